This design comes from an exercise in tuning for a short achievable clock period and few clock cycles per item on the open sky130 flow, not from production work. At most, simulation tests tie the RTL to the original design; equivalence was not proved. Order is by start time. A run may have started before the one above it ended, and the first run may already hold edits. Some runs may be left out. An edit can pass the tests and still lose a function that they never use. No functional check of the RTL was part of runs 3 and 4. No activity file was given, so power comes from the tool's default toggle rates.

### constraint.sdc
create_clock -name core_clock -period 10.5 [get_ports {clk}]
set_input_delay 2.1000 -clock core_clock [delete_from_list [all_inputs] [get_ports {clk}]]
set_output_delay 2.1000 -clock core_clock [all_outputs]
set_load 0.01 [all_outputs]
### design.v
package mipsPkg;
  typedef enum logic [5:0] {
    opRtype = 6'b000000,
    opLw    = 6'b100011,
    opSw    = 6'b101011,
    opBeq   = 6'b000100
  } opcodeE;
  typedef enum logic [5:0] {
    fnAdd = 6'b100000,
    fnSub = 6'b100010,
    fnAnd = 6'b100100,
    fnOr  = 6'b100101,
    fnSlt = 6'b101010
  } functE;
  typedef enum logic [2:0] {
    aluAnd = 3'b000,
    aluOr  = 3'b001,
    aluAdd = 3'b010,
    aluSub = 3'b110,
    aluSlt = 3'b111
  } aluOpE;
  typedef struct packed {
    logic  regWrite;
    logic  regDst;
    logic  aluSrc;
    logic  branch;
    logic  memWrite;
    logic  memToReg;
    aluOpE aluOp;
  } ctrlSignalsS;
endpackage
`timescale 1ns/1ps
module mainDecoder (
  input  mipsPkg::opcodeE opcode,
  output logic            regWrite,
  output logic            regDst,
  output logic            aluSrc,
  output logic            branch,
  output logic            memWrite,
  output logic            memToReg,
  output logic            known
);
  always_comb begin
    regWrite = 1'b0;
    regDst   = 1'b0;
    aluSrc   = 1'b0;
    branch   = 1'b0;
    memWrite = 1'b0;
    memToReg = 1'b0;
    known    = 1'b1;
    case (opcode)
      mipsPkg::opRtype: begin
        regWrite = 1'b1;
        regDst   = 1'b1;
      end
      mipsPkg::opLw: begin
        regWrite = 1'b1;
        aluSrc   = 1'b1;
        memToReg = 1'b1;
      end
      mipsPkg::opSw: begin
        aluSrc   = 1'b1;
        memWrite = 1'b1;
      end
      mipsPkg::opBeq: begin
        branch = 1'b1;
      end
      default: begin
        known = 1'b0;
      end
    endcase
  end
endmodule
`timescale 1ns/1ps
module aluDecoder (
  input  mipsPkg::opcodeE opcode,
  input  mipsPkg::functE  funct,
  output mipsPkg::aluOpE  aluOp,
  output logic            known
);
  always_comb begin
    aluOp = mipsPkg::aluAdd;
    known = 1'b1;
    case (opcode)
      mipsPkg::opLw,
      mipsPkg::opSw: begin
        aluOp = mipsPkg::aluAdd;
      end
      mipsPkg::opBeq: begin
        aluOp = mipsPkg::aluSub;
      end
      mipsPkg::opRtype: begin
        case (funct)
          mipsPkg::fnAdd: aluOp = mipsPkg::aluAdd;
          mipsPkg::fnSub: aluOp = mipsPkg::aluSub;
          mipsPkg::fnAnd: aluOp = mipsPkg::aluAnd;
          mipsPkg::fnOr:  aluOp = mipsPkg::aluOr;
          mipsPkg::fnSlt: aluOp = mipsPkg::aluSlt;
          default: begin
            known = 1'b0;
          end
        endcase
      end
      default: begin
        known = 1'b0;
      end
    endcase
  end
endmodule
`timescale 1ns/1ps
module controlUnit (
  input  logic                 rst,
  input  mipsPkg::opcodeE      opcode,
  input  mipsPkg::functE       funct,
  output mipsPkg::ctrlSignalsS ctrl,
  output logic                 illegal
);
  logic           regWrite;
  logic           regDst;
  logic           aluSrc;
  logic           branch;
  logic           memWrite;
  logic           memToReg;
  logic           mainKnown;
  logic           aluKnown;
  mipsPkg::aluOpE aluOp;
  mainDecoder u_mainDecoder (
    .opcode   (opcode),
    .regWrite (regWrite),
    .regDst   (regDst),
    .aluSrc   (aluSrc),
    .branch   (branch),
    .memWrite (memWrite),
    .memToReg (memToReg),
    .known    (mainKnown)
  );
  aluDecoder u_aluDecoder (
    .opcode (opcode),
    .funct  (funct),
    .aluOp  (aluOp),
    .known  (aluKnown)
  );
  assign illegal = ~(mainKnown & aluKnown);
  always_comb begin
    if (rst || illegal) begin
      ctrl.regWrite = 1'b0;
      ctrl.regDst   = 1'b0;
      ctrl.aluSrc   = 1'b0;
      ctrl.branch   = 1'b0;
      ctrl.memWrite = 1'b0;
      ctrl.memToReg = 1'b0;
      ctrl.aluOp    = mipsPkg::aluAnd;
    end else begin
      ctrl.regWrite = regWrite;
      ctrl.regDst   = regDst;
      ctrl.aluSrc   = aluSrc;
      ctrl.branch   = branch;
      ctrl.memWrite = memWrite;
      ctrl.memToReg = memToReg;
      ctrl.aluOp    = aluOp;
    end
  end
endmodule
`timescale 1ns/1ps
module regFile (
  input  logic        clk,
  input  logic        rst,
  input  logic        we,
  input  logic [4:0]  ra1,
  input  logic [4:0]  ra2,
  input  logic [4:0]  wa,
  input  logic [31:0] wd,
  output logic [31:0] rd1,
  output logic [31:0] rd2
);
  logic [31:0] regs [32];
  always_ff @(posedge clk) begin
    if (rst) begin
      for (int i = 0; i < 32; i++) begin
        regs[i] <= 32'h0;
      end
    end else if (we && (wa != 5'd0)) begin
      regs[wa] <= wd;
    end
  end
  assign rd1 = (ra1 == 5'd0) ? 32'h0 : regs[ra1];
  assign rd2 = (ra2 == 5'd0) ? 32'h0 : regs[ra2];
endmodule
`timescale 1ns/1ps
module alu (
  input  logic [31:0]    a,
  input  logic [31:0]    b,
  input  mipsPkg::aluOpE op,
  output logic [31:0]    y,
  output logic           zero
);
  always_comb begin
    case (op)
      mipsPkg::aluAnd: y = a & b;
      mipsPkg::aluOr:  y = a | b;
      mipsPkg::aluAdd: y = a + b;
      mipsPkg::aluSub: y = a - b;
      mipsPkg::aluSlt: y = {31'h0, $signed(a) < $signed(b)};
      default:         y = 32'h0;
    endcase
  end
  assign zero = (y == 32'h0);
endmodule
`timescale 1ns/1ps
module dataPath #(
  parameter logic [31:0] ResetPc = 32'h0
) (
  input  logic                 clk,
  input  logic                 rst,
  input  mipsPkg::ctrlSignalsS ctrl,
  input  logic [31:0]          instr,
  input  logic [31:0]          readData,
  output logic [31:0]          pc,
  output logic [31:0]          dataAddr,
  output logic [31:0]          writeData
);
  logic [31:0] pcReg;
  logic [31:0] pcNext;
  logic [31:0] pcPlus4;
  logic [31:0] pcBranch;
  logic        pcSrc;
  logic [31:0] signImm;
  logic [4:0]  writeReg;
  logic [31:0] result;
  logic [31:0] srcA;
  logic [31:0] srcB;
  logic [31:0] rd2;
  logic [31:0] aluY;
  logic        zero;
  always_ff @(posedge clk) begin
    if (rst) begin
      pcReg <= ResetPc;
    end else begin
      pcReg <= pcNext;
    end
  end
  assign pcPlus4  = pcReg + 32'd4;
  assign pcBranch = pcPlus4 + {signImm[29:0], 2'b00};
  assign pcSrc    = ctrl.branch & zero;
  assign pcNext   = pcSrc ? pcBranch : pcPlus4;
  assign pc       = pcReg;
  assign signImm  = {{16{instr[15]}}, instr[15:0]};
  assign writeReg = ctrl.regDst ? instr[15:11] : instr[20:16];
  assign result   = ctrl.memToReg ? readData : aluY;
  regFile u_regFile (
    .clk (clk),
    .rst (rst),
    .we  (ctrl.regWrite),
    .ra1 (instr[25:21]),
    .ra2 (instr[20:16]),
    .wa  (writeReg),
    .wd  (result),
    .rd1 (srcA),
    .rd2 (rd2)
  );
  assign srcB = ctrl.aluSrc ? signImm : rd2;
  alu u_alu (
    .a    (srcA),
    .b    (srcB),
    .op   (ctrl.aluOp),
    .y    (aluY),
    .zero (zero)
  );
  assign dataAddr  = aluY;
  assign writeData = rd2;
endmodule
`timescale 1ns/1ps
module mipsCore #(
  parameter logic [31:0] ResetPc = 32'h0
) (
  input  logic        clk,
  input  logic        rst,
  output logic [31:0] pc,
  input  logic [31:0] instr,
  output logic [31:0] dataAddr,
  output logic [31:0] writeData,
  output logic        memWrite,
  input  logic [31:0] readData,
  output logic        illegal
);
  mipsPkg::ctrlSignalsS ctrl;
  controlUnit u_controlUnit (
    .rst     (rst),
    .opcode  (mipsPkg::opcodeE'(instr[31:26])),
    .funct   (mipsPkg::functE'(instr[5:0])),
    .ctrl    (ctrl),
    .illegal (illegal)
  );
  dataPath #(
    .ResetPc (ResetPc)
  ) u_dataPath (
    .clk       (clk),
    .rst       (rst),
    .ctrl      (ctrl),
    .instr     (instr),
    .readData  (readData),
    .pc        (pc),
    .dataAddr  (dataAddr),
    .writeData (writeData)
  );
  assign memWrite = ctrl.memWrite;
endmodule
### run.sh
#!/bin/bash
# synth_recipe.tcl (not shown) runs the flow's synth.tcl, then flattens the netlist and writes it again
# the make line also repeats each setting of config.mk as NAME=value (left out here)
make -C /OpenROAD-flow-scripts/flow DESIGN_CONFIG=/design/flow/config.mk WORK_HOME=/design/flow/orfs CLKGATE_MAP_FILE= SYNTH_SCRIPT=/design/flow/synth_recipe.tcl finish
### config.mk
export PLATFORM = sky130hd
export DESIGN_NAME = mipsCore
export DESIGN_NICKNAME = mipsCore
export VERILOG_FILES = /design/flow/design.v
export SDC_FILE = /design/flow/constraint.sdc
export NUM_CORES = 4
export LEC_CHECK = 0
export CAP_MARGIN = 20
export CORE_MARGIN = 2
export CORE_UTILIZATION = 40
export SETUP_SLACK_MARGIN = 0.2
export SLEW_MARGIN = 20
==> summary.txt, run 1 <==
CP cell instances -> clkdlybuf4s50_1 -> inv_8 -> buf_4 -> mux4_2 -> mux2i_1 -> buf_4 -> nor3_1 -> a21o_1 -> ha_1 -> or2_1 -> nor3_2 -> o21ai_0 -> or3_1 -> o22a_1 -> a2111oi_4 -> o31ai_1 -> nor3_2 -> xnor2_1 -> a21o_1 -> clkdlybuf4s50_1
PwrDens -> 156 mW/mm^2
status -> no timing/DRC/antenna violations
R2R Setup Slk -> 2920 ps
initial DRC count -> 6861
Hold Path Class -> reg -> reg
Ys Warns -> 6
critical path's slowest cell -> mux4_2
largest net degree at the start of global routing -> 52
post-CTS setup-driven buffer insertion count -> 0
leakage power -> 25.0 nW
CP Capture Type -> output port
Least-Margin Pin Slew -> 1110 ps
Placeable Area -> 0.150 sq mm
HPWL Detailed -> 145 mm
Die Wd -> 393 um
Max Cap Viol -> 0
Synth Cell Area -> 0.0604 sq mm
Die ar. -> 0.154 sq mm
final WL -> 228 mm
Tmin final -> 10170 ps
Pre-antenna DRT Iters -> 6
register bit total from synthesis -> 1054
RSZ-0062 raised after global routing -> yes
data arrival time of the worst path -> 8070 ps
DRC Markers -> 0
Post-synth EDFFs -> 1024
Worst-path clk slew -> 60 ps
post-synthesis cell type count -> 84
Mean Syn Cell Area -> 12.9 sq um
CP Launch Type -> input port
Post-synth top flop -> edfxtp_1
final hold vios -> 0
initial antenna violation count -> 5
endpoints failing setup -> 0
post-synth top area cell -> edfxtp_1
Max Slew Vio Count -> 0
fin util -> 0.469
Final TNS setup -> 0 ps
cts bufs inserted -> 111
Max Fclk -> 98.3 MHz
CTS tree -> done
number of global-route vias before repair -> 43.4k
hold_ws -> 632 ps
detailed-route via count -> 44.6k
synth top area cells -> edfxtp_1 (51%), mux4_2 (20%), nor2_1 (6.9%)
top cell type's share of synthesized area -> 0.509
# clock sinks -> 1054
cells after synthesis -> 4675
Longest Clk Path Bufs -> 3
first-pass GRT wire length -> 319 mm
H-tree Lvls -> 3
Root Driver -> clkbuf_16
area post-placement -> 0.0665 sq mm
fin crit share -> 0.969
die height -> 393 um
Seq/Total Area, Yosys -> 0.519
GRT Util Overall -> 0.293
# port buffers -> 161
critical path's top delay family -> buffers and inverters
CP Class -> in -> out
insertion delay to the later sink of the worst-skew pair -> 760 ps
most common cell after layout, fill and taps aside -> nor2_1
initial core utilization -> 0.403
Worst Path Max Fanout -> 17
Design Area, Final -> 0.0704 sq mm
Area Growth Syn to Fin -> 16.5%
Final ANT Viol Nets -> 0
Required @ worst endpoint -> 8400 ps
commonest non-fill, non-tap cells in the layout -> nor2_1 (1112), edfxtp_1 (1024), mux4_2 (534)
Avg WL per Cell -> 32.6 um
total gr overflow -> 0
Final #Nets -> 5085
Placement Rows -> 142
Critical Path Max Stage Delay -> 610 ps
share of cells above drive strength 1 -> 0.247
asr flop ratio synth -> 0
Boundary Pins -> 164
gpl congestion -> 0.957
Slew Limit Headroom -> 0.241
Setup Skew -> 65.9 ps
Worst Path Buf+Inv -> 5
hold buffers post-CTS -> 0
vias per inst -> 6.37
Peak VDD IR -> 127 uV
==> routing by layer <==
metal  vias to the layer above  share of wire  wire length, um  track usage
met5                         -        0.00014               31            0
met2                      3181           0.44           101000        0.443
met1                     22700           0.38            85600        0.399
met3                       527           0.13            30400       0.0788
met4                         4          0.049            11100        0.124
li1                      18100              -                -            -
==> report_power, final <==
| group | internal (mW) | switching (mW) |
|---|---|---|
| sequential | 4.75 | 0.0723 |
| clock | 2.22 | 1.74 |
| combinational | 0.882 | 1.35 |
| total | 7.85 | 3.16 |
==> synthesized netlist by cell type (20+ instances only) <==
cell	number
o22ai_1	31
o21ai_0	37
a21oi_1	137
nor3_1	60
a211o_1	29
edfxtp_1	1024
ha_1	126
xnor2_1	56
a211oi_1	21
nor2_1	1113
mux2_2	51
buf_1	61
dfxtp_1	30
a21o_1	35
or3_1	42
xor2_1	25
mux2i_1	181
clkbuf_1	358
mux4_2	534
a221oi_1	27
o221ai_1	49
nand2_1	222
nand3_1	30
o211ai_1	20
inv_1	104
==> area by class of cell <==
class | instances | area [sq um]
Fill cell | 13300 | 79600
Sequential cell | 1054 | 31400
Multi-Input combinational cell | 3113 | 27800
Timing Repair Buffer | 501 | 4760
Clock buffer | 131 | 2920
Tap cell | 2016 | 2520
Clock inverter | 73 | 654
Inverter | 109 | 417
Antenna cell | 1 | 2.50
==> through the flow <==
stage               power [mW]  setup WS, ps  cells
global route              11.3           164   6997
global placement          7.03           167   6779
detailed placement        7.05           201   6783
CTS                       11.0           218   6987
finish                    11.0           328   6998
floorplan                 6.12           762   4708
==> kinds of logic after synthesis <==
group           share of synthesized area
simple gates                        0.109
flops                               0.519
mux                                 0.241
buf+inv                            0.0346
compound gates                     0.0577
fa+ha+maj                          0.0271
xor+xnor                           0.0117
other cells                     0.0000621
==> worst reg2reg max path: cells and delay by family, from the launching register on <==
family	cells	cell delay, ps
DFF	1	400
adders and majority gates	2	690
buffers and inverters	6	1150
xor gates and xnor gates	1	150
muxes	4	1800
and+or+nand+nor	6	1910
AOI/OAI and AO/OA	6	1330
==> worst paths after layout <==
path,startpoint,to,depth (start not counted)
worst max-delay path,instr[18],dataAddr[29],20
worst min-delay path,u_dataPath.pcReg[2]$_SDFF_PP0_,u_dataPath.pcReg[2]$_SDFF_PP0_,2
worst max register to register,u_dataPath.u_regFile.regs[20][0]$_SDFFCE_PN0P_,u_dataPath.pcReg[21]$_SDFF_PP0_,25
worst min register to register,u_dataPath.pcReg[2]$_SDFF_PP0_,u_dataPath.pcReg[2]$_SDFF_PP0_,2
==> timing repair <==
action,4_1_cts,5_1_grt
gates resized for setup,1,20
gates cloned,0,2
hold endpoints to repair,0,0
setup endpoints to repair,2,9
==> sequential cells by signal, indices dropped and copies added (netlist names) <==
register                   cells
u_dataPath.u_regFile.regs   1024
u_dataPath.pcReg              30
Testbench counts, summed over its fixed seeds: cycles 13,187, instructions 13,187.
==> run 2: changes to the inputs <==
==> design.v (replaced) <==
package mipsPkg;
  localparam logic [5:0] OpRtype = 6'b000000;
  localparam logic [5:0] OpLw    = 6'b100011;
  localparam logic [5:0] OpSw    = 6'b101011;
  localparam logic [5:0] OpBeq   = 6'b000100;
  localparam logic [5:0] FnAdd = 6'b100000;
  localparam logic [5:0] FnSub = 6'b100010;
  localparam logic [5:0] FnAnd = 6'b100100;
  localparam logic [5:0] FnOr  = 6'b100101;
  localparam logic [5:0] FnSlt = 6'b101010;
endpackage
`timescale 1ns/1ps
module mainDecoder (
  input  logic [5:0] opcode,
  output logic       isRtype,
  output logic       isLw,
  output logic       isSw,
  output logic       isBeq
);
  assign isRtype = (opcode == mipsPkg::OpRtype);
  assign isLw    = (opcode == mipsPkg::OpLw);
  assign isSw    = (opcode == mipsPkg::OpSw);
  assign isBeq   = (opcode == mipsPkg::OpBeq);
endmodule
`timescale 1ns/1ps
module aluDecoder (
  input  logic [5:0] funct,
  output logic       fnAdd,
  output logic       fnSub,
  output logic       fnAnd,
  output logic       fnOr,
  output logic       fnSlt
);
  assign fnAdd = (funct == mipsPkg::FnAdd);
  assign fnSub = (funct == mipsPkg::FnSub);
  assign fnAnd = (funct == mipsPkg::FnAnd);
  assign fnOr  = (funct == mipsPkg::FnOr);
  assign fnSlt = (funct == mipsPkg::FnSlt);
endmodule
`timescale 1ns/1ps
module controlUnit (
  input  logic [31:0] instr,
  output logic        regWrite,    
  output logic        memToReg,    
  output logic        memWrite,    
  output logic        branch,      
  output logic        aluSrc,      
  output logic [4:0]  dest,        
  output logic [4:0]  aluSel,      
  output logic        illegal
);
  logic isRtype, isLw, isSw, isBeq;
  logic fnAdd, fnSub, fnAnd, fnOr, fnSlt;
  logic rOk;
  mainDecoder u_mainDecoder (
    .opcode  (instr[31:26]),
    .isRtype (isRtype),
    .isLw    (isLw),
    .isSw    (isSw),
    .isBeq   (isBeq)
  );
  aluDecoder u_aluDecoder (
    .funct (instr[5:0]),
    .fnAdd (fnAdd),
    .fnSub (fnSub),
    .fnAnd (fnAnd),
    .fnOr  (fnOr),
    .fnSlt (fnSlt)
  );
  assign rOk      = isRtype & (fnAdd | fnSub | fnAnd | fnOr | fnSlt);
  assign illegal  = ~(rOk | isLw | isSw | isBeq);
  assign regWrite = rOk | isLw;
  assign memToReg = isLw;
  assign memWrite = isSw;
  assign branch   = isBeq;
  assign aluSrc   = isLw | isSw;
  assign dest     = rOk ? instr[15:11] : (isLw ? instr[20:16] : 5'd0);
  assign aluSel   = rOk ? {fnSlt, fnOr, fnAnd, fnSub, fnAdd} : {4'b0000, isLw | isSw};
endmodule
`timescale 1ns/1ps
module regFile (
  input  logic        clk,
  input  logic        rst,
  input  logic        we,
  input  logic [4:0]  ra1,
  input  logic [4:0]  ra2,
  input  logic [4:0]  wa,
  input  logic [31:0] wd,
  output logic [31:0] rd1,
  output logic [31:0] rd2
);
  logic [31:0] regs [32];
  always_ff @(posedge clk) begin
    if (rst) begin
      for (int i = 0; i < 32; i++) begin
        regs[i] <= 32'h0;
      end
    end else if (we && (wa != 5'd0)) begin
      regs[wa] <= wd;
    end
  end
  assign rd1 = (ra1 == 5'd0) ? 32'h0 : regs[ra1];
  assign rd2 = (ra2 == 5'd0) ? 32'h0 : regs[ra2];
endmodule
`timescale 1ns/1ps
module alu (
  input  logic [31:0] a,
  input  logic [31:0] b,
  input  logic [4:0]  sel,    
  output logic [31:0] y
);
  logic [31:0] sum;
  logic [31:0] diff;
  logic        lt;
  assign sum  = a + b;
  assign diff = a - b;
  assign lt   = (a[31] ^ b[31]) ? a[31] : diff[31];
  assign y = ({32{sel[0]}} & sum)
           | ({32{sel[1]}} & diff)
           | ({32{sel[2]}} & (a & b))
           | ({32{sel[3]}} & (a | b))
           | {31'h0, sel[4] & lt};
endmodule
`timescale 1ns/1ps
module dataPath #(
  parameter logic [31:0] ResetPc = 32'h0
) (
  input  logic        clk,
  input  logic        rst,
  input  logic [31:0] instr,
  input  logic        dRegWrite,
  input  logic        dMemToReg,
  input  logic        dMemWrite,
  input  logic        dBranch,
  input  logic        dAluSrc,
  input  logic [4:0]  dDest,
  input  logic [4:0]  dAluSel,
  input  logic [31:0] readData,
  output logic [31:0] pc,
  output logic [31:0] dataAddr,
  output logic [31:0] writeData,
  output logic        memWrite
);
  logic        xRegWrite;
  logic        xMemToReg;
  logic        xMemWrite;
  logic [4:0]  xDest;
  logic [4:0]  xAluSel;
  logic        xAluSrc;
  logic [31:0] xA;
  logic [31:0] xB;
  logic [31:0] xImm;
  logic [31:0] aluY;
  logic [31:0] xResult;
  logic [31:0] pcReg;
  logic [31:0] pcPlus4;
  logic [31:0] pcBranch;
  logic [31:0] signImm;
  logic [4:0]  rs;
  logic [4:0]  rt;
  logic [31:0] rawA;
  logic [31:0] rawB;
  logic        fwdA;
  logic        fwdB;
  logic [31:0] opA;
  logic [31:0] opB;
  logic        eqRaw;
  logic        eqFwdA;
  logic        eqFwdB;
  logic        equal;
  logic        taken;
  assign rs      = instr[25:21];
  assign rt      = instr[20:16];
  assign signImm = {{16{instr[15]}}, instr[15:0]};
  regFile u_regFile (
    .clk (clk),
    .rst (rst),
    .we  (xRegWrite),
    .ra1 (rs),
    .ra2 (rt),
    .wa  (xDest),
    .wd  (xResult),
    .rd1 (rawA),
    .rd2 (rawB)
  );
  assign fwdA = xRegWrite && (xDest == rs) && (rs != 5'd0);
  assign fwdB = xRegWrite && (xDest == rt) && (rt != 5'd0);
  assign opA  = fwdA ? xResult : rawA;
  assign opB  = fwdB ? xResult : rawB;
  assign eqRaw  = (rawA == rawB);
  assign eqFwdA = (xResult == rawB);
  assign eqFwdB = (rawA == xResult);
  always_comb begin
    if (rs == rt) begin
      equal = 1'b1;
    end else if (fwdA) begin
      equal = eqFwdA;
    end else if (fwdB) begin
      equal = eqFwdB;
    end else begin
      equal = eqRaw;
    end
  end
  assign taken    = dBranch & equal;
  assign pcPlus4  = pcReg + 32'd4;
  assign pcBranch = pcPlus4 + {signImm[29:0], 2'b00};
  always_ff @(posedge clk) begin
    if (rst) begin
      pcReg <= ResetPc;
    end else if (taken) begin
      pcReg <= pcBranch;
    end else begin
      pcReg <= pcPlus4;
    end
  end
  assign pc = pcReg;
  always_ff @(posedge clk) begin
    if (rst) begin
      xRegWrite <= 1'b0;
      xMemToReg <= 1'b0;
      xMemWrite <= 1'b0;
      xDest     <= 5'd0;
    end else begin
      xRegWrite <= dRegWrite && (dDest != 5'd0);
      xMemToReg <= dMemToReg;
      xMemWrite <= dMemWrite;
      xDest     <= dDest;
    end
  end
  always_ff @(posedge clk) begin
    xAluSel <= dAluSel;
    xAluSrc <= dAluSrc;
    xA      <= opA;
    xB      <= opB;
    xImm    <= signImm;
  end
  alu u_alu (
    .a   (xA),
    .b   (xAluSrc ? xImm : xB),
    .sel (xAluSel),
    .y   (aluY)
  );
  assign xResult   = xMemToReg ? readData : aluY;
  assign dataAddr  = xA + xImm;
  assign writeData = xB;
  assign memWrite  = xMemWrite & ~rst;
endmodule
`timescale 1ns/1ps
module mipsCore #(
  parameter logic [31:0] ResetPc = 32'h0
) (
  input  logic        clk,
  input  logic        rst,
  output logic [31:0] pc,
  input  logic [31:0] instr,
  output logic [31:0] dataAddr,
  output logic [31:0] writeData,
  output logic        memWrite,
  input  logic [31:0] readData,
  output logic        illegal
);
  logic       regWrite;
  logic       memToReg;
  logic       dMemWrite;
  logic       branch;
  logic       aluSrc;
  logic [4:0] dest;
  logic [4:0] aluSel;
  controlUnit u_controlUnit (
    .instr    (instr),
    .regWrite (regWrite),
    .memToReg (memToReg),
    .memWrite (dMemWrite),
    .branch   (branch),
    .aluSrc   (aluSrc),
    .dest     (dest),
    .aluSel   (aluSel),
    .illegal  (illegal)
  );
  dataPath #(
    .ResetPc (ResetPc)
  ) u_dataPath (
    .clk       (clk),
    .rst       (rst),
    .instr     (instr),
    .dRegWrite (regWrite),
    .dMemToReg (memToReg),
    .dMemWrite (dMemWrite),
    .dBranch   (branch),
    .dAluSrc   (aluSrc),
    .dDest     (dest),
    .dAluSel   (aluSel),
    .readData  (readData),
    .pc        (pc),
    .dataAddr  (dataAddr),
    .writeData (writeData),
    .memWrite  (memWrite)
  );
endmodule
--- a/config.mk
+++ b/config.mk
@@ -5,8 +5,9 @@
 export SDC_FILE = /design/flow/constraint.sdc
 export NUM_CORES = 4
 export LEC_CHECK = 0
+export ABC_CLOCK_PERIOD_IN_PS = 4000
 export CAP_MARGIN = 20
 export CORE_MARGIN = 2
 export CORE_UTILIZATION = 40
-export SETUP_SLACK_MARGIN = 0.2
+export SETUP_SLACK_MARGIN = 5
 export SLEW_MARGIN = 20
==> run 2 against run 1 <==
- clock power grew 19%
- via count is 24% higher
- total power rose by 18%
- largest power group unchanged
- still clean
- setup slack better by 3600 ps
- synthesized area rose by 12%
- core utilization rose by 0.40 points
- design area increased by 13%
- largest cell class is now multi-input combinational cells
- die area increased by 12%
==> summary.txt, run 2 <==
share of cells above drive strength 1 -> 0.225
# clock sinks -> 1148
pre-CTS setup slack -> 1810 ps
total gr overflow -> 0
fin crit share -> 0.622
first-pass GRT wire length -> 407 mm
fin util -> 0.473
hold_ws -> 673 ps
CP Launch Type -> input port
Worst Path Max Fanout -> 33
Max Cap Viol -> 0
max reg flops -> 1024
Die ar. -> 0.172 sq mm
initial antenna violation count -> 17
Worst Path Buf+Inv -> 4
post-synth top area cell -> edfxtp_1
Max Fclk -> 153 MHz
critical path's top delay family -> simple AND/OR/NAND/NOR gates
Tot Pwr -> 13.0 mW
status -> no timing/DRC/antenna violations
number of fill cells in the layout -> 15.0k
GRT Util Overall -> 0.334
Longest Clk Path Bufs -> 3
RSZ-0062 raised after global routing -> yes
Max Slew Vio Count -> 0
Boundary Pins -> 164
vias per inst -> 6.73
Largest regs -> u_dataPath.u_regFile.regs (1024), u_dataPath.xA (32), u_dataPath.xB (32)
cells after synthesis -> 5758
register bit total from synthesis -> 1148
Placement Rows -> 150
Die Wd -> 415 um
Pre-antenna DRT Iters -> 6
final WL -> 296 mm
H-tree Lvls -> 4
initial DRC count -> 9049
CP Capture Type -> flip-flop
detailed-route via count -> 55.3k
placed insts -> 7869
CP Class -> in -> reg
DRC Markers -> 0
Design Area, Final -> 0.0793 sq mm
asr flop ratio synth -> 0
gpl congestion -> 1.04
Final TNS setup -> 0 ps
Slew Limit Headroom -> 0.180
most common cell in the netlist -> nor2_1
Placeable Area -> 0.168 sq mm
post-synthesis cell type count -> 106
non-filler instance count after layout -> 8226
largest family of logic cells by synthesized area -> multiplexers
top cell type's share of synthesized area -> 0.455
endpoints failing setup -> 0
HPWL Detailed -> 186 mm
adder-cell share of the synthesized area -> 0.0328
Peak VDD IR -> 190 uV
insertion delay to the later sink of the worst-skew pair -> 820 ps
Reg with most FFs -> u_dataPath.u_regFile.regs
Critical Path Max Stage Delay -> 510 ps
xor/xnor share of the synthesized area -> 0.0193
Ys Warns -> 2
PwrDens -> 164 mW/mm^2
most frequent CP cell -> nand4_1
CTS tree -> done
data arrival time of the worst path -> 7270 ps
Seq/Total Area, Yosys -> 0.492
area post-placement -> 0.0718 sq mm
compound-cell area share of the yosys netlist -> 0.0966
Synth Cell Area -> 0.0676 sq mm
Avg WL per Cell -> 35.9 um
final worst setup slack -> 3970 ps
Root Driver -> clkbuf_16
Worst-path clk slew -> 60 ps
CP cell instances -> buf_2 -> buf_12 -> and3b_1 -> a22oi_2 -> nand4_1 -> nand3_1 -> inv_1 -> a2111oi_2 -> nand4_1 -> nor4_1 -> or4b_4 -> nor4_4 -> nand4_4 -> buf_6 -> o211a_4 -> nor2_4 -> o211a_1
most common cell after layout, fill and taps aside -> nor2_1
commonest non-fill, non-tap cells in the layout -> nor2_1 (1179), edfxtp_1 (1024), mux4_2 (414)
Mean Syn Cell Area -> 11.7 sq um
number of global-route vias before repair -> 52.9k
Required @ worst endpoint -> 11240 ps
largest net degree at the start of global routing -> 56
Post-synth EDFFs -> 1024
hold buffers post-CTS -> 0
Final #Nets -> 6150
Post-synth top flop -> edfxtp_1
Area Growth Syn to Fin -> 17.4%
critical path's slowest cell -> or4b_4
die height -> 415 um
Final ANT Viol Nets -> 0
leakage power -> 28.2 nW
Tmin final -> 6530 ps
top cells by count, synth -> nor2_1 (1193), edfxtp_1 (1024), mux4_2 (413), clkbuf_1 (305), nand2_1 (276)
initial core utilization -> 0.403
synth top area cells -> edfxtp_1 (45%), mux4_2 (14%), nor2_1 (6.6%)
cts bufs inserted -> 131
simple-gate portion of the synthesized area -> 0.129
Hold Path Class -> reg -> reg
Setup Skew -> 52.4 ps
final hold vios -> 0
post-synthesis mux area share -> 0.188
# port buffers -> 161
Least-Margin Pin Slew -> 1230 ps
[run 2: worst paths after layout]
check                                  from                         endpoint  slack (ps)  cells past startpoint
min reg2reg  u_dataPath.pcReg[8]$_SDFF_PP0_   u_dataPath.pcReg[8]$_SDFF_PP0_         670                      3
max                               instr[20]  u_dataPath.pcReg[16]$_SDFF_PP0_        3970                     17
max reg2reg      u_dataPath.xAluSrc$_DFF_P_  u_dataPath.pcReg[30]$_SDFF_PP0_        4150                     22
min          u_dataPath.pcReg[8]$_SDFF_PP0_   u_dataPath.pcReg[8]$_SDFF_PP0_         670                      3
[run 2: layout make-up]
cell class | count | area, sq um | area share
flip-flops and latches | 1148 | 33300 | 0.419
repair buffers | 457 | 4650 | 0.0586
clock inverters | 81 | 905 | 0.0114
diodes | 7 | 17.5 | 0.000221
well taps | 2204 | 2760 | 0.0348
inverters | 154 | 602 | 0.00759
multi-input cells | 4018 | 33700 | 0.425
clock buffers | 157 | 3440 | 0.0434
[run 2: metal layers]
layer / wire length, um / share of wire / global-route usage
met1: 103000 / 0.35 / 0.417
met2: 128000 / 0.43 / 0.496
met3: 41400 / 0.14 / 0.114
met4: 22400 / 0.076 / 0.212
met5: 54 / 0.00018 / 0
[run 2: report_power, final]
group	leakage (nW)	internal [mW]	switching [mW]	total, mW
clock network	2.12	2.71	2.03	4.74
registers	11.6	5.15	0.164	5.31
logic	14.5	1.10	1.87	2.97
[run 2: cells by family after synthesis]
group / after synthesis
compound gates: 944
xor+xnor: 149
fa+ha+maj: 174
buf+inv: 629
flops: 1148
mux: 737
other cells: 1
simple gates: 1976
[run 2: worst register-to-register path: cells and delay by family (launching register included)]
kind / cells / cell delay [ps]
AND/OR/NAND/NOR: 9 / 2630
AO/OA/AOI/OAI: 5 / 1320
buffers and inverters: 6 / 1180
flip-flops: 1 / 480
multiplexers: 1 / 320
adder cells (fa/ha/maj): 1 / 320
[run 2: what timing repair did]
item	in CTS	in global routing
pin swaps	77	42
gates cloned	19	0
setup buffers	69	23
endpoints found under the setup margin	254	198
resized for setup	460	92
Testbench counts for the RTL of run 2, summed over its fixed seeds: cycles 13,195, instructions 13,187.
==> run 3: changes to the inputs <==
--- a/design.v
+++ b/design.v
@@ -44,7 +44,6 @@
   output logic        memToReg,    
   output logic        memWrite,    
   output logic        branch,      
-  output logic        aluSrc,      
   output logic [4:0]  dest,        
   output logic [4:0]  aluSel,      
   output logic        illegal
@@ -73,54 +72,214 @@
   assign memToReg = isLw;
   assign memWrite = isSw;
   assign branch   = isBeq;
-  assign aluSrc   = isLw | isSw;
   assign dest     = rOk ? instr[15:11] : (isLw ? instr[20:16] : 5'd0);
-  assign aluSel   = rOk ? {fnSlt, fnOr, fnAnd, fnSub, fnAdd} : {4'b0000, isLw | isSw};
+  assign aluSel   = rOk ? {fnSlt, fnOr, fnAnd, fnSub, fnAdd} : 5'b00000;
 endmodule
 `timescale 1ns/1ps
 module regFile (
   input  logic        clk,
   input  logic        rst,
   input  logic        we,
-  input  logic [4:0]  ra1,
-  input  logic [4:0]  ra2,
   input  logic [4:0]  wa,
   input  logic [31:0] wd,
+  input  logic [31:0] wdEq,      
+  input  logic [31:0] sel1,      
+  input  logic [31:0] sel2,      
+  input  logic [31:0] imm,       
   output logic [31:0] rd1,
-  output logic [31:0] rd2
+  output logic [31:0] rd2,
+  output logic [31:0] rd1Sum,    
+  output logic        rdEq,      
+  output logic [1023:0] regVal     
 );
   logic [31:0] regs [32];
+  logic [1023:0] eqTab;            
+  logic [31:0] sums [32];
+  logic [31:0] row;
   always_ff @(posedge clk) begin
     if (rst) begin
-      for (int i = 0; i < 32; i++) begin
+      for (int i = 1; i < 32; i++) begin
         regs[i] <= 32'h0;
       end
     end else if (we && (wa != 5'd0)) begin
       regs[wa] <= wd;
     end
   end
-  assign rd1 = (ra1 == 5'd0) ? 32'h0 : regs[ra1];
-  assign rd2 = (ra2 == 5'd0) ? 32'h0 : regs[ra2];
+  always_ff @(posedge clk) begin
+    for (int i = 0; i < 32; i++) begin
+      for (int j = i + 1; j < 32; j++) begin
+        if (rst) begin
+          eqTab[32*i+j] <= 1'b1;
+        end else if (we && (wa != 5'd0) && (wa == 5'(i))) begin
+          eqTab[32*i+j] <= wdEq[j];
+        end else if (we && (wa != 5'd0) && (wa == 5'(j))) begin
+          eqTab[32*i+j] <= wdEq[i];
+        end
+      end
+    end
+  end
+  always_comb begin
+    regVal[31:0] = 32'h0;
+    for (int i = 1; i < 32; i++) begin
+      regVal[32*i +: 32] = regs[i];
+    end
+  end
+  always_comb begin
+    for (int i = 0; i < 32; i++) begin
+      sums[i] = regVal[32*i +: 32] + imm;
+    end
+  end
+  always_comb begin
+    rd1    = 32'h0;
+    rd2    = 32'h0;
+    rd1Sum = 32'h0;
+    for (int i = 0; i < 32; i++) begin
+      rd1    = rd1    | ({32{sel1[i]}} & regVal[32*i +: 32]);
+      rd2    = rd2    | ({32{sel2[i]}} & regVal[32*i +: 32]);
+      rd1Sum = rd1Sum | ({32{sel1[i]}} & sums[i]);
+    end
+  end
+  always_comb begin
+    for (int j = 0; j < 32; j++) begin
+      row[j] = 1'b0;
+      for (int i = 0; i < 32; i++) begin
+        if (i == j) begin
+          row[j] = row[j] | sel1[i];
+        end else if (i < j) begin
+          row[j] = row[j] | (sel1[i] & eqTab[32*i+j]);
+        end else begin
+          row[j] = row[j] | (sel1[i] & eqTab[32*j+i]);
+        end
+      end
+    end
+    rdEq = |(row & sel2);
+  end
 endmodule
 `timescale 1ns/1ps
 module alu (
   input  logic [31:0] a,
   input  logic [31:0] b,
   input  logic [4:0]  sel,    
-  output logic [31:0] y
+  output logic [31:0] y,
+  output logic        lt
 );
   logic [31:0] sum;
   logic [31:0] diff;
-  logic        lt;
   assign sum  = a + b;
   assign diff = a - b;
-  assign lt   = (a[31] ^ b[31]) ? a[31] : diff[31];
+  sltTree u_sltTree (
+    .a  (a),
+    .b  (b),
+    .lt (lt)
+  );
   assign y = ({32{sel[0]}} & sum)
            | ({32{sel[1]}} & diff)
            | ({32{sel[2]}} & (a & b))
            | ({32{sel[3]}} & (a | b))
            | {31'h0, sel[4] & lt};
 endmodule
+module aluEq (
+  input  logic [31:0] a,
+  input  logic [31:0] b,
+  input  logic [4:0]  sel,    
+  input  logic        lt,     
+  input  logic [31:0] v,
+  output logic        eq
+);
+  logic [31:0] bs;
+  logic [31:0] p;
+  logic [31:0] e0;
+  logic [31:0] e1;
+  logic [31:0] ok;
+  logic        sub;
+  assign sub = sel[1];
+  assign bs  = sub ? ~b : b;
+  assign p   = a ^ bs;
+  assign e0[0]    = p[0] ^ sub;
+  assign e1[0]    = p[0] ^ sub;
+  assign e0[31:1] = p[31:1] ^ (a[30:0] | bs[30:0]);
+  assign e1[31:1] = p[31:1] ^ (a[30:0] & bs[30:0]);
+  always_comb begin
+    ok[0] = (v[0] == e0[0]);
+    for (int i = 1; i < 32; i++) begin
+      ok[i] = v[i - 1] ? (v[i] == e1[i]) : (v[i] == e0[i]);
+    end
+  end
+  assign eq = ((sel[0] | sel[1]) & (&ok))
+            | (sel[2] & ((a & b) == v))
+            | (sel[3] & ((a | b) == v))
+            | (sel[4] & (lt ? (v == 32'd1) : (v == 32'd0)));
+endmodule
+module aluSum (
+  input  logic [31:0] a,
+  input  logic [31:0] b,
+  input  logic [4:0]  sel,      
+  input  logic        lt,       
+  input  logic [31:0] imm,
+  input  logic [31:0] immPlus1,
+  output logic [31:0] y
+);
+  logic [31:0] x;
+  logic [31:0] z;
+  logic [31:0] s;
+  logic [31:0] c;
+  logic        cin;
+  always_comb begin
+    x   = a;
+    z   = b;
+    cin = 1'b0;
+    if (sel[1]) begin
+      z   = ~b;
+      cin = 1'b1;
+    end else if (sel[2]) begin
+      x = a & b;
+      z = 32'h0;
+    end else if (sel[3]) begin
+      x = a | b;
+      z = 32'h0;
+    end
+  end
+  assign s = x ^ z ^ imm;
+  assign c = {(x[30:0] & z[30:0]) | (x[30:0] & imm[30:0]) | (z[30:0] & imm[30:0]), cin};
+  assign y = sel[4] ? (lt ? immPlus1 : imm) : (s + c);
+endmodule
+module sltTree (
+  input  logic [31:0] a,
+  input  logic [31:0] b,
+  output logic        lt
+);
+  logic [31:0] l0;
+  logic [31:0] e0;
+  logic [15:0] l1;
+  logic [15:0] e1;
+  logic [7:0]  l2;
+  logic [7:0]  e2;
+  logic [3:0]  l3;
+  logic [3:0]  e3;
+  logic [1:0]  l4;
+  logic [1:0]  e4;
+  assign l0 = {a[31] & ~b[31], ~a[30:0] & b[30:0]};
+  assign e0 = ~(a ^ b);
+  always_comb begin
+    for (int i = 0; i < 16; i++) begin
+      l1[i] = l0[2*i+1] | (e0[2*i+1] & l0[2*i]);
+      e1[i] = e0[2*i+1] & e0[2*i];
+    end
+    for (int i = 0; i < 8; i++) begin
+      l2[i] = l1[2*i+1] | (e1[2*i+1] & l1[2*i]);
+      e2[i] = e1[2*i+1] & e1[2*i];
+    end
+    for (int i = 0; i < 4; i++) begin
+      l3[i] = l2[2*i+1] | (e2[2*i+1] & l2[2*i]);
+      e3[i] = e2[2*i+1] & e2[2*i];
+    end
+    for (int i = 0; i < 2; i++) begin
+      l4[i] = l3[2*i+1] | (e3[2*i+1] & l3[2*i]);
+      e4[i] = e3[2*i+1] & e3[2*i];
+    end
+  end
+  assign lt = l4[1] | (e4[1] & l4[0]);
+endmodule
 `timescale 1ns/1ps
 module dataPath #(
   parameter logic [31:0] ResetPc = 32'h0
@@ -132,7 +291,6 @@
   input  logic        dMemToReg,
   input  logic        dMemWrite,
   input  logic        dBranch,
-  input  logic        dAluSrc,
   input  logic [4:0]  dDest,
   input  logic [4:0]  dAluSel,
   input  logic [31:0] readData,
@@ -146,50 +304,80 @@
   logic        xMemWrite;
   logic [4:0]  xDest;
   logic [4:0]  xAluSel;
-  logic        xAluSrc;
   logic [31:0] xA;
   logic [31:0] xB;
-  logic [31:0] xImm;
+  logic [31:0] xAddr;
   logic [31:0] aluY;
+  logic        aluLt;
   logic [31:0] xResult;
+  logic [31:0] xResEq;      
   logic [31:0] pcReg;
   logic [31:0] pcPlus4;
   logic [31:0] pcBranch;
   logic [31:0] signImm;
+  logic [31:0] immPlus1;
   logic [4:0]  rs;
   logic [4:0]  rt;
+  logic [31:0] selA;
+  logic [31:0] selB;
   logic [31:0] rawA;
   logic [31:0] rawB;
+  logic [31:0] rawSum;
+  logic        rawEq;
+  logic [1023:0] regVal;
   logic        fwdA;
   logic        fwdB;
   logic [31:0] opA;
   logic [31:0] opB;
-  logic        eqRaw;
+  logic [31:0] fwdSum;
   logic        eqFwdA;
   logic        eqFwdB;
   logic        equal;
   logic        taken;
-  assign rs      = instr[25:21];
-  assign rt      = instr[20:16];
-  assign signImm = {{16{instr[15]}}, instr[15:0]};
+  assign rs       = instr[25:21];
+  assign rt       = instr[20:16];
+  assign signImm  = {{16{instr[15]}}, instr[15:0]};
+  assign immPlus1 = signImm + 32'd1;
+  always_comb begin
+    for (int i = 0; i < 32; i++) begin
+      selA[i] = (rs == 5'(i));
+      selB[i] = (rt == 5'(i));
+    end
+  end
   regFile u_regFile (
-    .clk (clk),
-    .rst (rst),
-    .we  (xRegWrite),
-    .ra1 (rs),
-    .ra2 (rt),
-    .wa  (xDest),
-    .wd  (xResult),
-    .rd1 (rawA),
-    .rd2 (rawB)
+    .clk    (clk),
+    .rst    (rst),
+    .we     (xRegWrite),
+    .wa     (xDest),
+    .wd     (xResult),
+    .wdEq   (xResEq),
+    .sel1   (selA),
+    .sel2   (selB),
+    .imm    (signImm),
+    .rd1    (rawA),
+    .rd2    (rawB),
+    .rd1Sum (rawSum),
+    .rdEq   (rawEq),
+    .regVal (regVal)
   );
-  assign fwdA = xRegWrite && (xDest == rs) && (rs != 5'd0);
-  assign fwdB = xRegWrite && (xDest == rt) && (rt != 5'd0);
+  for (genvar j = 0; j < 32; j++) begin : g_resEq
+    logic aluEqJ;
+    aluEq u_aluEq (
+      .a   (xA),
+      .b   (xB),
+      .sel (xAluSel),
+      .lt  (aluLt),
+      .v   (regVal[32*j +: 32]),
+      .eq  (aluEqJ)
+    );
+    assign xResEq[j] = xMemToReg ? (readData == regVal[32*j +: 32]) : aluEqJ;
+  end
+  assign fwdA = xRegWrite && (xDest == rs);
+  assign fwdB = xRegWrite && (xDest == rt);
   assign opA  = fwdA ? xResult : rawA;
   assign opB  = fwdB ? xResult : rawB;
-  assign eqRaw  = (rawA == rawB);
-  assign eqFwdA = (xResult == rawB);
-  assign eqFwdB = (rawA == xResult);
+  assign eqFwdA = |(xResEq & selB);
+  assign eqFwdB = |(xResEq & selA);
   always_comb begin
     if (rs == rt) begin
       equal = 1'b1;
@@ -198,7 +386,7 @@
     end else if (fwdB) begin
       equal = eqFwdB;
     end else begin
-      equal = eqRaw;
+      equal = rawEq;
     end
   end
   assign taken    = dBranch & equal;
@@ -214,34 +402,50 @@
     end
   end
   assign pc = pcReg;
+  aluSum u_aluSum (
+    .a        (xA),
+    .b        (xB),
+    .sel      (xAluSel),
+    .lt       (aluLt),
+    .imm      (signImm),
+    .immPlus1 (immPlus1),
+    .y        (fwdSum)
+  );
   always_ff @(posedge clk) begin
     if (rst) begin
       xRegWrite <= 1'b0;
       xMemToReg <= 1'b0;
       xMemWrite <= 1'b0;
       xDest     <= 5'd0;
+      xAluSel   <= 5'd0;
     end else begin
       xRegWrite <= dRegWrite && (dDest != 5'd0);
       xMemToReg <= dMemToReg;
       xMemWrite <= dMemWrite;
       xDest     <= dDest;
+      xAluSel   <= dAluSel;
     end
   end
   always_ff @(posedge clk) begin
-    xAluSel <= dAluSel;
-    xAluSrc <= dAluSrc;
-    xA      <= opA;
-    xB      <= opB;
-    xImm    <= signImm;
+    xA <= opA;
+    xB <= opB;
+    if (!fwdA) begin
+      xAddr <= rawSum;
+    end else if (xMemToReg) begin
+      xAddr <= readData + signImm;
+    end else begin
+      xAddr <= fwdSum;
+    end
   end
   alu u_alu (
     .a   (xA),
-    .b   (xAluSrc ? xImm : xB),
+    .b   (xB),
     .sel (xAluSel),
-    .y   (aluY)
+    .y   (aluY),
+    .lt  (aluLt)
   );
   assign xResult   = xMemToReg ? readData : aluY;
-  assign dataAddr  = xA + xImm;
+  assign dataAddr  = xAddr;
   assign writeData = xB;
   assign memWrite  = xMemWrite & ~rst;
 endmodule
@@ -263,7 +467,6 @@
   logic       memToReg;
   logic       dMemWrite;
   logic       branch;
-  logic       aluSrc;
   logic [4:0] dest;
   logic [4:0] aluSel;
   controlUnit u_controlUnit (
@@ -272,7 +475,6 @@
     .memToReg (memToReg),
     .memWrite (dMemWrite),
     .branch   (branch),
-    .aluSrc   (aluSrc),
     .dest     (dest),
     .aluSel   (aluSel),
     .illegal  (illegal)
@@ -287,7 +489,6 @@
     .dMemToReg (memToReg),
     .dMemWrite (dMemWrite),
     .dBranch   (branch),
-    .dAluSrc   (aluSrc),
     .dDest     (dest),
     .dAluSel   (aluSel),
     .readData  (readData),
--- a/config.mk
+++ b/config.mk
@@ -5,7 +5,6 @@
 export SDC_FILE = /design/flow/constraint.sdc
 export NUM_CORES = 4
 export LEC_CHECK = 0
-export ABC_CLOCK_PERIOD_IN_PS = 4000
 export CAP_MARGIN = 20
 export CORE_MARGIN = 2
 export CORE_UTILIZATION = 40
==> run 3 against run 2 <==
- the flow now stops in global routing (5_1_grt)
- synthesized area grew to 3.1 times the previous value
- synthesized cell count grew to 4.8 times the previous value
==> summary.txt, run 3 <==
Boundary Pins -> 164
Ys Warns -> 6
synth top area cells -> xnor2_1 (15%), edfxtp_1 (14%), xor2_1 (8.0%)
Root Driver -> clkbuf_16
cts bufs inserted -> 212
Stopped at -> global routing (5_1_grt)
GRT Util Overall -> 1.04
number of global-route vias before repair -> 320k
top cells by count, synth -> xnor2_1 (3698), nor2_1 (2407), nand2_1 (1943), xor2_1 (1929), clkbuf_1 (1829)
adder-cell share of the synthesized area -> 0.0811
Post-synth top flop -> edfxtp_1
xor/xnor share of the synthesized area -> 0.233
Stop Error -> [ERROR GRT-0116] Global routing finished with congestion. Check the congestion regions in the DRC Viewer.
largest family of logic cells by synthesized area -> compound AO/OA/AOI/OAI gates
top cell type's share of synthesized area -> 0.153
post-synthesis mux area share -> 0.00743
initial core utilization -> 0.401
most common cell in the netlist -> xnor2_1
Post-synth EDFFs -> 992
status -> stopped before the end
asr flop ratio synth -> 0
register bit total from synthesis -> 1627
compound-cell area share of the yosys netlist -> 0.237
# port buffers -> 161
gpl congestion -> 1.62
# clock sinks -> 1627
post-synthesis cell type count -> 100
largest net degree at the start of global routing -> 60
die height -> 732 um
Longest Clk Path Bufs -> 4
Placement Rows -> 267
H-tree Lvls -> 4
post-synth top area cell -> xnor2_1
first-pass GRT wire length -> 3820 mm
simple-gate portion of the synthesized area -> 0.184
total gr overflow -> 40.4k
Die Wd -> 732 um
Synth Cell Area -> 0.212 sq mm
Seq/Total Area, Yosys -> 0.201
Mean Syn Cell Area -> 7.71 sq um
cells after synthesis -> 27.5k
HPWL Detailed -> 1950 mm
## run 3: changes by cell type after synthesis, moves of 654 or more
cell / previous run / this run
nand2_1: 276 / 1943
nor2_1: 1193 / 2407
a22o_1: 18 / 672
ha_1: 169 / 1244
nand4_1: 55 / 1010
a21oi_1: 210 / 1589
xnor2_1: 104 / 3698
buf_1: 29 / 736
nor4_1: 31 / 775
clkbuf_1: 305 / 1829
o21ai_0: 130 / 1787
xor2_1: 45 / 1929
## run 3: per-layer routing
| metal | GRT usage | GRT overflow |
|---|---|---|
| met1 | 1.00 | 6168 |
| met2 | 1.16 | 22000 |
| met5 | 0.909 | 528 |
| met3 | 0.978 | 4723 |
| met4 | 1.03 | 6988 |
## run 3: cell families after synthesis
family | after synthesis
AND/OR/NAND/NOR | 8074
XOR/XNOR | 5627
flip-flops | 1627
buffers and inverters | 3158
multiplexers | 139
AO/OA/AOI/OAI | 7500
adder cells (fa/ha/maj) | 1339
other | 1
## run 3: power groups by stage
stage | sequential, mW | clock, mW | combinational [mW]
3_3_place_gp | 7.52 | 0 | 21.6
2_1_floorplan | 7.24 | 0 | 10.1
3_5_place_dp | 7.51 | 0 | 21.6
4_1_cts | 7.39 | 8.05 | 23.6
## run 3: per-stage QoR
| stage | worst slack, ps | util | std cells | cell area, sq um | power, mW |
|---|---|---|---|---|---|
| 2_1_floorplan | 4940 | - | 27500 | 212000 | 17.4 |
| 3_3_place_gp | 1950 | 0.440 | 34000 | 232000 | 29.1 |
| 3_5_place_dp | 1910 | 0.441 | 34100 | 233000 | 29.1 |
| 4_1_cts | 4530 | 0.482 | 35000 | 254000 | 39.0 |
## run 3: how the worst max path moves through the flow
stage	startpoint	to
2_1_floorplan	instr[0]	u_dataPath.xAddr[30]$_DFF_P_
3_3_place_gp	instr[23]	u_dataPath.pcReg[25]$_SDFF_PP0_
3_5_place_dp	instr[23]	u_dataPath.pcReg[25]$_SDFF_PP0_
4_1_cts	instr[0]	illegal
## run 3: timing repair
| action | 4_1_cts |
|---|---|
| hold buffers | 0 |
| pin swaps | 338 |
| gates cloned | 47 |
| resized for setup | 1683 |
| endpoints found under the setup margin | 1189 |
| setup buffers | 507 |
==> run 4: changes to the inputs <==
--- a/design.v
+++ b/design.v
@@ -94,7 +94,13 @@
 );
   logic [31:0] regs [32];
   logic [1023:0] eqTab;            
-  logic [31:0] sums [32];
+  logic [16:0] loSums [32];    
+  logic [15:0] hiInc [32];
+  logic [15:0] hiDec [32];
+  logic [16:0] loSel;
+  logic [15:0] hiSel;
+  logic [15:0] hiIncSel;
+  logic [15:0] hiDecSel;
   logic [31:0] row;
   always_ff @(posedge clk) begin
     if (rst) begin
@@ -126,17 +132,32 @@
   end
   always_comb begin
     for (int i = 0; i < 32; i++) begin
-      sums[i] = regVal[32*i +: 32] + imm;
+      loSums[i] = {1'b0, regVal[32*i +: 16]} + {1'b0, imm[15:0]};
+      hiInc[i]  = regVal[32*i+16 +: 16] + 16'd1;
+      hiDec[i]  = regVal[32*i+16 +: 16] - 16'd1;
     end
   end
   always_comb begin
-    rd1    = 32'h0;
-    rd2    = 32'h0;
-    rd1Sum = 32'h0;
+    rd1      = 32'h0;
+    rd2      = 32'h0;
+    loSel    = 17'h0;
+    hiIncSel = 16'h0;
+    hiDecSel = 16'h0;
     for (int i = 0; i < 32; i++) begin
-      rd1    = rd1    | ({32{sel1[i]}} & regVal[32*i +: 32]);
-      rd2    = rd2    | ({32{sel2[i]}} & regVal[32*i +: 32]);
-      rd1Sum = rd1Sum | ({32{sel1[i]}} & sums[i]);
+      rd1      = rd1      | ({32{sel1[i]}} & regVal[32*i +: 32]);
+      rd2      = rd2      | ({32{sel2[i]}} & regVal[32*i +: 32]);
+      loSel    = loSel    | ({17{sel1[i]}} & loSums[i]);
+      hiIncSel = hiIncSel | ({16{sel1[i]}} & hiInc[i]);
+      hiDecSel = hiDecSel | ({16{sel1[i]}} & hiDec[i]);
+    end
+    hiSel = rd1[31:16];
+    rd1Sum[15:0] = loSel[15:0];
+    if (loSel[16] && !imm[15]) begin
+      rd1Sum[31:16] = hiIncSel;
+    end else if (!loSel[16] && imm[15]) begin
+      rd1Sum[31:16] = hiDecSel;
+    end else begin
+      rd1Sum[31:16] = hiSel;
     end
   end
   always_comb begin
@@ -178,70 +199,89 @@
            | ({32{sel[3]}} & (a | b))
            | {31'h0, sel[4] & lt};
 endmodule
-module aluEq (
+module aluEqPrep (
   input  logic [31:0] a,
   input  logic [31:0] b,
   input  logic [4:0]  sel,    
-  input  logic        lt,     
-  input  logic [31:0] v,
-  output logic        eq
+  output logic [31:0] e0,
+  output logic [31:0] e1
 );
   logic [31:0] bs;
   logic [31:0] p;
-  logic [31:0] e0;
-  logic [31:0] e1;
-  logic [31:0] ok;
   logic        sub;
   assign sub = sel[1];
   assign bs  = sub ? ~b : b;
   assign p   = a ^ bs;
-  assign e0[0]    = p[0] ^ sub;
-  assign e1[0]    = p[0] ^ sub;
-  assign e0[31:1] = p[31:1] ^ (a[30:0] | bs[30:0]);
-  assign e1[31:1] = p[31:1] ^ (a[30:0] & bs[30:0]);
+  always_comb begin
+    if (sel[2]) begin
+      e0 = a & b;
+      e1 = a & b;
+    end else if (sel[3]) begin
+      e0 = a | b;
+      e1 = a | b;
+    end else begin
+      e0[0]    = p[0] ^ sub;
+      e1[0]    = p[0] ^ sub;
+      e0[31:1] = p[31:1] ^ (a[30:0] | bs[30:0]);
+      e1[31:1] = p[31:1] ^ (a[30:0] & bs[30:0]);
+    end
+  end
+endmodule
+module aluEqChk (
+  input  logic [31:0] e0,
+  input  logic [31:0] e1,
+  input  logic        arith,    
+  input  logic        slt,
+  input  logic        lt,       
+  input  logic [31:0] v,
+  output logic        eq
+);
+  logic [31:0] ok;
   always_comb begin
     ok[0] = (v[0] == e0[0]);
     for (int i = 1; i < 32; i++) begin
       ok[i] = v[i - 1] ? (v[i] == e1[i]) : (v[i] == e0[i]);
     end
   end
-  assign eq = ((sel[0] | sel[1]) & (&ok))
-            | (sel[2] & ((a & b) == v))
-            | (sel[3] & ((a | b) == v))
-            | (sel[4] & (lt ? (v == 32'd1) : (v == 32'd0)));
+  assign eq = (arith & (&ok))
+            | (slt & (lt ? (v == 32'd1) : (v == 32'd0)));
 endmodule
-module aluSum (
+module aluSumPrep (
   input  logic [31:0] a,
   input  logic [31:0] b,
-  input  logic [4:0]  sel,      
-  input  logic        lt,       
-  input  logic [31:0] imm,
-  input  logic [31:0] immPlus1,
-  output logic [31:0] y
+  input  logic [4:0]  sel,    
+  output logic [31:0] x,
+  output logic [31:0] z
 );
-  logic [31:0] x;
-  logic [31:0] z;
-  logic [31:0] s;
-  logic [31:0] c;
-  logic        cin;
   always_comb begin
-    x   = a;
-    z   = b;
-    cin = 1'b0;
+    x = a;
+    z = b;
     if (sel[1]) begin
-      z   = ~b;
-      cin = 1'b1;
+      z = ~b;
     end else if (sel[2]) begin
       x = a & b;
       z = 32'h0;
     end else if (sel[3]) begin
       x = a | b;
       z = 32'h0;
+    end else if (sel[4]) begin
+      x = 32'h0;
+      z = 32'h0;
     end
   end
+endmodule
+module aluSum (
+  input  logic [31:0] x,
+  input  logic [31:0] z,
+  input  logic        cin,
+  input  logic [31:0] imm,
+  output logic [31:0] y
+);
+  logic [31:0] s;
+  logic [31:0] c;
   assign s = x ^ z ^ imm;
   assign c = {(x[30:0] & z[30:0]) | (x[30:0] & imm[30:0]) | (z[30:0] & imm[30:0]), cin};
-  assign y = sel[4] ? (lt ? immPlus1 : imm) : (s + c);
+  assign y = s + c;
 endmodule
 module sltTree (
   input  logic [31:0] a,
@@ -307,6 +347,10 @@
   logic [31:0] xA;
   logic [31:0] xB;
   logic [31:0] xAddr;
+  logic [31:0] xE0;         
+  logic [31:0] xE1;
+  logic [31:0] xSumX;       
+  logic [31:0] xSumZ;
   logic [31:0] aluY;
   logic        aluLt;
   logic [31:0] xResult;
@@ -315,7 +359,6 @@
   logic [31:0] pcPlus4;
   logic [31:0] pcBranch;
   logic [31:0] signImm;
-  logic [31:0] immPlus1;
   logic [4:0]  rs;
   logic [4:0]  rt;
   logic [31:0] selA;
@@ -337,7 +380,6 @@
   assign rs       = instr[25:21];
   assign rt       = instr[20:16];
   assign signImm  = {{16{instr[15]}}, instr[15:0]};
-  assign immPlus1 = signImm + 32'd1;
   always_comb begin
     for (int i = 0; i < 32; i++) begin
       selA[i] = (rs == 5'(i));
@@ -362,13 +404,14 @@
   );
   for (genvar j = 0; j < 32; j++) begin : g_resEq
     logic aluEqJ;
-    aluEq u_aluEq (
-      .a   (xA),
-      .b   (xB),
-      .sel (xAluSel),
-      .lt  (aluLt),
-      .v   (regVal[32*j +: 32]),
-      .eq  (aluEqJ)
+    aluEqChk u_aluEqChk (
+      .e0    (xE0),
+      .e1    (xE1),
+      .arith (|xAluSel[3:0]),
+      .slt   (xAluSel[4]),
+      .lt    (aluLt),
+      .v     (regVal[32*j +: 32]),
+      .eq    (aluEqJ)
     );
     assign xResEq[j] = xMemToReg ? (readData == regVal[32*j +: 32]) : aluEqJ;
   end
@@ -403,13 +446,29 @@
   end
   assign pc = pcReg;
   aluSum u_aluSum (
-    .a        (xA),
-    .b        (xB),
-    .sel      (xAluSel),
-    .lt       (aluLt),
-    .imm      (signImm),
-    .immPlus1 (immPlus1),
-    .y        (fwdSum)
+    .x   (xSumX),
+    .z   (xSumZ),
+    .cin (xAluSel[1] | (xAluSel[4] & aluLt)),
+    .imm (signImm),
+    .y   (fwdSum)
+  );
+  logic [31:0] e0;
+  logic [31:0] e1;
+  logic [31:0] sumX;
+  logic [31:0] sumZ;
+  aluEqPrep u_aluEqPrep (
+    .a   (opA),
+    .b   (opB),
+    .sel (dAluSel),
+    .e0  (e0),
+    .e1  (e1)
+  );
+  aluSumPrep u_aluSumPrep (
+    .a   (opA),
+    .b   (opB),
+    .sel (dAluSel),
+    .x   (sumX),
+    .z   (sumZ)
   );
   always_ff @(posedge clk) begin
     if (rst) begin
@@ -427,8 +486,12 @@
     end
   end
   always_ff @(posedge clk) begin
-    xA <= opA;
-    xB <= opB;
+    xA    <= opA;
+    xB    <= opB;
+    xE0   <= e0;
+    xE1   <= e1;
+    xSumX <= sumX;
+    xSumZ <= sumZ;
     if (!fwdA) begin
       xAddr <= rawSum;
     end else if (xMemToReg) begin
==> flow/run.sh (new file) <==
#!/bin/bash
set -euo pipefail
margin=$(cat flow/margin.txt)
sed -e "s/SETUP_SLACK_MARGIN=[0-9.]*/SETUP_SLACK_MARGIN=${margin}/" standard.sh > standard_margin.sh
bash standard_margin.sh > standard_margin.log 2>&1
==> flow/margin.txt (new file) <==
6.2
==> standard.sh (new file) <==
#!/bin/bash
# synth_recipe.tcl (not shown) runs the flow's synth.tcl, then flattens the netlist and writes it again
# the make line also repeats each setting of config.mk as NAME=value (left out here)
make -C /OpenROAD-flow-scripts/flow DESIGN_CONFIG=/design/flow/config.mk WORK_HOME=/design/flow/orfs CLKGATE_MAP_FILE= SYNTH_SCRIPT=/design/flow/synth_recipe.tcl "${@:-finish}"
--- a/config.mk
+++ b/config.mk
@@ -7,6 +7,6 @@
 export LEC_CHECK = 0
 export CAP_MARGIN = 20
 export CORE_MARGIN = 2
-export CORE_UTILIZATION = 40
+export CORE_UTILIZATION = 25
 export SETUP_SLACK_MARGIN = 5
 export SLEW_MARGIN = 20
removed: run.sh
==> run 4 against run 3 <==
- the run again fails in global routing (5_1_grt)
- synthesized area shrank 16%
- synthesized cell count shrank 18%
==> summary.txt, run 4 <==
area post-placement -> 0.204 sq mm
pre-CTS setup slack -> 1620 ps
total gr overflow -> 35
cts bufs inserted -> 264
Die Wd -> 848 um
hold buffers post-CTS -> 0
first-pass GRT wire length -> 3340 mm
status -> stopped before the end
Root Driver -> clkbuf_16
register bit total from synthesis -> 1754
top cells by count, synth -> nor2_1 (2253), xnor2_1 (2129), clkbuf_1 (1963), nand2_1 (1755), xor2_1 (1073)
Stop Error -> [ERROR GRT-0116] Global routing finished with congestion. Check the congestion regions in the DRC Viewer.
Synth Cell Area -> 0.178 sq mm
Seq/Total Area, Yosys -> 0.253
GRT Util Overall -> 0.726
Placement Rows -> 310
Boundary Pins -> 164
gpl congestion -> 1.28
# port buffers -> 161
Post-synth top flop -> edfxtp_1
largest net degree at the start of global routing -> 65
HPWL Detailed -> 1890 mm
Longest Clk Path Bufs -> 4
post-synthesis cell type count -> 102
H-tree Lvls -> 5
number of global-route vias before repair -> 241k
placed insts -> 31.7k
top cell type's share of synthesized area -> 0.167
most common cell in the netlist -> nor2_1
# clock sinks -> 1754
Post-synth EDFFs -> 992
synth top area cells -> edfxtp_1 (17%), xnor2_1 (10%), dfxtp_1 (8.6%)
Ys Warns -> 9
Mean Syn Cell Area -> 7.95 sq um
post-synth top area cell -> edfxtp_1
asr flop ratio synth -> 0
initial core utilization -> 0.250
die height -> 848 um
cells after synthesis -> 22.4k
Stopped at -> global routing (5_1_grt)
[run 4: changes by cell type after synthesis, sizes merged, moves of 188 or more]
cell and change:
xnor2 -1568, a22oi +632, a22o -325, a21oi -800, xor2 -856, o22ai +226, nand2 -188, mux2i +813
nand4 -421, a21o -241, o21ai -782, a221oi -381, buf -393, ha -374
[run 4: repair_timing]
item	in CTS
endpoints found under the setup margin	1555
cloned	54
pin swaps	482
resized for setup	2146
setup buffers	659
[run 4: cell families after synthesis]
| group | Yosys count | synth area share |
|---|---|---|
| other cells | 1 | 0.0000210 |
| flops | 1754 | 0.253 |
| mux | 983 | 0.0576 |
| buf+inv | 2929 | 0.0623 |
| xor+xnor | 3203 | 0.157 |
| compound gates | 5379 | 0.208 |
| simple gates | 7211 | 0.193 |
| fa+ha+maj | 951 | 0.0694 |
[run 4: how the worst max path moves through the flow]
stage	startpoint	to	slack (ps)	cells past startpoint
after floorplan	instr[0]	u_dataPath.xAddr[20]$_DFF_P_	4600	18
after global placement	instr[14]	u_dataPath.xAddr[18]$_DFF_P_	1630	16
after detailed placement	instr[0]	u_dataPath.xAddr[18]$_DFF_P_	1620	17
after CTS	instr[0]	u_dataPath.xAddr[16]$_DFF_P_	4410	21
[run 4: routing by layer]
layer,overflow,GRT usage
met2,13,0.840
met5,0,0.409
met3,3,0.601
met1,0,0.763
met4,19,0.659
[run 4: through the flow]
| stage | util | total power, mW | hold WS [ps] |
|---|---|---|---|
| CTS | 0.323 | 35.5 | 519 |
| detailed placement | 0.286 | 24.7 | 501 |
| global placement | 0.285 | 24.8 | 494 |
| floorplan | - | 15.4 | 456 |
[run 4: power by group through the flow]
stage	clock network [mW]	registers, mW	logic (mW)
2_1_floorplan	0	7.93	7.50
3_3_place_gp	0	8.81	16.0
3_5_place_dp	0	8.78	15.9
4_1_cts	9.70	8.59	17.2
==> run 5: changes to the inputs <==
--- a/design.v
+++ b/design.v
@@ -97,10 +97,7 @@
   logic [16:0] loSums [32];    
   logic [15:0] hiInc [32];
   logic [15:0] hiDec [32];
-  logic [16:0] loSel;
-  logic [15:0] hiSel;
-  logic [15:0] hiIncSel;
-  logic [15:0] hiDecSel;
+  logic [31:0] sums [32];
   logic [31:0] row;
   always_ff @(posedge clk) begin
     if (rst) begin
@@ -135,29 +132,24 @@
       loSums[i] = {1'b0, regVal[32*i +: 16]} + {1'b0, imm[15:0]};
       hiInc[i]  = regVal[32*i+16 +: 16] + 16'd1;
       hiDec[i]  = regVal[32*i+16 +: 16] - 16'd1;
+      sums[i][15:0] = loSums[i][15:0];
+      if (loSums[i][16] && !imm[15]) begin
+        sums[i][31:16] = hiInc[i];
+      end else if (!loSums[i][16] && imm[15]) begin
+        sums[i][31:16] = hiDec[i];
+      end else begin
+        sums[i][31:16] = regVal[32*i+16 +: 16];
+      end
     end
   end
   always_comb begin
-    rd1      = 32'h0;
-    rd2      = 32'h0;
-    loSel    = 17'h0;
-    hiIncSel = 16'h0;
-    hiDecSel = 16'h0;
+    rd1    = 32'h0;
+    rd2    = 32'h0;
+    rd1Sum = 32'h0;
     for (int i = 0; i < 32; i++) begin
-      rd1      = rd1      | ({32{sel1[i]}} & regVal[32*i +: 32]);
-      rd2      = rd2      | ({32{sel2[i]}} & regVal[32*i +: 32]);
-      loSel    = loSel    | ({17{sel1[i]}} & loSums[i]);
-      hiIncSel = hiIncSel | ({16{sel1[i]}} & hiInc[i]);
-      hiDecSel = hiDecSel | ({16{sel1[i]}} & hiDec[i]);
-    end
-    hiSel = rd1[31:16];
-    rd1Sum[15:0] = loSel[15:0];
-    if (loSel[16] && !imm[15]) begin
-      rd1Sum[31:16] = hiIncSel;
-    end else if (!loSel[16] && imm[15]) begin
-      rd1Sum[31:16] = hiDecSel;
-    end else begin
-      rd1Sum[31:16] = hiSel;
+      rd1    = rd1    | ({32{sel1[i]}} & regVal[32*i +: 32]);
+      rd2    = rd2    | ({32{sel2[i]}} & regVal[32*i +: 32]);
+      rd1Sum = rd1Sum | ({32{sel1[i]}} & sums[i]);
     end
   end
   always_comb begin
@@ -402,18 +394,20 @@
     .rdEq   (rawEq),
     .regVal (regVal)
   );
+  logic [31:0] chkE0;
+  logic [31:0] chkE1;
+  assign chkE0 = xMemToReg ? readData : xE0;
+  assign chkE1 = xMemToReg ? readData : xE1;
   for (genvar j = 0; j < 32; j++) begin : g_resEq
-    logic aluEqJ;
     aluEqChk u_aluEqChk (
-      .e0    (xE0),
-      .e1    (xE1),
-      .arith (|xAluSel[3:0]),
-      .slt   (xAluSel[4]),
+      .e0    (chkE0),
+      .e1    (chkE1),
+      .arith (xMemToReg | (|xAluSel[3:0])),
+      .slt   (~xMemToReg & xAluSel[4]),
       .lt    (aluLt),
       .v     (regVal[32*j +: 32]),
-      .eq    (aluEqJ)
+      .eq    (xResEq[j])
     );
-    assign xResEq[j] = xMemToReg ? (readData == regVal[32*j +: 32]) : aluEqJ;
   end
   assign fwdA = xRegWrite && (xDest == rs);
   assign fwdB = xRegWrite && (xDest == rt);
--- a/config.mk
+++ b/config.mk
@@ -7,6 +7,6 @@
 export LEC_CHECK = 0
 export CAP_MARGIN = 20
 export CORE_MARGIN = 2
-export CORE_UTILIZATION = 25
+export CORE_UTILIZATION = 28
 export SETUP_SLACK_MARGIN = 5
 export SLEW_MARGIN = 20
==> run 5 against run 4 <==
- the flow again stops in global routing (5_1_grt)
- synthesized cell count shrank 6.2%
- synthesized area shrank 4.4%
==> summary.txt, run 5 <==
status -> stopped before the end
Stopped at -> global routing (5_1_grt)
Stop Error -> [ERROR GRT-0116] Global routing finished with congestion. Check the congestion regions in the DRC Viewer.
Synth Cell Area -> 0.170 sq mm
Post-synth top flop -> edfxtp_1
Boundary Pins -> 164
Longest Clk Path Bufs -> 4
Placement Rows -> 286
asr flop ratio synth -> 0
total gr overflow -> 1318
# port buffers -> 161
HPWL Detailed -> 1620 mm
Ys Warns -> 10
GRT Util Overall -> 0.819
number of global-route vias before repair -> 260k
Root Driver -> clkbuf_16
placed insts -> 29.0k
H-tree Lvls -> 5
cells after synthesis -> 21.0k
register bit total from synthesis -> 1754
post-synthesis cell type count -> 107
gpl congestion -> 1.31
top cell type's share of synthesized area -> 0.175
# clock sinks -> 1754
top cells by count, synth -> nor2_1 (2168), o21ai_0 (1928), clkbuf_1 (1717), xor2_1 (1262), nand2_1 (1009)
largest net degree at the start of global routing -> 136
post-synth top area cell -> edfxtp_1
cts bufs inserted -> 262
die height -> 784 um
Seq/Total Area, Yosys -> 0.264
Die Wd -> 784 um
area post-placement -> 0.193 sq mm
most common cell in the netlist -> nor2_1
synth top area cells -> edfxtp_1 (17%), dfxtp_1 (9.0%), xor2_1 (6.5%)
Post-synth EDFFs -> 992
Mean Syn Cell Area -> 8.11 sq um
hold buffers post-CTS -> 0
initial core utilization -> 0.281
first-pass GRT wire length -> 3380 mm
-- run 5: layer usage --
layer,global-route usage,GRT overflow
met4,0.768,505
met3,0.730,121
met2,0.912,580
met1,0.837,96
met5,0.578,16
-- run 5: how the worst max path moves through the flow --
stage	slack (ps)	cells past startpoint	end	startpoint
2_1_floorplan	4560	17	u_dataPath.xAddr[28]$_DFF_P_	instr[0]
3_5_place_dp	1300	21	u_dataPath.xAddr[31]$_DFF_P_	instr[0]
4_1_cts	4170	19	u_dataPath.xAddr[28]$_DFF_P_	instr[0]
3_3_place_gp	650	18	u_dataPath.xAddr[30]$_DFF_P_	instr[13]
-- run 5: power groups by stage --
| stage | Combinational (mW) | Sequential (mW) | Clock, mW |
|---|---|---|---|
| after floorplan | 7.47 | 8.01 | 0 |
| after global placement | 14.6 | 8.50 | 0 |
| after detailed placement | 14.5 | 8.50 | 0 |
| after CTS | 16.1 | 8.35 | 9.75 |
-- run 5: kinds of logic after synthesis --
kind of cell | share of synthesized area
AOI/OAI and AO/OA | 0.259
and+or+nand+nor | 0.173
buffers and inverters | 0.0553
xor gates and xnor gates | 0.106
DFF | 0.264
muxes | 0.0692
adders and majority gates | 0.0727
other | 0.0000220
-- run 5: timing repair --
action | in CTS
gates resized for setup | 3444
pin swaps | 765
gates cloned | 101
setup buffers | 1076
endpoints found under the hold margin | 0
endpoints found under the setup margin | 1491
-- run 5: metrics by stage --
stage | setup slack, ps | hold WS (ps) | util
after floorplan | 4560 | 459 | -
after global placement | 648 | 506 | 0.318
after detailed placement | 1300 | 507 | 0.318
after CTS | 4170 | 527 | 0.378
Testbench counts for the RTL of run 5, summed over its fixed seeds: cycles 13,195, instructions 13,187.
==> run 6: changes to the inputs <==
--- a/design.v
+++ b/design.v
@@ -80,92 +80,36 @@
   input  logic        clk,
   input  logic        rst,
   input  logic        we,
+  input  logic [4:0]  ra1,
+  input  logic [4:0]  ra2,
   input  logic [4:0]  wa,
   input  logic [31:0] wd,
-  input  logic [31:0] wdEq,      
-  input  logic [31:0] sel1,      
-  input  logic [31:0] sel2,      
-  input  logic [31:0] imm,       
   output logic [31:0] rd1,
-  output logic [31:0] rd2,
-  output logic [31:0] rd1Sum,    
-  output logic        rdEq,      
-  output logic [1023:0] regVal     
+  output logic [31:0] rd2
 );
   logic [31:0] regs [32];
-  logic [1023:0] eqTab;            
-  logic [16:0] loSums [32];    
-  logic [15:0] hiInc [32];
-  logic [15:0] hiDec [32];
-  logic [31:0] sums [32];
-  logic [31:0] row;
+  logic [31:0] sel1;
+  logic [31:0] sel2;
   always_ff @(posedge clk) begin
     if (rst) begin
-      for (int i = 1; i < 32; i++) begin
+      for (int i = 0; i < 32; i++) begin
         regs[i] <= 32'h0;
       end
     end else if (we && (wa != 5'd0)) begin
       regs[wa] <= wd;
     end
   end
-  always_ff @(posedge clk) begin
-    for (int i = 0; i < 32; i++) begin
-      for (int j = i + 1; j < 32; j++) begin
-        if (rst) begin
-          eqTab[32*i+j] <= 1'b1;
-        end else if (we && (wa != 5'd0) && (wa == 5'(i))) begin
-          eqTab[32*i+j] <= wdEq[j];
-        end else if (we && (wa != 5'd0) && (wa == 5'(j))) begin
-          eqTab[32*i+j] <= wdEq[i];
-        end
-      end
-    end
-  end
-  always_comb begin
-    regVal[31:0] = 32'h0;
-    for (int i = 1; i < 32; i++) begin
-      regVal[32*i +: 32] = regs[i];
-    end
-  end
   always_comb begin
     for (int i = 0; i < 32; i++) begin
-      loSums[i] = {1'b0, regVal[32*i +: 16]} + {1'b0, imm[15:0]};
-      hiInc[i]  = regVal[32*i+16 +: 16] + 16'd1;
-      hiDec[i]  = regVal[32*i+16 +: 16] - 16'd1;
-      sums[i][15:0] = loSums[i][15:0];
-      if (loSums[i][16] && !imm[15]) begin
-        sums[i][31:16] = hiInc[i];
-      end else if (!loSums[i][16] && imm[15]) begin
-        sums[i][31:16] = hiDec[i];
-      end else begin
-        sums[i][31:16] = regVal[32*i+16 +: 16];
-      end
-    end
-  end
-  always_comb begin
-    rd1    = 32'h0;
-    rd2    = 32'h0;
-    rd1Sum = 32'h0;
-    for (int i = 0; i < 32; i++) begin
-      rd1    = rd1    | ({32{sel1[i]}} & regVal[32*i +: 32]);
-      rd2    = rd2    | ({32{sel2[i]}} & regVal[32*i +: 32]);
-      rd1Sum = rd1Sum | ({32{sel1[i]}} & sums[i]);
+      sel1[i] = (ra1 == 5'(i)) && (i != 0);
+      sel2[i] = (ra2 == 5'(i)) && (i != 0);
     end
-  end
-  always_comb begin
-    for (int j = 0; j < 32; j++) begin
-      row[j] = 1'b0;
-      for (int i = 0; i < 32; i++) begin
-        if (i == j) begin
-          row[j] = row[j] | sel1[i];
-        end else if (i < j) begin
-          row[j] = row[j] | (sel1[i] & eqTab[32*i+j]);
-        end else begin
-          row[j] = row[j] | (sel1[i] & eqTab[32*j+i]);
-        end
-      end
+    rd1 = 32'h0;
+    rd2 = 32'h0;
+    for (int i = 1; i < 32; i++) begin
+      rd1 = rd1 | ({32{sel1[i]}} & regs[i]);
+      rd2 = rd2 | ({32{sel2[i]}} & regs[i]);
     end
-    rdEq = |(row & sel2);
   end
 endmodule
 `timescale 1ns/1ps
@@ -346,75 +290,66 @@
   logic [31:0] aluY;
   logic        aluLt;
   logic [31:0] xResult;
-  logic [31:0] xResEq;      
   logic [31:0] pcReg;
   logic [31:0] pcPlus4;
   logic [31:0] pcBranch;
   logic [31:0] signImm;
   logic [4:0]  rs;
   logic [4:0]  rt;
-  logic [31:0] selA;
-  logic [31:0] selB;
   logic [31:0] rawA;
   logic [31:0] rawB;
-  logic [31:0] rawSum;
-  logic        rawEq;
-  logic [1023:0] regVal;
   logic        fwdA;
   logic        fwdB;
   logic [31:0] opA;
   logic [31:0] opB;
-  logic [31:0] fwdSum;
+  logic [31:0] chkE0;
+  logic [31:0] chkE1;
+  logic        chkArith;
+  logic        chkSlt;
   logic        eqFwdA;
   logic        eqFwdB;
   logic        equal;
   logic        taken;
-  assign rs       = instr[25:21];
-  assign rt       = instr[20:16];
-  assign signImm  = {{16{instr[15]}}, instr[15:0]};
-  always_comb begin
-    for (int i = 0; i < 32; i++) begin
-      selA[i] = (rs == 5'(i));
-      selB[i] = (rt == 5'(i));
-    end
-  end
+  assign rs      = instr[25:21];
+  assign rt      = instr[20:16];
+  assign signImm = {{16{instr[15]}}, instr[15:0]};
   regFile u_regFile (
-    .clk    (clk),
-    .rst    (rst),
-    .we     (xRegWrite),
-    .wa     (xDest),
-    .wd     (xResult),
-    .wdEq   (xResEq),
-    .sel1   (selA),
-    .sel2   (selB),
-    .imm    (signImm),
-    .rd1    (rawA),
-    .rd2    (rawB),
-    .rd1Sum (rawSum),
-    .rdEq   (rawEq),
-    .regVal (regVal)
+    .clk (clk),
+    .rst (rst),
+    .we  (xRegWrite),
+    .ra1 (rs),
+    .ra2 (rt),
+    .wa  (xDest),
+    .wd  (xResult),
+    .rd1 (rawA),
+    .rd2 (rawB)
   );
-  logic [31:0] chkE0;
-  logic [31:0] chkE1;
-  assign chkE0 = xMemToReg ? readData : xE0;
-  assign chkE1 = xMemToReg ? readData : xE1;
-  for (genvar j = 0; j < 32; j++) begin : g_resEq
-    aluEqChk u_aluEqChk (
-      .e0    (chkE0),
-      .e1    (chkE1),
-      .arith (xMemToReg | (|xAluSel[3:0])),
-      .slt   (~xMemToReg & xAluSel[4]),
-      .lt    (aluLt),
-      .v     (regVal[32*j +: 32]),
-      .eq    (xResEq[j])
-    );
-  end
   assign fwdA = xRegWrite && (xDest == rs);
   assign fwdB = xRegWrite && (xDest == rt);
   assign opA  = fwdA ? xResult : rawA;
   assign opB  = fwdB ? xResult : rawB;
-  assign eqFwdA = |(xResEq & selB);
-  assign eqFwdB = |(xResEq & selA);
+  assign chkE0    = xMemToReg ? readData : xE0;
+  assign chkE1    = xMemToReg ? readData : xE1;
+  assign chkArith = xMemToReg | (|xAluSel[3:0]);
+  assign chkSlt   = ~xMemToReg & xAluSel[4];
+  aluEqChk u_eqFwdA (
+    .e0    (chkE0),
+    .e1    (chkE1),
+    .arith (chkArith),
+    .slt   (chkSlt),
+    .lt    (aluLt),
+    .v     (rawB),
+    .eq    (eqFwdA)
+  );
+  aluEqChk u_eqFwdB (
+    .e0    (chkE0),
+    .e1    (chkE1),
+    .arith (chkArith),
+    .slt   (chkSlt),
+    .lt    (aluLt),
+    .v     (rawA),
+    .eq    (eqFwdB)
+  );
   always_comb begin
     if (rs == rt) begin
       equal = 1'b1;
@@ -423,7 +358,7 @@
     end else if (fwdB) begin
       equal = eqFwdB;
     end else begin
-      equal = rawEq;
+      equal = (rawA == rawB);
     end
   end
   assign taken    = dBranch & equal;
@@ -439,6 +374,24 @@
     end
   end
   assign pc = pcReg;
+  logic [16:0] rawLo;
+  logic [15:0] rawHiInc;
+  logic [15:0] rawHiDec;
+  logic [31:0] rawAddr;
+  assign rawLo    = {1'b0, rawA[15:0]} + {1'b0, signImm[15:0]};
+  assign rawHiInc = rawA[31:16] + 16'd1;
+  assign rawHiDec = rawA[31:16] - 16'd1;
+  always_comb begin
+    rawAddr[15:0] = rawLo[15:0];
+    if (rawLo[16] && !signImm[15]) begin
+      rawAddr[31:16] = rawHiInc;
+    end else if (!rawLo[16] && signImm[15]) begin
+      rawAddr[31:16] = rawHiDec;
+    end else begin
+      rawAddr[31:16] = rawA[31:16];
+    end
+  end
+  logic [31:0] fwdSum;
   aluSum u_aluSum (
     .x   (xSumX),
     .z   (xSumZ),
@@ -487,7 +440,7 @@
     xSumX <= sumX;
     xSumZ <= sumZ;
     if (!fwdA) begin
-      xAddr <= rawSum;
+      xAddr <= rawAddr;
     end else if (xMemToReg) begin
       xAddr <= readData + signImm;
     end else begin
==> run.sh (new file) <==
#!/bin/bash
# synth_recipe.tcl (not shown) runs the flow's synth.tcl, then flattens the netlist and writes it again
# the make line also repeats each setting of config.mk as NAME=value (left out here)
make -C /OpenROAD-flow-scripts/flow DESIGN_CONFIG=/design/flow/config.mk WORK_HOME=/design/flow/orfs CLKGATE_MAP_FILE= SYNTH_SCRIPT=/design/flow/synth_recipe.tcl finish
--- a/config.mk
+++ b/config.mk
@@ -7,6 +7,6 @@
 export LEC_CHECK = 0
 export CAP_MARGIN = 20
 export CORE_MARGIN = 2
-export CORE_UTILIZATION = 28
+export CORE_UTILIZATION = 35
 export SETUP_SLACK_MARGIN = 5
 export SLEW_MARGIN = 20
removed: flow/run.sh
removed: flow/margin.txt
removed: standard.sh
==> run 6 against run 5 <==
- now clean on timing, DRC and antenna
- synthesized cell count decreased by 61%
- synthesized area decreased by 55%
==> summary.txt, run 6 <==
PwrDens -> 163 mW/mm^2
Slew Limit Headroom -> 0.0674
endpoints failing setup -> 0
Die Wd -> 470 um
hold path depth -> 3
# port buffers -> 161
# clock sinks -> 1258
leakage power -> 37.5 nW
Placeable Area -> 0.217 sq mm
status -> no timing/DRC/antenna violations
Reg with most FFs -> u_dataPath.u_regFile.regs
RR Startpoint -> u_dataPath.xB[10]$_DFF_P_
post-synthesis mux area share -> 0.0129
Root Driver -> clkbuf_16
first-pass GRT wire length -> 711 mm
CP Launch Type -> input port
most common cell after layout, fill and taps aside -> nor2_1
critical hold path startpoint -> u_dataPath.pcReg[31]$_SDFF_PP0_
clock share of power -> 0.352
fin crit share -> 0.580
H-tree Lvls -> 4
cells after synthesis -> 8099
Pre-antenna DRT Iters -> 10
final worst setup slack -> 4410 ps
number of fill cells in the layout -> 20.8k
Final ANT Viol Nets -> 0
fin util -> 0.442
Ys Warns -> 6
Placement Rows -> 171
sw frac -> 0.347
Multi-input gate area -> 0.0410 sq mm
number of global-route vias before repair -> 75.6k
r2r endpoint -> u_dataPath.xAddr[31]$_DFF_P_
most common cell in the netlist -> nor2_1
Peak VDD IR -> 203 uV
pre-CTS setup slack -> 1730 ps
Boundary Pins -> 164
GRT Util Overall -> 0.480
Setup Skew -> 61.6 ps
adder-cell share of the synthesized area -> 0.0618
Mean Syn Cell Area -> 9.38 sq um
Post-synth EDFFs -> 992
Seq pwr share -> 0.382
Least-Margin Pin Slew -> 1390 ps
insertion delay to the later sink of the worst-skew pair -> 890 ps
Area Growth Syn to Fin -> 26.1%
Hold Path Sink -> u_dataPath.pcReg[31]$_SDFF_PP0_
max reg flops -> 992
largest family of logic cells by synthesized area -> simple AND/OR/NAND/NOR gates
register bit total from synthesis -> 1258
post-synthesis cell type count -> 101
Max Fclk -> 164 MHz
simple-gate portion of the synthesized area -> 0.236
final WL -> 557 mm
critical path's slowest cell -> nor4_4
detailed-route via count -> 84.6k
HPWL Detailed -> 336 mm
compound-cell area share of the yosys netlist -> 0.141
RSZ-0062 raised after global routing -> yes
Critical Path Max Stage Delay -> 780 ps
Die ar. -> 0.221 sq mm
Required @ worst endpoint -> 11270 ps
Max Slew Vio Count -> 0
r2r worst-path depth -> 23
largest net degree at the start of global routing -> 78
Final #Nets -> 8884
Longest Clk Path Bufs -> 3
vias per inst -> 7.31
share of cells above drive strength 1 -> 0.189
total gr overflow -> 0
initial antenna violation count -> 91
Final TNS setup -> 0 ps
top cells by count, synth -> nor2_1 (1321), edfxtp_1 (992), and3_1 (634), clkbuf_1 (596), nand3_1 (554)
xor/xnor share of the synthesized area -> 0.0401
CP Capture Type -> flip-flop
Avg WL per Cell -> 48.2 um
initial core utilization -> 0.351
asr flop ratio synth -> 0
CP Class -> in -> reg
top cell type's share of synthesized area -> 0.392
data arrival time of the worst path -> 6860 ps
Synth Cell Area -> 0.0760 sq mm
Seq/Total Area, Yosys -> 0.462
initial DRC count -> 16.4k
commonest non-fill, non-tap cells in the layout -> nor2_1 (1264), edfxtp_1 (992), and3_1 (610)
hold buffers post-CTS -> 0
R2R Setup Slk -> 4790 ps
Tmin final -> 6090 ps
CP cell instances -> buf_16 -> buf_16 -> and2_4 -> buf_12 -> buf_6 -> nand3_1 -> o2111ai_1 -> nor4_4 -> a21bo_2 -> a31oi_1 -> xor2_1 -> a2111o_1 -> or4_4 -> nor4b_4 -> nand4b_4 -> buf_6 -> buf_12 -> nand2_8 -> mux2_4
Sw Pwr -> 5.42 mW
Post-synth top flop -> edfxtp_1
Max Cap Viol -> 0
final hold vios -> 0
die height -> 470 um
DRC Markers -> 0
synth top area cells -> edfxtp_1 (39%), dfxtp_1 (7.0%), nor2_1 (6.5%)
gpl congestion -> 1.05
Hold Path Class -> reg -> reg
Worst-path clk slew -> 60 ps
cts bufs inserted -> 151
post-synth top area cell -> edfxtp_1
internal power -> 10.2 mW
Sequential cell area -> 0.0352 sq mm
CTS tree -> done
Worst Path Max Fanout -> 40
Logic pwr share -> 0.266
==> run 6: cell types whose count changed after synthesis, moves of 541 or more <==
cell,delta
a21oi_1,-723
ha_1,-573
nor2_1,-847
a221oi_1,-541
xor2_1,-1149
o21ai_0,-1677
nand2_1,-610
xnor2_1,-567
clkbuf_1,-1121
mux2_2,-820
==> run 6: how the worst max path moves through the flow <==
stage / startpoint / to
after detailed placement: instr[20] / u_dataPath.pcReg[31]$_SDFF_PP0_
after floorplan: instr[22] / u_dataPath.xAddr[24]$_DFF_P_
after CTS: instr[18] / u_dataPath.pcReg[16]$_SDFF_PP0_
after global placement: instr[21] / u_dataPath.xAddr[30]$_DFF_P_
after global routing: instr[17] / u_dataPath.pcReg[4]$_SDFF_PP0_
final: instr[17] / u_dataPath.pcReg[16]$_SDFF_PP0_
==> run 6: kinds of logic after synthesis <==
| logic type | after synthesis |
|---|---|
| and+or+nand+nor | 3624 |
| AOI/OAI and AO/OA | 1503 |
| DFF | 1258 |
| buffers and inverters | 912 |
| xor gates and xnor gates | 348 |
| adders and majority gates | 358 |
| other | 1 |
| muxes | 95 |
==> run 6: metal layers <==
| layer | vias up | part of all wire | global-route usage |
|---|---|---|---|
| met2 | 9178 | 0.39 | 0.665 |
| met3 | 3236 | 0.15 | 0.229 |
| met4 | 40 | 0.12 | 0.441 |
| met1 | 41300 | 0.33 | 0.541 |
| li1 | 30800 | - | - |
| met5 | - | 0.0014 | 0.00411 |
==> run 6: layout make-up <==
class | count | area share
Multi-Input combinational cell | 5940 | 0.428
Sequential cell | 1258 | 0.367
Timing Repair Buffer | 895 | 0.104
Clock buffer | 200 | 0.0436
Tap cell | 2854 | 0.0373
Inverter | 238 | 0.00944
Clock inverter | 76 | 0.00788
Antenna cell | 107 | 0.00279
==> run 6: power groups by stage <==
stage / combinational [mW] / clock (mW) / sequential [mW]
3_3_place_gp: 3.39 / 0 / 6.03
2_1_floorplan: 1.94 / 0 / 5.92
5_1_grt: 4.23 / 5.63 / 5.97
4_1_cts: 3.82 / 5.45 / 5.93
3_5_place_dp: 3.41 / 0 / 6.03
6_report: 4.16 / 5.50 / 5.96
==> run 6: timing repair <==
action                                  4_1_cts  5_1_grt
resized for setup                           634      259
endpoints found under the setup margin      212       97
cloned                                       47        7
pin swaps                                   135      106
setup buffers                               250       78
==> run 6: critical path: cells and delay by family <==
kind	cells	cell delay (ps)
muxes	1	320
AOI/OAI and AO/OA	4	890
xor gates and xnor gates	1	220
and+or+nand+nor	7	2290
buffers and inverters	6	940
==> run 6: through the flow <==
step	power, mW	hold slack [ps]	std cells	instance area (sq um)
finish	15.6	655	11600	95800
floorplan	7.87	623	8100	76700
global route	15.8	697	11500	95600
global placement	9.43	646	10800	82600
CTS	15.2	651	11400	93600
detailed placement	9.44	641	10800	82700
Testbench counts for the RTL of run 6, summed over its fixed seeds: cycles 13,195, instructions 13,187.
==> run 7: changes to the inputs <==
--- a/design.v
+++ b/design.v
@@ -282,7 +282,15 @@
   logic [4:0]  xAluSel;
   logic [31:0] xA;
   logic [31:0] xB;
-  logic [31:0] xAddr;
+  logic [15:0] xAddrLo;     
+  logic [15:0] xHi;         
+  logic [15:0] xHiInc;
+  logic [15:0] xHiDec;
+  logic [15:0] xFwdHi;
+  logic        xPickHi;
+  logic        xPickInc;
+  logic        xPickDec;
+  logic        xPickFwd;
   logic [31:0] xE0;         
   logic [31:0] xE1;
   logic [31:0] xSumX;       
@@ -374,24 +382,20 @@
     end
   end
   assign pc = pcReg;
-  logic [16:0] rawLo;
-  logic [15:0] rawHiInc;
-  logic [15:0] rawHiDec;
-  logic [31:0] rawAddr;
-  assign rawLo    = {1'b0, rawA[15:0]} + {1'b0, signImm[15:0]};
-  assign rawHiInc = rawA[31:16] + 16'd1;
-  assign rawHiDec = rawA[31:16] - 16'd1;
-  always_comb begin
-    rawAddr[15:0] = rawLo[15:0];
-    if (rawLo[16] && !signImm[15]) begin
-      rawAddr[31:16] = rawHiInc;
-    end else if (!rawLo[16] && signImm[15]) begin
-      rawAddr[31:16] = rawHiDec;
-    end else begin
-      rawAddr[31:16] = rawA[31:16];
-    end
-  end
+  logic [8:0]  rawLo8;
+  logic [8:0]  rawMid0;
+  logic [8:0]  rawMid1;
+  logic [8:0]  rawMid;
+  logic [15:0] rawLo16;
+  logic        rawC16;
+  assign rawLo8  = {1'b0, rawA[7:0]} + {1'b0, signImm[7:0]};
+  assign rawMid0 = {1'b0, rawA[15:8]} + {1'b0, signImm[15:8]};
+  assign rawMid1 = {1'b0, rawA[15:8]} + {1'b0, signImm[15:8]} + 9'd1;
+  assign rawMid  = rawLo8[8] ? rawMid1 : rawMid0;
+  assign rawLo16 = {rawMid[7:0], rawLo8[7:0]};
+  assign rawC16  = rawMid[8];
   logic [31:0] fwdSum;
+  logic [31:0] fwdAddr;
   aluSum u_aluSum (
     .x   (xSumX),
     .z   (xSumZ),
@@ -439,14 +443,17 @@
     xE1   <= e1;
     xSumX <= sumX;
     xSumZ <= sumZ;
-    if (!fwdA) begin
-      xAddr <= rawAddr;
-    end else if (xMemToReg) begin
-      xAddr <= readData + signImm;
-    end else begin
-      xAddr <= fwdSum;
-    end
+    xHi      <= rawA[31:16];
+    xHiInc   <= rawA[31:16] + 16'd1;
+    xHiDec   <= rawA[31:16] - 16'd1;
+    xFwdHi   <= fwdAddr[31:16];
+    xAddrLo  <= fwdA ? fwdAddr[15:0] : rawLo16;
+    xPickFwd <= fwdA;
+    xPickInc <= !fwdA && rawC16 && !signImm[15];
+    xPickDec <= !fwdA && !rawC16 && signImm[15];
+    xPickHi  <= !fwdA && (rawC16 == signImm[15]);
   end
+  assign fwdAddr = xMemToReg ? (readData + signImm) : fwdSum;
   alu u_alu (
     .a   (xA),
     .b   (xB),
@@ -455,7 +462,11 @@
     .lt  (aluLt)
   );
   assign xResult   = xMemToReg ? readData : aluY;
-  assign dataAddr  = xAddr;
+  assign dataAddr  = {({16{xPickHi}}  & xHi)
+                     | ({16{xPickInc}} & xHiInc)
+                     | ({16{xPickDec}} & xHiDec)
+                     | ({16{xPickFwd}} & xFwdHi),
+                       xAddrLo};
   assign writeData = xB;
   assign memWrite  = xMemWrite & ~rst;
 endmodule
--- a/config.mk
+++ b/config.mk
@@ -7,6 +7,7 @@
 export LEC_CHECK = 0
 export CAP_MARGIN = 20
 export CORE_MARGIN = 2
-export CORE_UTILIZATION = 35
+export CORE_UTILIZATION = 30
+export PLACE_DENSITY = 0.45
 export SETUP_SLACK_MARGIN = 5
 export SLEW_MARGIN = 20
==> run 7 against run 6 <==
- critical endpoint is now u_dataPath.pcReg[22]$_SDFF_PP0_
- still clean
- worst hold slack gained 14 ps
- via count down 2.9%
- sequential share of layout area is 0.14 points lower
- first-iteration DRC count decreased by 9.8%
- setup slack better by 0.51 ps
- largest power group unchanged
- global-route usage down 6.6 points
- final cell count is 4.8% higher
- largest cell class unchanged
==> summary.txt, run 7 <==
Root Driver -> clkbuf_16
Reg with most FFs -> u_dataPath.u_regFile.regs
Seq/Total Area, Yosys -> 0.466
CP cell instances -> buf_16 -> buf_12 -> buf_8 -> or3_4 -> nor2_4 -> buf_12 -> a22oi_2 -> and3_4 -> a311o_1 -> o311ai_4 -> xor2_2 -> nand4_1 -> nor4_4 -> a21oi_4 -> and2_4 -> or4_1 -> a21oi_2
final worst setup slack -> 4410 ps
register bit total from synthesis -> 1309
Sw Pwr -> 5.67 mW
Seq pwr share -> 0.378
Avg WL per Cell -> 46.9 um
critical path's slowest cell -> nor2_4
GRT Util Overall -> 0.414
sw frac -> 0.343
critical path's top delay family -> simple AND/OR/NAND/NOR gates
synth top area cells -> edfxtp_1 (38%), dfxtp_1 (8.2%), nor2_1 (6.5%)
die height -> 512 um
# port buffers -> 161
Setup Skew -> 53.0 ps
post-synthesis cell type count -> 113
Hold Path Class -> reg -> reg
fin util -> 0.385
Synth Cell Area -> 0.0775 sq mm
most frequent CP cell -> buf_12
Worst Path Max Fanout -> 7
asr flop ratio synth -> 0
Max Cap Viol -> 0
insertion delay to the later sink of the worst-skew pair -> 910 ps
CP Class -> in -> reg
number of global-route vias before repair -> 74.5k
most common cell after layout, fill and taps aside -> nor2_1
Worst Path Buf+Inv -> 4
most common cell in the netlist -> nor2_1
Final #Nets -> 8934
clock share of power -> 0.360
area post-placement -> 0.0842 sq mm
vias per inst -> 6.77
H-tree Lvls -> 4
pre-CTS setup slack -> 1550 ps
Boundary Pins -> 164
largest net degree at the start of global routing -> 87
Tot Pwr -> 16.5 mW
Max Slew Vio Count -> 0
Tmin final -> 6090 ps
HPWL Detailed -> 364 mm
Design Area, Final -> 0.0990 sq mm
Final TNS setup -> 0 ps
Critical Path Max Stage Delay -> 530 ps
final hold vios -> 0
Ys Warns -> 6
commonest non-fill, non-tap cells in the layout -> nor2_1 (1268), edfxtp_1 (992), and3_1 (642)
placed insts -> 11.3k
share of cells above drive strength 1 -> 0.200
detailed-route via count -> 82.1k
status -> no timing/DRC/antenna violations
first-pass GRT wire length -> 727 mm
Die Wd -> 512 um
Pre-antenna DRT Iters -> 13
CTS tree -> done
Max Fclk -> 164 MHz
Placement Rows -> 186
cells after synthesis -> 8113
data arrival time of the worst path -> 6910 ps
endpoints failing setup -> 0
internal power -> 10.9 mW
initial antenna violation count -> 86
top cells by count, synth -> nor2_1 (1335), edfxtp_1 (992), and3_1 (664), clkbuf_1 (544), nand3_1 (359)
cts bufs inserted -> 165
CP Capture Type -> flip-flop
hold_ws -> 669 ps
Logic pwr share -> 0.263
Peak VDD IR -> 195 uV
initial DRC count -> 14.8k
fin crit share -> 0.580
Longest Clk Path Bufs -> 3
post-synth top area cell -> edfxtp_1
Post-synth EDFFs -> 992
final WL -> 568 mm
gpl congestion -> 1.08
CP Launch Type -> input port
leakage power -> 38.5 nW
Post-synth top flop -> edfxtp_1
Area Growth Syn to Fin -> 27.7%
total gr overflow -> 0
Placeable Area -> 0.257 sq mm
PwrDens -> 167 mW/mm^2
initial core utilization -> 0.302
Least-Margin Pin Slew -> 1340 ps
DRC Markers -> 0
# clock sinks -> 1309
Final ANT Viol Nets -> 0
non-filler instance count after layout -> 12.1k
Worst-path clk slew -> 60 ps
RSZ-0062 raised after global routing -> yes
Die ar. -> 0.262 sq mm
Mean Syn Cell Area -> 9.55 sq um
max reg flops -> 992
Slew Limit Headroom -> 0.106
top cell type's share of synthesized area -> 0.384
Required @ worst endpoint -> 11310 ps
run 7: worst register-to-register path: stages, from the launching register on:
cell	delay, ps
dfxtp_4	400
inv_1	100
ha_4	260
o21ba_2	230
or4_1	460
a2111oi_0	430
buf_4	210
a211o_1	270
o21ai_0	240
xnor2_1	220
nand2_1	90
a31o_2	760
a21oi_1	420
xnor2_1	300
inv_1	70
ha_1	310
xnor2_1	130
o21ai_0	350
run 7: area by class of cell:
type | count | area, sq um
clock buffer | 224 | 4510
inverter | 253 | 982
fill | 25400 | 158000
sequential | 1309 | 36200
antenna | 78 | 195
clock inverter | 79 | 918
timing repair buffer | 907 | 9870
multi-input combinational | 5892 | 42100
tap | 3384 | 4230
run 7: path summary, 6_finish.rpt:
kind | slack (ps) | startpoint | cells past startpoint | endpoint
worst max-delay path | 4410 | instr[18] | 17 | u_dataPath.pcReg[22]$_SDFF_PP0_
worst min-delay path | 670 | u_dataPath.pcReg[25]$_SDFF_PP0_ | 3 | u_dataPath.pcReg[25]$_SDFF_PP0_
worst min register to register | 670 | u_dataPath.pcReg[25]$_SDFF_PP0_ | 3 | u_dataPath.pcReg[25]$_SDFF_PP0_
worst max register to register | 5100 | u_dataPath.xB[1]$_DFF_P_ | 17 | u_dataPath.xE1[17]$_DFF_P_
run 7: power groups by stage:
stage          logic [mW]  registers [mW]  clock network [mW]
2_1_floorplan        1.95            6.17                   0
3_3_place_gp         3.46            6.32                   0
3_5_place_dp         3.45            6.31                   0
4_1_cts              4.00            6.22                5.95
5_1_grt              4.44            6.25                6.14
6_report             4.34            6.25                5.95
run 7: routing by layer:
| metal | global-route usage | share of wire | vias up | wire, um |
|---|---|---|---|---|
| met5 | 0.0214 | 0.0016 | - | 912 |
| met3 | 0.174 | 0.13 | 2650 | 76600 |
| met1 | 0.488 | 0.36 | 40600 | 204000 |
| met4 | 0.325 | 0.10 | 35 | 57100 |
| met2 | 0.587 | 0.40 | 7914 | 230000 |
| li1 | - | - | 30900 | - |
run 7: what timing repair did:
action	4_1_cts	5_1_grt
endpoints found under the setup margin	220	105
hold buffers	0	0
cloned	46	9
pin swaps	203	129
resized for setup	820	219
setup buffers	283	90
run 7: cells by family after synthesis:
family,Yosys count,synth area share
AND/OR/NAND/NOR,3410,0.221
AO/OA/AOI/OAI,1632,0.148
flip-flops,1309,0.466
buffers and inverters,926,0.0479
XOR/XNOR,374,0.0423
adder cells (fa/ha/maj),367,0.0621
multiplexers,94,0.0124
other,1,0.0000484
Testbench counts for the RTL of run 7, summed over its fixed seeds: cycles 13,195, instructions 13,187.

## static timing again, ports no longer ideal
No port has a modelled driver above. Below, the same layouts with a new extraction and two added sets of constraints.
Step 1: set_driving_cell puts a clkbuf_16 on clk and a buf_2 on each other input, an assumption about the parent block.
Step 2 times the ports against the registers' clock, not the clock port: input delays grow and output delays shrink by t, the midpoint of the rising clock arrivals with the driver on.
Three values: no drivers, after step 1, after step 2; two values: the first two.
run	shift t [ns]	setup WS [ns]	worst hold slack (ns)	worst slew at a driven data input, ns	cell pins on the clock port's net
run 1	0.802	0.328 / 0.283 / 0.283	0.632 / 0.632 / 0.632	0.09	1
run 2	0.874	3.972 / 3.818 / 2.944	0.673 / 0.673 / 0.673	0.38	1
run 6	0.964	4.407 / 4.021 / 3.057	0.655 / 0.655 / 0.655	0.58	1
run 7	0.980	4.407 / 4.203 / 3.224	0.669 / 0.669 / 0.669	0.53	1
After both steps every run listed still meets setup and hold. For run 6, which loses most, drivers alone change the setup slack by -0.386 ns; drivers and shift together by -1.350 ns.
